Source: an optimization exercise on an open RTL-to-GDS flow (aim: small area, a short achievable clock period and few clock cycles). Production flows keep margins and buffers that such runs may drop.
At most, simulation tests tie the RTL to the original design; equivalence was not proved.
Runs are listed by start time; runs that overlapped did not see each other's results, and the first one shown may already differ from the original design.
The series may have gaps, and a smaller design here may also do less where the tests do not look.
The RTL of run 2 was laid out without a check of its function.
No activity file was given, so power comes from the tool's default toggle rates.

[flow/constraint.sdc]
create_clock -name core_clock -period 10.0 [get_ports {clk}]
set_input_delay 2.0000 -clock core_clock [delete_from_list [all_inputs] [get_ports {clk}]]
set_output_delay 2.0000 -clock core_clock [all_outputs]
set_load 0.01 [all_outputs]
[flow/run.sh]
#!/bin/bash
# synth_recipe.tcl (not shown) runs the flow's synth.tcl, then flattens the netlist and writes it again
# the make line also repeats each setting of config.mk as NAME=value (left out here)
make -C /OpenROAD-flow-scripts/flow DESIGN_CONFIG=/design/flow/config.mk WORK_HOME=/design/flow/orfs CLKGATE_MAP_FILE= SYNTH_SCRIPT=/design/flow/synth_recipe.tcl finish
[flow/design.v]
package rect_pkg;
    localparam int coord_w = 16;
    localparam int area_w = 2 * coord_w + 2;
    typedef struct packed {
        logic [coord_w-1:0] x;
        logic [coord_w-1:0] y;
    } point_t;
    typedef logic [area_w-1:0] area_t;
    typedef enum logic [1:0] {
        idle,
        fetch_i,    
        issue,      
        finish
    } sched_state_e;
endpackage
`timescale 1ns/1ps
module point_store #(
    parameter int MAX_POINTS = 64,
    parameter int IDX_W      = 6
) (
    input  logic              clk,
    input  logic              rst,
    input  logic              load_en,
    input  logic [IDX_W-1:0]  load_addr,
    input  rect_pkg::point_t  load_point,
    input  logic              busy,
    input  logic [IDX_W-1:0]  idx_i,
    input  logic [IDX_W-1:0]  idx_j,
    output rect_pkg::point_t  point_i,
    output rect_pkg::point_t  point_j
);
    logic [2*rect_pkg::coord_w-1:0] mem [0:MAX_POINTS-1];
    always_ff @(posedge clk) begin
        if (load_en) begin
            mem[load_addr] <= load_point;
        end
    end
    always_ff @(posedge clk) begin
        point_i <= mem[idx_i];   
        point_j <= mem[idx_j];
    end
endmodule
`timescale 1ns/1ps
module pair_scheduler #(
    parameter int MAX_POINTS = 64,
    parameter int IDX_W      = 6
) (
    input  logic              clk,
    input  logic              rst,
    input  logic              start,
    input  logic [IDX_W:0]    num_points,
    output logic              busy,
    output logic [IDX_W-1:0]  idx_i,
    output logic [IDX_W-1:0]  idx_j,
    input  rect_pkg::point_t  point_i,
    input  rect_pkg::point_t  point_j,
    output logic              pairs_valid,
    output logic              pairs_first,
    output logic              pairs_last,
    output rect_pkg::point_t  pairs_a,
    output rect_pkg::point_t  pairs_b
);
    rect_pkg::sched_state_e     state;
    logic [IDX_W:0]   n_q;        
    logic [IDX_W-1:0] i_q;
    logic [IDX_W-1:0] j_q;
    logic             first_q;    
    logic             end_of_row;
    logic             end_of_run;
    logic valid_d;
    logic first_d;
    logic last_d;
    assign end_of_row = ({1'b0, j_q} == n_q - 1'b1);
    assign end_of_run = end_of_row && ({1'b0, i_q} == n_q - 2'd2);
    always_ff @(posedge clk) begin
        if (rst) begin
            state   <= rect_pkg::idle;
            n_q     <= '0;
            i_q     <= '0;
            j_q     <= '0;
            first_q <= 1'b0;
        end else begin
            unique case (state)
                rect_pkg::idle: begin
                    if (start) begin
                        n_q     <= num_points;
                        i_q     <= '0;
                        j_q     <= IDX_W'(1);
                        first_q <= 1'b1;
                        state   <= (num_points < 2) ? rect_pkg::finish : rect_pkg::fetch_i;
                    end
                end
                rect_pkg::fetch_i: begin
                    state <= rect_pkg::issue;
                end
                rect_pkg::issue: begin
                    first_q <= 1'b0;
                    if (end_of_run) begin
                        state <= rect_pkg::finish;
                    end else if (end_of_row) begin
                        i_q   <= i_q + IDX_W'(1);
                        j_q   <= i_q + IDX_W'(2);
                        state <= rect_pkg::fetch_i;
                    end else begin
                        j_q <= j_q + IDX_W'(1);
                    end
                end
                rect_pkg::finish: begin
                    first_q <= 1'b0;
                    state   <= rect_pkg::idle;
                end
                default: state <= rect_pkg::idle;
            endcase
        end
    end
    always_ff @(posedge clk) begin
        if (rst) begin
            valid_d <= 1'b0;
            first_d <= 1'b0;
            last_d  <= 1'b0;
        end else begin
            valid_d <= (state == rect_pkg::issue);
            first_d <= first_q && (state == rect_pkg::issue || state == rect_pkg::finish);
            last_d  <= (state == rect_pkg::issue && end_of_run) || (state == rect_pkg::finish && n_q < 2);
        end
    end
    assign idx_i = i_q;
    assign idx_j = j_q;
    assign busy = (state != rect_pkg::idle) || valid_d || last_d;
    assign pairs_valid = valid_d;
    assign pairs_first = first_d;
    assign pairs_last  = last_d;
    assign pairs_a     = point_i;
    assign pairs_b     = point_j;
endmodule
`timescale 1ns/1ps
module area_pipeline (
    input  logic            clk,
    input  logic            rst,
    input  logic            pairs_valid,
    input  logic            pairs_first,
    input  logic            pairs_last,
    input  rect_pkg::point_t pairs_a,
    input  rect_pkg::point_t pairs_b,
    output rect_pkg::area_t max_area,
    output logic            done
);
    logic               v1;
    logic               f1;
    logic               l1;
    logic [rect_pkg::coord_w-1:0] dx1;
    logic [rect_pkg::coord_w-1:0] dy1;
    logic               v2;
    logic               f2;
    logic               l2;
    logic [rect_pkg::coord_w:0]   w2;
    logic [rect_pkg::coord_w:0]   h2;
    rect_pkg::area_t              prod;
    logic               l3;
    always_ff @(posedge clk) begin
        if (rst) begin
            v1 <= 1'b0;
            f1 <= 1'b0;
            l1 <= 1'b0;
        end else begin
            v1 <= pairs_valid;
            f1 <= pairs_first;
            l1 <= pairs_last;
        end
    end
    always_ff @(posedge clk) begin
        dx1 <= (pairs_a.x > pairs_b.x) ? pairs_a.x - pairs_b.x : pairs_b.x - pairs_a.x;
        dy1 <= (pairs_a.y > pairs_b.y) ? pairs_a.y - pairs_b.y : pairs_b.y - pairs_a.y;
    end
    always_ff @(posedge clk) begin
        if (rst) begin
            v2 <= 1'b0;
            f2 <= 1'b0;
            l2 <= 1'b0;
        end else begin
            v2 <= v1;
            f2 <= f1;
            l2 <= l1;
        end
    end
    always_ff @(posedge clk) begin
        w2 <= {1'b0, dx1} + 1'b1;   
        h2 <= {1'b0, dy1} + 1'b1;
    end
    assign prod = rect_pkg::area_t'(w2) * rect_pkg::area_t'(h2);
    always_ff @(posedge clk) begin
        if (rst) begin
            max_area <= '0;
            l3       <= 1'b0;
        end else begin
            l3 <= l2;
            if (f2) begin
                max_area <= v2 ? prod : '0;   
            end else if (v2 && prod > max_area) begin
                max_area <= prod;
            end
        end
    end
    always_ff @(posedge clk) begin
        if (rst) begin
            done <= 1'b0;
        end else if (pairs_first) begin
            done <= 1'b0;
        end else if (l3) begin
            done <= 1'b1;
        end
    end
endmodule
`timescale 1ns/1ps
module rect_top #(
    parameter int  MAX_POINTS = 64,
    localparam int IDX_W      = $clog2(MAX_POINTS)
) (
    input  logic                         clk,
    input  logic                         rst,
    input  logic                         load_en,
    input  logic [IDX_W-1:0]             load_addr,
    input  logic [rect_pkg::coord_w-1:0] load_x,
    input  logic [rect_pkg::coord_w-1:0] load_y,
    input  logic [IDX_W:0]               num_points,
    input  logic                         start,
    output logic [rect_pkg::area_w-1:0]  max_area,
    output logic                         done
);
    rect_pkg::point_t           load_point;
    logic             busy;
    logic [IDX_W-1:0] idx_i;
    logic [IDX_W-1:0] idx_j;
    rect_pkg::point_t           point_i;
    rect_pkg::point_t           point_j;
    rect_pkg::area_t            pipe_max;
    logic             pipe_done;
    logic             pairs_valid;
    logic             pairs_first;
    logic             pairs_last;
    rect_pkg::point_t           pairs_a;
    rect_pkg::point_t           pairs_b;
    assign load_point.x = load_x;
    assign load_point.y = load_y;
    point_store #(
        .MAX_POINTS (MAX_POINTS),
        .IDX_W      (IDX_W)
    ) u_store (
        .clk        (clk),
        .rst        (rst),
        .load_en    (load_en),
        .load_addr  (load_addr),
        .load_point (load_point),
        .busy       (busy),
        .idx_i      (idx_i),
        .idx_j      (idx_j),
        .point_i    (point_i),
        .point_j    (point_j)
    );
    pair_scheduler #(
        .MAX_POINTS (MAX_POINTS),
        .IDX_W      (IDX_W)
    ) u_sched (
        .clk        (clk),
        .rst        (rst),
        .start      (start),
        .num_points (num_points),
        .busy       (busy),
        .idx_i      (idx_i),
        .idx_j      (idx_j),
        .point_i    (point_i),
        .point_j    (point_j),
        .pairs_valid (pairs_valid),
        .pairs_first (pairs_first),
        .pairs_last  (pairs_last),
        .pairs_a     (pairs_a),
        .pairs_b     (pairs_b)
    );
    area_pipeline u_pipe (
        .clk      (clk),
        .rst      (rst),
        .pairs_valid (pairs_valid),
        .pairs_first (pairs_first),
        .pairs_last  (pairs_last),
        .pairs_a     (pairs_a),
        .pairs_b     (pairs_b),
        .max_area (pipe_max),
        .done     (pipe_done)
    );
    assign max_area = pipe_max;
    assign done = pipe_done && !busy;
endmodule
[flow/config.mk]
export PLATFORM = sky130hd
export DESIGN_NAME = rect_top
export DESIGN_NICKNAME = rect_top
export VERILOG_FILES = /design/flow/design.v
export SDC_FILE = /design/flow/constraint.sdc
export NUM_CORES = 4
export LEC_CHECK = 0
export CAP_MARGIN = 20
export CORE_MARGIN = 2
export CORE_UTILIZATION = 40
export SLEW_MARGIN = 20
==> results of run 1 <==
## per-stage QoR
step	instances	cell area (µm²)	hold WS [ns]	utilization (%)
final	10618	127000	0.409	45.0
after global routing	10609	127000	0.430	45.0
after CTS	10601	127000	0.410	44.9
after detailed placement	10155	119000	0.396	42.1
after global placement	10155	119000	0.388	42.1
after floorplan	6641	114000	0.370	-
## how the worst max path moves through the flow
stage / start / end / cells past startpoint
CTS: u_pipe.w2[12] / u_pipe.max_area[6] / 30
global placement: u_pipe.w2[10] / u_pipe.max_area[0] / 30
detailed placement: u_pipe.w2[12] / u_pipe.max_area[6] / 30
finish: u_pipe.w2[10] / u_pipe.max_area[6] / 30
global route: u_pipe.w2[12] / u_pipe.max_area[7] / 30
floorplan: u_pipe.h2[9] / u_pipe.max_area[26] / 36
## cell type report
class                   count  area [µm²]  share of cell area [%]
flip-flops and latches   2245       65500                    51.6
multi-input cells        3520       45200                    35.6
clock buffers             321        6570                    5.18
well taps                3743        4680                    3.69
repair buffers            236        2060                    1.63
inverters                 417        1570                    1.23
clock inverters           125        1330                    1.05
diodes                     11        27.5                  0.0217
## synth_stat cells (126+ instances only)
master / instances
mux4_2: 1069
buf_2: 148
fa_1: 228
mux2i_1: 386
inv_1: 417
nor2_1: 149
o21ai_0: 209
and2_1: 126
a21oi_1: 148
dfxtp_1: 197
ha_1: 212
clkbuf_1: 250
nand2_1: 291
edfxtp_1: 2048
## cells by family after synthesis
logic type | Yosys count
AOI/OAI and AO/OA | 726
adders and majority gates | 440
buffers and inverters | 876
xor gates and xnor gates | 108
muxes | 1476
and+or+nand+nor | 770
DFF | 2245
## layer usage
metal	GRT usage, %	up-vias
li1	-	26642
met2	39.8	3663
met4	7.69	14
met1	34.5	36020
met5	0	-
met3	4.88	596
## registers in the layout, indices dropped and copies added (netlist names), 2 cells and up
signal and flops:
u_store.mem 2048, u_pipe.max_area 34, u_store.point_i 32, u_store.point_j 32
u_pipe.h2 17, u_pipe.w2 17, u_pipe.dx1 16, u_pipe.dy1 16
u_sched.n_q 7, u_sched.i_q 6, u_sched.j_q 6, u_sched.state 2
## report_power, final
group | leakage, nW | internal (mW) | switching, mW
Sequential | 20.1 | 10.4 | 0.279
Combinational | 16.2 | 10.4 | 14.6
Clock | 3.86 | 5.18 | 3.84
==> results.sh, run 1 <==
export IMPL_outcome="no timing/DRC/antenna violations"
export IMPL_hold_path_class="reg -> reg"
export IMPL_die_x_um=537
export IMPL_synth_comb_area_leader="multiplexers"
export IMPL_avgSynthCellArea_um2=17.1
export IMPL_worst_path_max_fanout=27
export IMPL_worst_slack_ns=1.57
export IMPL_path_clk_slew_ns=0.06
export IMPL_max_stage_delay_ns=0.83
export IMPL_synth_edf_count=2048
export IMPL_critPathTopFamily="adder cells"
export IMPL_grt_pass1_vias=67346
export IMPL_fillCellCount=24096
export IMPL_vias=66935
export IMPL_num_rows=195
export IMPL_cts_buffers=239
export IMPL_p_per_area_nw_per_um2=352
export IMPL_synth_cells=6641
export IMPL_hold_path_end="u_pipe.w2[0]"
export IMPL_topRoutingLayerUsed="met5"
export IMPL_synthMuxAreaShare_pct=24.8
export IMPL_routabilityCongestion=0.844
export IMPL_fin_skew_ns=0.138
export IMPL_crit_path_top_delay_cell="dfxtp_1"
export IMPL_r2r_slack_ns=1.57
export IMPL_total_leakage_power_nw=40.1
export IMPL_synthFlopType="edfxtp_1"
export IMPL_port_buffers=83
export IMPL_ctsResizeCount=0
export IMPL_finalPower_mw=44.7
export IMPL_drtIter0Drc=9339
export IMPL_max_slew_worst_pin_slew_ns=1.12
export IMPL_fin_nets=7148
export IMPL_clk_latency_ns=0.94
export IMPL_seq_area_frac_synth_pct=57.6
export IMPL_synth_seq_cells=2245
export IMPL_ctsHoldBuffers=0
export IMPL_ys_types=78
export IMPL_die_area_um2=288000
export IMPL_grt_usage_pct=24.9
export IMPL_holdPathStages=1
export IMPL_wl_met1_um=143000
export IMPL_yosys_warnings=3
export IMPL_finalCritPeriodShare_pct=84.3
export IMPL_regToRegStartpoint="u_pipe.w2[10]"
export IMPL_place_detailed_hpwl_um=209000
export IMPL_rr_endpoint="u_pipe.max_area[6]"
export IMPL_drive_above_1_share_pct=25.1
export IMPL_peakVddDrop_mv=1.38
export IMPL_synth_top_area_cell="edfxtp_1"
export IMPL_root_buffer="clkbuf_16"
export IMPL_setup_tns_ns=0
export IMPL_syn_cell_area_um2=114000
export IMPL_ys_async_sr_fraction_pct=0
export IMPL_finalHoldViolations=0
export IMPL_via_per_inst=6.30
export IMPL_synth_compound_area_share_pct=4.08
export IMPL_area_growth_pct=11.7
export IMPL_finalMaxSlewViolations=0
export IMPL_wl_met2_um=170000
export IMPL_synth_top_area_share_pct=54.1
export IMPL_min_from="u_pipe.dx1[0]"
export IMPL_synth_fa_ha_area_share_pct=6.35
export IMPL_synthTopCellsByArea="edfxtp_1 (54%), mux4_2 (21%), fa_1 (4.0%)"
export IMPL_path_class="reg -> reg"
export IMPL_setup_viol=0
export IMPL_cts_tree="done"
export IMPL_cp_required_ns=10.67
export IMPL_cts_buffer_depth=4
export IMPL_grt_max_degree=112
export IMPL_grt_remaining_overflow=0
export IMPL_grt_first_pass_wirelength_um=511000
export IMPL_h_tree_depth=4
export IMPL_cp_buffers_inverters=4
export IMPL_ant_nets=0
export IMPL_synthXorXnorAreaFrac_pct=0.832
export IMPL_crit_path_start_kind="flop"
export IMPL_endpoint_kind="flop"
export IMPL_drc=0
export IMPL_r2r_cells=30
export IMPL_ios=84
export IMPL_mostFrequentLayoutCell="edfxtp_1"
export IMPL_fmax_mhz=119
export IMPL_start_util_pct=40.3
export IMPL_antenna_found_initial=29
export IMPL_rsz0062_at_grt="false"
export IMPL_cap_violations=0
export IMPL_die_h_um=537
export IMPL_wl_met3_um=35000
export IMPL_first_pass_iters=6
export IMPL_core_area_um2=282000
export IMPL_final_cell_mix="edfxtp_1 (2048), mux4_2 (1069), inv_1 (417), mux2i_1 (386), nand2_1 (291)"
export IMPL_pre_cts_ws_ns=1.66
export IMPL_synth_simple_gate_area_share_pct=3.26
export IMPL_clock_sinks=2245
export IMPL_min_period_ns=8.43
export IMPL_wire_per_inst_um=34.0
export IMPL_critPathArrivalTime_ns=9.10
export IMPL_cts_setup_buffers=0
export IMPL_routed_wl_um=361000
export IMPL_relSlewSlack_pct=25.1
Testbench counts, summed over its fixed seeds: cycles 94,421.
==> inputs of run 2 (changes only) <==
==> flow/design.v (replaced) <==
package rect_pkg;
    localparam int coord_w = 16;
    localparam int area_w = 2 * coord_w + 2;
    typedef struct packed {
        logic [coord_w-1:0] x;
        logic [coord_w-1:0] y;
    } point_t;
    typedef logic [area_w-1:0] area_t;
    function automatic logic [63:0] or_below(input logic [63:0] m);
        logic [63:0] r;
        r = {m[62:0], 1'b0};
        for (int s = 1; s < 64; s = s * 2) r = r | (r << s);
        or_below = r;
    endfunction
    function automatic logic [63:0] or_above(input logic [63:0] m);
        logic [63:0] r;
        r = {1'b0, m[63:1]};
        for (int s = 1; s < 64; s = s * 2) r = r | (r >> s);
        or_above = r;
    endfunction
    function automatic logic [5:0] enc64(input logic [63:0] oh);
        logic [5:0] r;
        for (int k = 0; k < 6; k++) begin
            r[k] = 1'b0;
            for (int i = 0; i < 64; i++) if (((i >> k) & 1) == 1) r[k] = r[k] | oh[i];
        end
        enc64 = r;
    endfunction
    function automatic logic [63:0] dec64(input logic [5:0] a);
        logic [7:0] h;
        logic [7:0] l;
        for (int k = 0; k < 8; k++) begin
            h[k] = (a[5:3] == 3'(k));
            l[k] = (a[2:0] == 3'(k));
        end
        for (int i = 0; i < 64; i++) dec64[i] = h[i >> 3] & l[i & 7];
    endfunction
    function automatic logic lt16(input logic [15:0] a, input logic [15:0] b);
        logic r;
        r = 1'b0;
        for (int k = 0; k < 16; k++) r = (~a[k] & b[k]) | ((~a[k] | b[k]) & r);
        lt16 = r;
    endfunction
endpackage
`timescale 1ns/1ps
module point_store (
    input  logic              clk,
    input  logic              we,
    input  logic [5:0]        waddr,
    input  rect_pkg::point_t  wdata,
    input  rect_pkg::point_t  bpt,
    output logic [63:0]       cx,       
    output logic [63:0]       cy,       
    input  logic [5:0]        ra,
    input  logic [5:0]        rb,
    output rect_pkg::point_t  qa,
    output rect_pkg::point_t  qb
);
    logic [31:0] ents [0:63];
    for (genvar i = 0; i < 64; i++) begin : g_ent
        logic [31:0] ent;
        always_ff @(posedge clk) begin
            if (we && waddr == 6'(i)) ent <= wdata;
        end
        assign ents[i] = ent;
        assign cx[i]   = rect_pkg::lt16(ent[31:16], bpt.x);
        assign cy[i]   = rect_pkg::lt16(ent[15:0], bpt.y);
    end
    assign qa = ents[ra];
    assign qb = ents[rb];
endmodule
`timescale 1ns/1ps
module pair_scheduler (
    input  logic                 clk,
    input  logic                 rst,
    input  logic                 load_en,
    input  logic [5:0]           load_addr,
    input  logic [15:0]          load_x,
    input  logic [15:0]          load_y,
    input  logic [6:0]           num_points,
    input  logic                 start,
    output logic                 we,
    output logic [5:0]           waddr,
    output rect_pkg::point_t     bpt,
    input  logic [63:0]          cx,
    input  logic [63:0]          cy,
    output logic [5:0]           ra,
    output logic [5:0]           rb,
    input  rect_pkg::point_t     qa,
    input  rect_pkg::point_t     qb,
    output rect_pkg::point_t     pair_p,
    output rect_pkg::point_t     pair_qa,
    output rect_pkg::point_t     pair_qb,
    output logic                 pair_va,
    output logic                 pair_vb,
    output logic                 flush,
    input  logic                 pipe_busy,
    input  rect_pkg::area_t      acc_next,
    output rect_pkg::area_t      max_area,
    output logic                 done
);
    typedef enum logic [1:0] {
        m_idle,
        m_scan,
        m_run
    } mode_e;
    mode_e mode;
    logic             bv;
    logic             b_ld;
    logic [5:0]       b_addr;
    rect_pkg::point_t b_pt;
    logic             bv2;
    logic             b2_clr;
    logic [5:0]       b2_addr;
    logic [63:0]      cx2;
    logic [63:0]      cy2;
    logic             fresh;     
    logic             seq_ok;    
    logic [6:0]       cnt;       
    logic             s_q;
    logic [6:0]       n_q;
    logic [5:0]       scan_idx;
    logic [5:0]       rd_idx;
    logic             scan_rd;
    logic             kill;
    logic             clr;
    logic             rd_va;
    logic             rd_vb;
    logic             rd_p;
    logic             rd_scan;
    logic [63:0] f_ll, f_ur, f_ul, f_lr, pend;
    logic [63:0] e_ll, e_ur, e_ul, e_lr, e_pend;
    logic [63:0] n_ll, n_ur, n_ul, n_lr, n_pend;
    logic        dom_ll, dom_ur, dom_ul, dom_lr;
    logic        b_any;
    logic        slot_v;      
    logic [5:0]  slot_p;
    logic        slot1_v;
    logic [5:0]  slot1_p;
    logic        cur_v;
    logic        cur_first;
    logic [5:0]  cur_p;
    logic [63:0] cur_mask;
    logic [63:0] new_mask;
    logic [63:0] slot_mask;
    logic [63:0] below;
    logic [63:0] above;
    logic [5:0]  lo, hi;
    logic        two;
    logic        eng_en;
    logic        take;
    logic        byp;
    logic        xfer;
    logic        pick_any;
    logic [5:0]  pick_idx;
    logic        cur_last;
    assign scan_rd = (mode == m_scan);
    assign eng_en  = (mode != m_scan);
    always_ff @(posedge clk) begin
        if (load_en) begin
            b_pt   <= {load_x, load_y};
            b_addr <= load_addr;
        end else if (rd_scan) begin
            b_pt   <= qa;
            b_addr <= rd_idx;
        end
    end
    always_ff @(posedge clk) begin
        if (rst) begin
            bv   <= 1'b0;
            b_ld <= 1'b0;
        end else begin
            bv   <= load_en || rd_scan;
            b_ld <= load_en;
        end
    end
    assign we    = bv && b_ld;
    assign waddr = b_addr;
    assign bpt   = b_pt;
    always_ff @(posedge clk) begin
        if (rst) begin
            bv2    <= 1'b0;
            b2_clr <= 1'b0;
        end else begin
            bv2    <= bv;
            b2_clr <= clr;
        end
    end
    always_ff @(posedge clk) begin
        b2_addr <= b_addr;
        cx2     <= cx;
        cy2     <= cy;
    end
    assign clr = bv && b_ld && fresh;
    always_ff @(posedge clk) begin
        if (rst) begin
            fresh  <= 1'b1;
            seq_ok <= 1'b0;
            cnt    <= '0;
        end else if (s_q) begin
            fresh  <= 1'b1;
        end else if (bv && b_ld) begin
            fresh  <= 1'b0;
            cnt    <= fresh ? 7'd1 : cnt + 7'd1;
            seq_ok <= fresh ? (b_addr == 6'd0) : (seq_ok && {1'b0, b_addr} == cnt);
        end
    end
    logic fast;
    assign fast  = !fresh && seq_ok && (cnt == n_q);
    assign kill  = s_q && (n_q >= 7'd2) && !fast;
    assign flush = kill || b2_clr;
    logic all_idle;
    assign all_idle = !bv && !bv2 && !rd_scan && !rd_va && !rd_vb && !rd_p && !cur_v && !slot_v && !slot1_v &&
                      !pick_any && !pair_va && !pair_vb && !pipe_busy;
    always_ff @(posedge clk) begin
        if (rst) begin
            mode     <= m_idle;
            s_q      <= 1'b0;
            done     <= 1'b0;
            scan_idx <= '0;
        end else begin
            s_q <= start;
            if (start) begin
                done <= 1'b0;
            end
            unique case (mode)
                m_idle: begin
                    if (s_q) begin
                        if (n_q < 7'd2) begin
                            done <= 1'b1;
                        end else if (fast) begin
                            mode <= m_run;
                        end else begin
                            mode     <= m_scan;
                            scan_idx <= '0;
                        end
                    end
                end
                m_scan: begin
                    scan_idx <= scan_idx + 6'd1;
                    if ({1'b0, scan_idx} == n_q - 7'd1) mode <= m_run;
                end
                m_run: begin
                    if (all_idle) begin
                        done <= 1'b1;
                        mode <= m_idle;
                    end
                end
                default: mode <= m_idle;
            endcase
        end
    end
    always_ff @(posedge clk) begin
        if (start) n_q <= num_points;
    end
    always_ff @(posedge clk) begin
        if (mode == m_idle && s_q && n_q < 7'd2) begin
            max_area <= '0;
        end else if (mode == m_run && all_idle) begin
            max_area <= acc_next;
        end
    end
    assign e_ll   = flush ? '0 : f_ll;
    assign e_ur   = flush ? '0 : f_ur;
    assign e_ul   = flush ? '0 : f_ul;
    assign e_lr   = flush ? '0 : f_lr;
    assign e_pend = flush ? '0 : pend;
    assign dom_ll = |(e_ll &  cx2 &  cy2);
    assign dom_ur = |(e_ur & ~cx2 & ~cy2);
    assign dom_ul = |(e_ul &  cx2 & ~cy2);
    assign dom_lr = |(e_lr & ~cx2 &  cy2);
    assign b_any  = bv2 && !kill && !(dom_ll && dom_ur && dom_ul && dom_lr);
    logic        dxfer;
    logic [63:0] b_older;
    logic [63:0] bmask;
    for (genvar i = 0; i < 64; i++) begin : g_bolder
        assign b_older[i] = (3'(i >> 3) < b2_addr[5:3]) ||
                            (3'(i >> 3) == b2_addr[5:3] && 3'(i & 7) < b2_addr[2:0]);
    end
    assign bmask = b_older & (({64{!dom_ll}} & e_ur) | ({64{!dom_ur}} & e_ll) |
                              ({64{!dom_ul}} & e_lr) | ({64{!dom_lr}} & e_ul));
    assign dxfer = eng_en && !slot_v && (!cur_v || cur_last) && b_any && !pick_any && !flush;
    assign byp   = take && !pick_any && b_any && !flush && !dxfer;
    for (genvar i = 0; i < 64; i++) begin : g_flag
        logic hit;
        logic any;
        assign hit = bv2 && !kill && (b2_addr == 6'(i));
        always_comb begin
            if (hit) begin
                n_ll[i] = !dom_ll;
                n_ur[i] = !dom_ur;
                n_ul[i] = !dom_ul;
                n_lr[i] = !dom_lr;
            end else begin
                n_ll[i] = e_ll[i] && !(bv2 && !cx2[i] && !cy2[i]);
                n_ur[i] = e_ur[i] && !(bv2 &&  cx2[i] &&  cy2[i]);
                n_ul[i] = e_ul[i] && !(bv2 && !cx2[i] &&  cy2[i]);
                n_lr[i] = e_lr[i] && !(bv2 &&  cx2[i] && !cy2[i]);
            end
        end
        assign any       = n_ll[i] || n_ur[i] || n_ul[i] || n_lr[i];
        assign n_pend[i] = hit ? (any && !byp && !dxfer)
                               : (e_pend[i] && any && !(take && pick_idx == 6'(i)));
    end
    always_ff @(posedge clk) begin
        f_ll <= n_ll;
        f_ur <= n_ur;
        f_ul <= n_ul;
        f_lr <= n_lr;
    end
    always_ff @(posedge clk) begin
        if (rst) pend <= '0;
        else     pend <= n_pend;
    end
    logic [63:0] pend_lo;
    assign pick_any = |pend;
    assign pend_lo  = pend & ~rect_pkg::or_below(pend);
    assign pick_idx = rect_pkg::enc64(pend_lo);
    assign below    = rect_pkg::or_below(cur_mask);
    assign above    = rect_pkg::or_above(cur_mask);
    assign lo       = rect_pkg::enc64(cur_mask & ~below);
    assign hi       = rect_pkg::enc64(cur_mask & ~above);
    assign two      = |(cur_mask & below);
    assign new_mask = cur_first ? (cur_mask & below) : (cur_mask & below & above);
    logic [63:0] older;
    logic        s_ll, s_ur, s_ul, s_lr;
    for (genvar i = 0; i < 64; i++) begin : g_older
        assign older[i] = (3'(i >> 3) < slot_p[5:3]) ||
                          (3'(i >> 3) == slot_p[5:3] && 3'(i & 7) < slot_p[2:0]);
    end
    assign s_ll      = f_ll[slot_p];
    assign s_ur      = f_ur[slot_p];
    assign s_ul      = f_ul[slot_p];
    assign s_lr      = f_lr[slot_p];
    assign slot_mask = older & (({64{s_ll}} & f_ur) | ({64{s_ur}} & f_ll) |
                                ({64{s_ul}} & f_lr) | ({64{s_lr}} & f_ul));
    assign cur_last = cur_v && (new_mask == '0);
    assign xfer     = eng_en && slot_v && (!cur_v || cur_last);
    assign take     = eng_en && !(slot_v && slot1_v);
    logic       in_v;
    logic [5:0] in_p;
    assign in_v = take && (pick_any || byp);
    assign in_p = pick_any ? pick_idx : b2_addr;
    always_ff @(posedge clk) begin
        if (rst || flush) begin
            cur_v   <= 1'b0;
            slot_v  <= 1'b0;
            slot1_v <= 1'b0;
        end else if (eng_en) begin
            if (xfer) begin
                cur_v <= 1'b1;
            end else if (dxfer) begin
                cur_v <= |bmask;
            end else if (cur_last) begin
                cur_v <= 1'b0;
            end
            if (xfer) begin
                slot_v  <= slot1_v || in_v;
                slot1_v <= slot1_v && in_v;
            end else begin
                slot_v  <= slot_v || in_v;
                slot1_v <= slot1_v || (slot_v && in_v);
            end
        end
    end
    always_ff @(posedge clk) begin
        if (eng_en) begin
            if (xfer) begin
                cur_mask  <= slot_mask;
                cur_p     <= slot_p;
                cur_first <= 1'b1;
            end else if (dxfer) begin
                cur_mask  <= bmask;
                cur_p     <= b2_addr;
                cur_first <= 1'b1;
            end else if (cur_v) begin
                cur_mask  <= new_mask;
                cur_first <= 1'b0;
            end
            if (xfer) begin
                slot_p  <= slot1_v ? slot1_p : in_p;
                slot1_p <= in_p;
            end else begin
                if (!slot_v)  slot_p  <= in_p;
                if (!slot1_v) slot1_p <= in_p;
            end
        end
    end
    always_ff @(posedge clk) begin
        ra     <= scan_rd ? scan_idx : (cur_first ? cur_p : lo);
        rb     <= cur_first ? lo : hi;
        rd_idx <= scan_idx;
    end
    always_ff @(posedge clk) begin
        if (rst || flush) begin
            rd_va <= 1'b0;
            rd_vb <= 1'b0;
            rd_p  <= 1'b0;
        end else begin
            rd_va <= eng_en && cur_v && !cur_first;
            rd_vb <= eng_en && cur_v && (cur_first ? (cur_mask != '0) : two);
            rd_p  <= eng_en && cur_v && cur_first;
        end
    end
    always_ff @(posedge clk) begin
        if (rst) rd_scan <= 1'b0;
        else     rd_scan <= scan_rd;
    end
    always_ff @(posedge clk) begin
        pair_qa <= qa;
        pair_qb <= qb;
        if (rd_p) pair_p <= qa;
    end
    always_ff @(posedge clk) begin
        if (rst || flush) begin
            pair_va <= 1'b0;
            pair_vb <= 1'b0;
        end else begin
            pair_va <= rd_va;
            pair_vb <= rd_vb;
        end
    end
endmodule
`timescale 1ns/1ps
module area_pipeline (
    input  logic              clk,
    input  logic              rst,
    input  logic              flush,      
    input  rect_pkg::point_t  pair_p,
    input  rect_pkg::point_t  pair_qa,
    input  rect_pkg::point_t  pair_qb,
    input  logic              pair_va,
    input  logic              pair_vb,
    output rect_pkg::area_t   acc_next,
    output logic              busy
);
    function automatic logic [15:0] absdiff(input logic [15:0] a, input logic [15:0] b);
        logic [16:0] d1;
        logic [16:0] d2;
        d1 = {1'b0, a} - {1'b0, b};
        d2 = {1'b0, b} - {1'b0, a};
        absdiff = d1[16] ? d2[15:0] : d1[15:0];
    endfunction
    logic v1a, v1b, v2a, v2b;
    always_ff @(posedge clk) begin
        if (rst || flush) begin
            v1a <= 1'b0;
            v1b <= 1'b0;
            v2a <= 1'b0;
            v2b <= 1'b0;
        end else begin
            v1a <= pair_va;
            v1b <= pair_vb;
            v2a <= v1a;
            v2b <= v1b;
        end
    end
    logic [15:0] dxa, dya, dxb, dyb;
    always_ff @(posedge clk) begin
        dxa <= absdiff(pair_p.x, pair_qa.x);
        dya <= absdiff(pair_p.y, pair_qa.y);
        dxb <= absdiff(pair_p.x, pair_qb.x);
        dyb <= absdiff(pair_p.y, pair_qb.y);
    end
    logic [32:0] csa_a, csb_a, csa_b, csb_b;
    logic [32:0] rsa_a, rsb_a, rsa_b, rsb_b;
    area_mul u_mul_a (.dx(dxa), .dy(dya), .ra(csa_a), .rb(csb_a));
    area_mul u_mul_b (.dx(dxb), .dy(dyb), .ra(csa_b), .rb(csb_b));
    always_ff @(posedge clk) begin
        rsa_a <= csa_a;
        rsb_a <= csb_a;
        rsa_b <= csa_b;
        rsb_b <= csb_b;
    end
    rect_pkg::area_t ara, arb;
    rect_pkg::area_t acc;
    logic a_gt, b_gt, a_ge_b;
    function automatic logic gt_cs(input logic [32:0] a1, input logic [32:0] a2,
                                   input logic [33:0] c);
        logic [35:0] x, y, z, s, k;
        x = {3'b0, a1};
        y = {3'b0, a2};
        z = ~{2'b0, c};
        s = x ^ y ^ z;
        k = {(x[34:0] & y[34:0]) | (x[34:0] & z[34:0]) | (y[34:0] & z[34:0]), 1'b0};
        k = s + k;
        gt_cs = !k[35];
    endfunction
    function automatic logic ge_cs(input logic [32:0] a1, input logic [32:0] a2,
                                   input logic [32:0] b1, input logic [32:0] b2);
        logic [35:0] x, y, z, w, s1, c1, s2, c2;
        x  = {3'b0, a1};
        y  = {3'b0, a2};
        z  = ~{3'b0, b1};
        w  = ~{3'b0, b2};
        s1 = x ^ y ^ z;
        c1 = {(x[34:0] & y[34:0]) | (x[34:0] & z[34:0]) | (y[34:0] & z[34:0]), 1'b1};
        s2 = s1 ^ c1 ^ w;
        c2 = {(s1[34:0] & c1[34:0]) | (s1[34:0] & w[34:0]) | (c1[34:0] & w[34:0]), 1'b1};
        s2 = s2 + c2;
        ge_cs = !s2[35];
    endfunction
    assign ara    = rect_pkg::area_t'(rsa_a) + rect_pkg::area_t'(rsb_a);
    assign arb    = rect_pkg::area_t'(rsa_b) + rect_pkg::area_t'(rsb_b);
    assign a_gt   = v2a && gt_cs(rsa_a, rsb_a, acc);
    assign b_gt   = v2b && gt_cs(rsa_b, rsb_b, acc);
    assign a_ge_b = !v2b || ge_cs(rsa_a, rsb_a, rsa_b, rsb_b);
    always_comb begin
        if (a_gt && (a_ge_b || !b_gt)) acc_next = ara;
        else if (b_gt)                 acc_next = arb;
        else                           acc_next = acc;
    end
    always_ff @(posedge clk) begin
        if (flush) acc <= rect_pkg::area_t'(1);
        else       acc <= acc_next;
    end
    assign busy = v1a || v1b;
endmodule
module area_mul (
    input  logic [15:0] dx,
    input  logic [15:0] dy,
    output logic [32:0] ra,
    output logic [32:0] rb
);
    logic [15:0] pp [16];
    for (genvar j = 0; j < 16; j++) begin : g_pp
        assign pp[j] = dx & {16{dy[j]}};
    end
    logic t1;
    logic t2;
    logic t3;
    logic t4;
    logic t5;
    logic t6;
    logic t7;
    logic t8;
    logic t9;
    logic t10;
    logic t11;
    logic t12;
    logic t13;
    logic t14;
    logic t15;
    logic t16;
    logic t17;
    logic t18;
    logic t19;
    logic t20;
    logic t21;
    logic t22;
    logic t23;
    logic t24;
    logic t25;
    logic t26;
    logic t27;
    logic t28;
    logic t29;
    logic t30;
    logic t31;
    logic t32;
    logic t33;
    logic t34;
    logic t35;
    logic t36;
    logic t37;
    logic t38;
    logic t39;
    logic t40;
    logic t41;
    logic t42;
    logic t43;
    logic t44;
    logic t45;
    logic t46;
    logic t47;
    logic t48;
    logic t49;
    logic t50;
    logic t51;
    logic t52;
    logic t53;
    logic t54;
    logic t55;
    logic t56;
    logic t57;
    logic t58;
    logic t59;
    logic t60;
    logic t61;
    logic t62;
    logic t63;
    logic t64;
    logic t65;
    logic t66;
    logic t67;
    logic t68;
    logic t69;
    logic t70;
    logic t71;
    logic t72;
    logic t73;
    logic t74;
    logic t75;
    logic t76;
    logic t77;
    logic t78;
    logic t79;
    logic t80;
    logic t81;
    logic t82;
    logic t83;
    logic t84;
    logic t85;
    logic t86;
    logic t87;
    logic t88;
    logic t89;
    logic t90;
    logic t91;
    logic t92;
    logic t93;
    logic t94;
    logic t95;
    logic t96;
    logic t97;
    logic t98;
    logic t99;
    logic t100;
    logic t101;
    logic t102;
    logic t103;
    logic t104;
    logic t105;
    logic t106;
    logic t107;
    logic t108;
    logic t109;
    logic t110;
    logic t111;
    logic t112;
    logic t113;
    logic t114;
    logic t115;
    logic t116;
    logic t117;
    logic t118;
    logic t119;
    logic t120;
    logic t121;
    logic t122;
    logic t123;
    logic t124;
    logic t125;
    logic t126;
    logic t127;
    logic t128;
    logic t129;
    logic t130;
    logic t131;
    logic t132;
    logic t133;
    logic t134;
    logic t135;
    logic t136;
    logic t137;
    logic t138;
    logic t139;
    logic t140;
    logic t141;
    logic t142;
    logic t143;
    logic t144;
    logic t145;
    logic t146;
    logic t147;
    logic t148;
    logic t149;
    logic t150;
    logic t151;
    logic t152;
    logic t153;
    logic t154;
    logic t155;
    logic t156;
    logic t157;
    logic t158;
    logic t159;
    logic t160;
    logic t161;
    logic t162;
    logic t163;
    logic t164;
    logic t165;
    logic t166;
    logic t167;
    logic t168;
    logic t169;
    logic t170;
    logic t171;
    logic t172;
    logic t173;
    logic t174;
    logic t175;
    logic t176;
    logic t177;
    logic t178;
    logic t179;
    logic t180;
    logic t181;
    logic t182;
    logic t183;
    logic t184;
    logic t185;
    logic t186;
    logic t187;
    logic t188;
    logic t189;
    logic t190;
    logic t191;
    logic t192;
    logic t193;
    logic t194;
    logic t195;
    logic t196;
    logic t197;
    logic t198;
    logic t199;
    logic t200;
    logic t201;
    logic t202;
    logic t203;
    logic t204;
    logic t205;
    logic t206;
    logic t207;
    logic t208;
    logic t209;
    logic t210;
    logic t211;
    logic t212;
    logic t213;
    logic t214;
    logic t215;
    logic t216;
    logic t217;
    logic t218;
    logic t219;
    logic t220;
    logic t221;
    logic t222;
    logic t223;
    logic t224;
    logic t225;
    logic t226;
    logic t227;
    logic t228;
    logic t229;
    logic t230;
    logic t231;
    logic t232;
    logic t233;
    logic t234;
    logic t235;
    logic t236;
    logic t237;
    logic t238;
    logic t239;
    logic t240;
    logic t241;
    logic t242;
    logic t243;
    logic t244;
    logic t245;
    logic t246;
    logic t247;
    logic t248;
    logic t249;
    logic t250;
    logic t251;
    logic t252;
    logic t253;
    logic t254;
    logic t255;
    logic t256;
    logic t257;
    logic t258;
    logic t259;
    logic t260;
    logic t261;
    logic t262;
    logic t263;
    logic t264;
    logic t265;
    logic t266;
    logic t267;
    logic t268;
    logic t269;
    logic t270;
    logic t271;
    logic t272;
    logic t273;
    logic t274;
    logic t275;
    logic t276;
    logic t277;
    logic t278;
    logic t279;
    logic t280;
    logic t281;
    logic t282;
    logic t283;
    logic t284;
    logic t285;
    logic t286;
    logic t287;
    logic t288;
    logic t289;
    logic t290;
    logic t291;
    logic t292;
    logic t293;
    logic t294;
    logic t295;
    logic t296;
    logic t297;
    logic t298;
    logic t299;
    logic t300;
    logic t301;
    logic t302;
    logic t303;
    logic t304;
    logic t305;
    logic t306;
    logic t307;
    logic t308;
    logic t309;
    logic t310;
    logic t311;
    logic t312;
    logic t313;
    logic t314;
    logic t315;
    logic t316;
    logic t317;
    logic t318;
    logic t319;
    logic t320;
    logic t321;
    logic t322;
    logic t323;
    logic t324;
    logic t325;
    logic t326;
    logic t327;
    logic t328;
    logic t329;
    logic t330;
    logic t331;
    logic t332;
    logic t333;
    logic t334;
    logic t335;
    logic t336;
    logic t337;
    logic t338;
    logic t339;
    logic t340;
    logic t341;
    logic t342;
    logic t343;
    logic t344;
    logic t345;
    logic t346;
    logic t347;
    logic t348;
    logic t349;
    logic t350;
    logic t351;
    logic t352;
    logic t353;
    logic t354;
    logic t355;
    logic t356;
    logic t357;
    logic t358;
    logic t359;
    logic t360;
    logic t361;
    logic t362;
    logic t363;
    logic t364;
    logic t365;
    logic t366;
    logic t367;
    logic t368;
    logic t369;
    logic t370;
    logic t371;
    logic t372;
    logic t373;
    logic t374;
    logic t375;
    logic t376;
    logic t377;
    logic t378;
    logic t379;
    logic t380;
    logic t381;
    logic t382;
    logic t383;
    logic t384;
    logic t385;
    logic t386;
    logic t387;
    logic t388;
    logic t389;
    logic t390;
    logic t391;
    logic t392;
    logic t393;
    logic t394;
    logic t395;
    logic t396;
    logic t397;
    logic t398;
    logic t399;
    logic t400;
    logic t401;
    logic t402;
    logic t403;
    logic t404;
    logic t405;
    logic t406;
    logic t407;
    logic t408;
    logic t409;
    logic t410;
    logic t411;
    logic t412;
    logic t413;
    logic t414;
    logic t415;
    logic t416;
    logic t417;
    logic t418;
    logic t419;
    logic t420;
    logic t421;
    logic t422;
    logic t423;
    logic t424;
    logic t425;
    logic t426;
    logic t427;
    logic t428;
    logic t429;
    logic t430;
    logic t431;
    logic t432;
    logic t433;
    logic t434;
    logic t435;
    logic t436;
    logic t437;
    logic t438;
    logic t439;
    logic t440;
    logic t441;
    logic t442;
    logic t443;
    logic t444;
    logic t445;
    logic t446;
    logic t447;
    logic t448;
    logic t449;
    logic t450;
    logic t451;
    logic t452;
    logic t453;
    logic t454;
    logic t455;
    logic t456;
    logic t457;
    logic t458;
    logic t459;
    logic t460;
    logic t461;
    logic t462;
    logic t463;
    logic t464;
    logic t465;
    logic t466;
    logic t467;
    logic t468;
    logic t469;
    logic t470;
    logic t471;
    logic t472;
    logic t473;
    logic t474;
    logic t475;
    logic t476;
    logic t477;
    logic t478;
    logic t479;
    logic t480;
    logic t481;
    logic t482;
    logic t483;
    logic t484;
    logic t485;
    logic t486;
    logic t487;
    logic t488;
    logic t489;
    logic t490;
    logic t491;
    logic t492;
    logic t493;
    logic t494;
    logic t495;
    logic t496;
    logic t497;
    logic t498;
    logic t499;
    logic t500;
    logic t501;
    logic t502;
    logic t503;
    logic t504;
    logic t505;
    logic t506;
    logic t507;
    logic t508;
    logic t509;
    logic t510;
    logic t511;
    logic t512;
    logic t513;
    logic t514;
    assign t1 = pp[11][0] ^ pp[10][1];
    assign t2 = pp[11][0] & pp[10][1];
    assign t3 = pp[12][0] ^ pp[11][1] ^ pp[10][2];
    assign t4 = (pp[12][0] & pp[11][1]) | (pp[12][0] & pp[10][2]) | (pp[11][1] & pp[10][2]);
    assign t5 = pp[9][3] ^ pp[8][4];
    assign t6 = pp[9][3] & pp[8][4];
    assign t7 = pp[13][0] ^ pp[12][1] ^ pp[11][2];
    assign t8 = (pp[13][0] & pp[12][1]) | (pp[13][0] & pp[11][2]) | (pp[12][1] & pp[11][2]);
    assign t9 = pp[10][3] ^ pp[9][4] ^ pp[8][5];
    assign t10 = (pp[10][3] & pp[9][4]) | (pp[10][3] & pp[8][5]) | (pp[9][4] & pp[8][5]);
    assign t11 = pp[7][6] ^ pp[6][7];
    assign t12 = pp[7][6] & pp[6][7];
    assign t13 = pp[14][0] ^ pp[13][1] ^ pp[12][2];
    assign t14 = (pp[14][0] & pp[13][1]) | (pp[14][0] & pp[12][2]) | (pp[13][1] & pp[12][2]);
    assign t15 = pp[11][3] ^ pp[10][4] ^ pp[9][5];
    assign t16 = (pp[11][3] & pp[10][4]) | (pp[11][3] & pp[9][5]) | (pp[10][4] & pp[9][5]);
    assign t17 = pp[8][6] ^ pp[7][7] ^ pp[6][8];
    assign t18 = (pp[8][6] & pp[7][7]) | (pp[8][6] & pp[6][8]) | (pp[7][7] & pp[6][8]);
    assign t19 = pp[5][9] ^ pp[4][10];
    assign t20 = pp[5][9] & pp[4][10];
    assign t21 = pp[15][0] ^ pp[14][1] ^ pp[13][2];
    assign t22 = (pp[15][0] & pp[14][1]) | (pp[15][0] & pp[13][2]) | (pp[14][1] & pp[13][2]);
    assign t23 = pp[12][3] ^ pp[11][4] ^ pp[10][5];
    assign t24 = (pp[12][3] & pp[11][4]) | (pp[12][3] & pp[10][5]) | (pp[11][4] & pp[10][5]);
    assign t25 = pp[9][6] ^ pp[8][7] ^ pp[7][8];
    assign t26 = (pp[9][6] & pp[8][7]) | (pp[9][6] & pp[7][8]) | (pp[8][7] & pp[7][8]);
    assign t27 = pp[6][9] ^ pp[5][10] ^ pp[4][11];
    assign t28 = (pp[6][9] & pp[5][10]) | (pp[6][9] & pp[4][11]) | (pp[5][10] & pp[4][11]);
    assign t29 = pp[3][12] ^ pp[2][13];
    assign t30 = pp[3][12] & pp[2][13];
    assign t31 = pp[15][1] ^ pp[14][2] ^ pp[13][3];
    assign t32 = (pp[15][1] & pp[14][2]) | (pp[15][1] & pp[13][3]) | (pp[14][2] & pp[13][3]);
    assign t33 = pp[12][4] ^ pp[11][5] ^ pp[10][6];
    assign t34 = (pp[12][4] & pp[11][5]) | (pp[12][4] & pp[10][6]) | (pp[11][5] & pp[10][6]);
    assign t35 = pp[9][7] ^ pp[8][8] ^ pp[7][9];
    assign t36 = (pp[9][7] & pp[8][8]) | (pp[9][7] & pp[7][9]) | (pp[8][8] & pp[7][9]);
    assign t37 = pp[6][10] ^ pp[5][11];
    assign t38 = pp[6][10] & pp[5][11];
    assign t39 = pp[15][2] ^ pp[14][3] ^ pp[13][4];
    assign t40 = (pp[15][2] & pp[14][3]) | (pp[15][2] & pp[13][4]) | (pp[14][3] & pp[13][4]);
    assign t41 = pp[12][5] ^ pp[11][6] ^ pp[10][7];
    assign t42 = (pp[12][5] & pp[11][6]) | (pp[12][5] & pp[10][7]) | (pp[11][6] & pp[10][7]);
    assign t43 = pp[9][8] ^ pp[8][9];
    assign t44 = pp[9][8] & pp[8][9];
    assign t45 = pp[15][3] ^ pp[14][4] ^ pp[13][5];
    assign t46 = (pp[15][3] & pp[14][4]) | (pp[15][3] & pp[13][5]) | (pp[14][4] & pp[13][5]);
    assign t47 = pp[12][6] ^ pp[11][7];
    assign t48 = pp[12][6] & pp[11][7];
    assign t49 = pp[15][4] ^ pp[14][5];
    assign t50 = pp[15][4] & pp[14][5];
    assign t51 = pp[7][0] ^ pp[6][1];
    assign t52 = pp[7][0] & pp[6][1];
    assign t53 = pp[8][0] ^ pp[7][1] ^ pp[6][2];
    assign t54 = (pp[8][0] & pp[7][1]) | (pp[8][0] & pp[6][2]) | (pp[7][1] & pp[6][2]);
    assign t55 = pp[5][3] ^ pp[4][4];
    assign t56 = pp[5][3] & pp[4][4];
    assign t57 = pp[9][0] ^ pp[8][1] ^ pp[7][2];
    assign t58 = (pp[9][0] & pp[8][1]) | (pp[9][0] & pp[7][2]) | (pp[8][1] & pp[7][2]);
    assign t59 = pp[6][3] ^ pp[5][4] ^ pp[4][5];
    assign t60 = (pp[6][3] & pp[5][4]) | (pp[6][3] & pp[4][5]) | (pp[5][4] & pp[4][5]);
    assign t61 = pp[3][6] ^ pp[2][7];
    assign t62 = pp[3][6] & pp[2][7];
    assign t63 = pp[10][0] ^ pp[9][1] ^ pp[8][2];
    assign t64 = (pp[10][0] & pp[9][1]) | (pp[10][0] & pp[8][2]) | (pp[9][1] & pp[8][2]);
    assign t65 = pp[7][3] ^ pp[6][4] ^ pp[5][5];
    assign t66 = (pp[7][3] & pp[6][4]) | (pp[7][3] & pp[5][5]) | (pp[6][4] & pp[5][5]);
    assign t67 = pp[4][6] ^ pp[3][7] ^ pp[2][8];
    assign t68 = (pp[4][6] & pp[3][7]) | (pp[4][6] & pp[2][8]) | (pp[3][7] & pp[2][8]);
    assign t69 = pp[1][9] ^ pp[0][10];
    assign t70 = pp[1][9] & pp[0][10];
    assign t71 = t1 ^ pp[9][2] ^ pp[8][3];
    assign t72 = (t1 & pp[9][2]) | (t1 & pp[8][3]) | (pp[9][2] & pp[8][3]);
    assign t73 = pp[7][4] ^ pp[6][5] ^ pp[5][6];
    assign t74 = (pp[7][4] & pp[6][5]) | (pp[7][4] & pp[5][6]) | (pp[6][5] & pp[5][6]);
    assign t75 = pp[4][7] ^ pp[3][8] ^ pp[2][9];
    assign t76 = (pp[4][7] & pp[3][8]) | (pp[4][7] & pp[2][9]) | (pp[3][8] & pp[2][9]);
    assign t77 = pp[1][10] ^ pp[0][11] ^ dx[11];
    assign t78 = (pp[1][10] & pp[0][11]) | (pp[1][10] & dx[11]) | (pp[0][11] & dx[11]);
    assign t79 = t2 ^ t3 ^ t5;
    assign t80 = (t2 & t3) | (t2 & t5) | (t3 & t5);
    assign t81 = pp[7][5] ^ pp[6][6] ^ pp[5][7];
    assign t82 = (pp[7][5] & pp[6][6]) | (pp[7][5] & pp[5][7]) | (pp[6][6] & pp[5][7]);
    assign t83 = pp[4][8] ^ pp[3][9] ^ pp[2][10];
    assign t84 = (pp[4][8] & pp[3][9]) | (pp[4][8] & pp[2][10]) | (pp[3][9] & pp[2][10]);
    assign t85 = pp[1][11] ^ pp[0][12] ^ dx[12];
    assign t86 = (pp[1][11] & pp[0][12]) | (pp[1][11] & dx[12]) | (pp[0][12] & dx[12]);
    assign t87 = t4 ^ t6 ^ t7;
    assign t88 = (t4 & t6) | (t4 & t7) | (t6 & t7);
    assign t89 = t9 ^ t11 ^ pp[5][8];
    assign t90 = (t9 & t11) | (t9 & pp[5][8]) | (t11 & pp[5][8]);
    assign t91 = pp[4][9] ^ pp[3][10] ^ pp[2][11];
    assign t92 = (pp[4][9] & pp[3][10]) | (pp[4][9] & pp[2][11]) | (pp[3][10] & pp[2][11]);
    assign t93 = pp[1][12] ^ pp[0][13] ^ dx[13];
    assign t94 = (pp[1][12] & pp[0][13]) | (pp[1][12] & dx[13]) | (pp[0][13] & dx[13]);
    assign t95 = t8 ^ t10 ^ t12;
    assign t96 = (t8 & t10) | (t8 & t12) | (t10 & t12);
    assign t97 = t13 ^ t15 ^ t17;
    assign t98 = (t13 & t15) | (t13 & t17) | (t15 & t17);
    assign t99 = t19 ^ pp[3][11] ^ pp[2][12];
    assign t100 = (t19 & pp[3][11]) | (t19 & pp[2][12]) | (pp[3][11] & pp[2][12]);
    assign t101 = pp[1][13] ^ pp[0][14] ^ dx[14];
    assign t102 = (pp[1][13] & pp[0][14]) | (pp[1][13] & dx[14]) | (pp[0][14] & dx[14]);
    assign t103 = t14 ^ t16 ^ t18;
    assign t104 = (t14 & t16) | (t14 & t18) | (t16 & t18);
    assign t105 = t20 ^ t21 ^ t23;
    assign t106 = (t20 & t21) | (t20 & t23) | (t21 & t23);
    assign t107 = t25 ^ t27 ^ t29;
    assign t108 = (t25 & t27) | (t25 & t29) | (t27 & t29);
    assign t109 = pp[1][14] ^ pp[0][15] ^ dx[15];
    assign t110 = (pp[1][14] & pp[0][15]) | (pp[1][14] & dx[15]) | (pp[0][15] & dx[15]);
    assign t111 = t22 ^ t24 ^ t26;
    assign t112 = (t22 & t24) | (t22 & t26) | (t24 & t26);
    assign t113 = t28 ^ t30 ^ t31;
    assign t114 = (t28 & t30) | (t28 & t31) | (t30 & t31);
    assign t115 = t33 ^ t35 ^ t37;
    assign t116 = (t33 & t35) | (t33 & t37) | (t35 & t37);
    assign t117 = pp[4][12] ^ pp[3][13] ^ pp[2][14];
    assign t118 = (pp[4][12] & pp[3][13]) | (pp[4][12] & pp[2][14]) | (pp[3][13] & pp[2][14]);
    assign t119 = t32 ^ t34 ^ t36;
    assign t120 = (t32 & t34) | (t32 & t36) | (t34 & t36);
    assign t121 = t38 ^ t39 ^ t41;
    assign t122 = (t38 & t39) | (t38 & t41) | (t39 & t41);
    assign t123 = t43 ^ pp[7][10] ^ pp[6][11];
    assign t124 = (t43 & pp[7][10]) | (t43 & pp[6][11]) | (pp[7][10] & pp[6][11]);
    assign t125 = pp[5][12] ^ pp[4][13] ^ pp[3][14];
    assign t126 = (pp[5][12] & pp[4][13]) | (pp[5][12] & pp[3][14]) | (pp[4][13] & pp[3][14]);
    assign t127 = t40 ^ t42 ^ t44;
    assign t128 = (t40 & t42) | (t40 & t44) | (t42 & t44);
    assign t129 = t45 ^ t47 ^ pp[10][8];
    assign t130 = (t45 & t47) | (t45 & pp[10][8]) | (t47 & pp[10][8]);
    assign t131 = pp[9][9] ^ pp[8][10] ^ pp[7][11];
    assign t132 = (pp[9][9] & pp[8][10]) | (pp[9][9] & pp[7][11]) | (pp[8][10] & pp[7][11]);
    assign t133 = pp[6][12] ^ pp[5][13] ^ pp[4][14];
    assign t134 = (pp[6][12] & pp[5][13]) | (pp[6][12] & pp[4][14]) | (pp[5][13] & pp[4][14]);
    assign t135 = t46 ^ t48 ^ t49;
    assign t136 = (t46 & t48) | (t46 & t49) | (t48 & t49);
    assign t137 = pp[13][6] ^ pp[12][7] ^ pp[11][8];
    assign t138 = (pp[13][6] & pp[12][7]) | (pp[13][6] & pp[11][8]) | (pp[12][7] & pp[11][8]);
    assign t139 = pp[10][9] ^ pp[9][10] ^ pp[8][11];
    assign t140 = (pp[10][9] & pp[9][10]) | (pp[10][9] & pp[8][11]) | (pp[9][10] & pp[8][11]);
    assign t141 = pp[7][12] ^ pp[6][13] ^ pp[5][14];
    assign t142 = (pp[7][12] & pp[6][13]) | (pp[7][12] & pp[5][14]) | (pp[6][13] & pp[5][14]);
    assign t143 = t50 ^ pp[15][5] ^ pp[14][6];
    assign t144 = (t50 & pp[15][5]) | (t50 & pp[14][6]) | (pp[15][5] & pp[14][6]);
    assign t145 = pp[13][7] ^ pp[12][8] ^ pp[11][9];
    assign t146 = (pp[13][7] & pp[12][8]) | (pp[13][7] & pp[11][9]) | (pp[12][8] & pp[11][9]);
    assign t147 = pp[10][10] ^ pp[9][11] ^ pp[8][12];
    assign t148 = (pp[10][10] & pp[9][11]) | (pp[10][10] & pp[8][12]) | (pp[9][11] & pp[8][12]);
    assign t149 = pp[7][13] ^ pp[6][14];
    assign t150 = pp[7][13] & pp[6][14];
    assign t151 = pp[15][6] ^ pp[14][7] ^ pp[13][8];
    assign t152 = (pp[15][6] & pp[14][7]) | (pp[15][6] & pp[13][8]) | (pp[14][7] & pp[13][8]);
    assign t153 = pp[12][9] ^ pp[11][10] ^ pp[10][11];
    assign t154 = (pp[12][9] & pp[11][10]) | (pp[12][9] & pp[10][11]) | (pp[11][10] & pp[10][11]);
    assign t155 = pp[9][12] ^ pp[8][13];
    assign t156 = pp[9][12] & pp[8][13];
    assign t157 = pp[15][7] ^ pp[14][8] ^ pp[13][9];
    assign t158 = (pp[15][7] & pp[14][8]) | (pp[15][7] & pp[13][9]) | (pp[14][8] & pp[13][9]);
    assign t159 = pp[12][10] ^ pp[11][11];
    assign t160 = pp[12][10] & pp[11][11];
    assign t161 = pp[15][8] ^ pp[14][9];
    assign t162 = pp[15][8] & pp[14][9];
    assign t163 = pp[4][0] ^ pp[3][1];
    assign t164 = pp[4][0] & pp[3][1];
    assign t165 = pp[5][0] ^ pp[4][1] ^ pp[3][2];
    assign t166 = (pp[5][0] & pp[4][1]) | (pp[5][0] & pp[3][2]) | (pp[4][1] & pp[3][2]);
    assign t167 = pp[2][3] ^ pp[1][4];
    assign t168 = pp[2][3] & pp[1][4];
    assign t169 = pp[6][0] ^ pp[5][1] ^ pp[4][2];
    assign t170 = (pp[6][0] & pp[5][1]) | (pp[6][0] & pp[4][2]) | (pp[5][1] & pp[4][2]);
    assign t171 = pp[3][3] ^ pp[2][4] ^ pp[1][5];
    assign t172 = (pp[3][3] & pp[2][4]) | (pp[3][3] & pp[1][5]) | (pp[2][4] & pp[1][5]);
    assign t173 = pp[0][6] ^ dx[6];
    assign t174 = pp[0][6] & dx[6];
    assign t175 = t51 ^ pp[5][2] ^ pp[4][3];
    assign t176 = (t51 & pp[5][2]) | (t51 & pp[4][3]) | (pp[5][2] & pp[4][3]);
    assign t177 = pp[3][4] ^ pp[2][5] ^ pp[1][6];
    assign t178 = (pp[3][4] & pp[2][5]) | (pp[3][4] & pp[1][6]) | (pp[2][5] & pp[1][6]);
    assign t179 = pp[0][7] ^ dx[7] ^ dy[7];
    assign t180 = (pp[0][7] & dx[7]) | (pp[0][7] & dy[7]) | (dx[7] & dy[7]);
    assign t181 = t52 ^ t53 ^ t55;
    assign t182 = (t52 & t53) | (t52 & t55) | (t53 & t55);
    assign t183 = pp[3][5] ^ pp[2][6] ^ pp[1][7];
    assign t184 = (pp[3][5] & pp[2][6]) | (pp[3][5] & pp[1][7]) | (pp[2][6] & pp[1][7]);
    assign t185 = pp[0][8] ^ dx[8] ^ dy[8];
    assign t186 = (pp[0][8] & dx[8]) | (pp[0][8] & dy[8]) | (dx[8] & dy[8]);
    assign t187 = t54 ^ t56 ^ t57;
    assign t188 = (t54 & t56) | (t54 & t57) | (t56 & t57);
    assign t189 = t59 ^ t61 ^ pp[1][8];
    assign t190 = (t59 & t61) | (t59 & pp[1][8]) | (t61 & pp[1][8]);
    assign t191 = pp[0][9] ^ dx[9] ^ dy[9];
    assign t192 = (pp[0][9] & dx[9]) | (pp[0][9] & dy[9]) | (dx[9] & dy[9]);
    assign t193 = t58 ^ t60 ^ t62;
    assign t194 = (t58 & t60) | (t58 & t62) | (t60 & t62);
    assign t195 = t63 ^ t65 ^ t67;
    assign t196 = (t63 & t65) | (t63 & t67) | (t65 & t67);
    assign t197 = t69 ^ dx[10] ^ dy[10];
    assign t198 = (t69 & dx[10]) | (t69 & dy[10]) | (dx[10] & dy[10]);
    assign t199 = t64 ^ t66 ^ t68;
    assign t200 = (t64 & t66) | (t64 & t68) | (t66 & t68);
    assign t201 = t70 ^ t71 ^ t73;
    assign t202 = (t70 & t71) | (t70 & t73) | (t71 & t73);
    assign t203 = t75 ^ t77 ^ dy[11];
    assign t204 = (t75 & t77) | (t75 & dy[11]) | (t77 & dy[11]);
    assign t205 = t72 ^ t74 ^ t76;
    assign t206 = (t72 & t74) | (t72 & t76) | (t74 & t76);
    assign t207 = t78 ^ t79 ^ t81;
    assign t208 = (t78 & t79) | (t78 & t81) | (t79 & t81);
    assign t209 = t83 ^ t85 ^ dy[12];
    assign t210 = (t83 & t85) | (t83 & dy[12]) | (t85 & dy[12]);
    assign t211 = t80 ^ t82 ^ t84;
    assign t212 = (t80 & t82) | (t80 & t84) | (t82 & t84);
    assign t213 = t86 ^ t87 ^ t89;
    assign t214 = (t86 & t87) | (t86 & t89) | (t87 & t89);
    assign t215 = t91 ^ t93 ^ dy[13];
    assign t216 = (t91 & t93) | (t91 & dy[13]) | (t93 & dy[13]);
    assign t217 = t88 ^ t90 ^ t92;
    assign t218 = (t88 & t90) | (t88 & t92) | (t90 & t92);
    assign t219 = t94 ^ t95 ^ t97;
    assign t220 = (t94 & t95) | (t94 & t97) | (t95 & t97);
    assign t221 = t99 ^ t101 ^ dy[14];
    assign t222 = (t99 & t101) | (t99 & dy[14]) | (t101 & dy[14]);
    assign t223 = t96 ^ t98 ^ t100;
    assign t224 = (t96 & t98) | (t96 & t100) | (t98 & t100);
    assign t225 = t102 ^ t103 ^ t105;
    assign t226 = (t102 & t103) | (t102 & t105) | (t103 & t105);
    assign t227 = t107 ^ t109 ^ dy[15];
    assign t228 = (t107 & t109) | (t107 & dy[15]) | (t109 & dy[15]);
    assign t229 = t104 ^ t106 ^ t108;
    assign t230 = (t104 & t106) | (t104 & t108) | (t106 & t108);
    assign t231 = t110 ^ t111 ^ t113;
    assign t232 = (t110 & t111) | (t110 & t113) | (t111 & t113);
    assign t233 = t115 ^ t117 ^ pp[1][15];
    assign t234 = (t115 & t117) | (t115 & pp[1][15]) | (t117 & pp[1][15]);
    assign t235 = t112 ^ t114 ^ t116;
    assign t236 = (t112 & t114) | (t112 & t116) | (t114 & t116);
    assign t237 = t118 ^ t119 ^ t121;
    assign t238 = (t118 & t119) | (t118 & t121) | (t119 & t121);
    assign t239 = t123 ^ t125 ^ pp[2][15];
    assign t240 = (t123 & t125) | (t123 & pp[2][15]) | (t125 & pp[2][15]);
    assign t241 = t120 ^ t122 ^ t124;
    assign t242 = (t120 & t122) | (t120 & t124) | (t122 & t124);
    assign t243 = t126 ^ t127 ^ t129;
    assign t244 = (t126 & t127) | (t126 & t129) | (t127 & t129);
    assign t245 = t131 ^ t133 ^ pp[3][15];
    assign t246 = (t131 & t133) | (t131 & pp[3][15]) | (t133 & pp[3][15]);
    assign t247 = t128 ^ t130 ^ t132;
    assign t248 = (t128 & t130) | (t128 & t132) | (t130 & t132);
    assign t249 = t134 ^ t135 ^ t137;
    assign t250 = (t134 & t135) | (t134 & t137) | (t135 & t137);
    assign t251 = t139 ^ t141 ^ pp[4][15];
    assign t252 = (t139 & t141) | (t139 & pp[4][15]) | (t141 & pp[4][15]);
    assign t253 = t136 ^ t138 ^ t140;
    assign t254 = (t136 & t138) | (t136 & t140) | (t138 & t140);
    assign t255 = t142 ^ t143 ^ t145;
    assign t256 = (t142 & t143) | (t142 & t145) | (t143 & t145);
    assign t257 = t147 ^ t149 ^ pp[5][15];
    assign t258 = (t147 & t149) | (t147 & pp[5][15]) | (t149 & pp[5][15]);
    assign t259 = t144 ^ t146 ^ t148;
    assign t260 = (t144 & t146) | (t144 & t148) | (t146 & t148);
    assign t261 = t150 ^ t151 ^ t153;
    assign t262 = (t150 & t151) | (t150 & t153) | (t151 & t153);
    assign t263 = t155 ^ pp[7][14] ^ pp[6][15];
    assign t264 = (t155 & pp[7][14]) | (t155 & pp[6][15]) | (pp[7][14] & pp[6][15]);
    assign t265 = t152 ^ t154 ^ t156;
    assign t266 = (t152 & t154) | (t152 & t156) | (t154 & t156);
    assign t267 = t157 ^ t159 ^ pp[10][12];
    assign t268 = (t157 & t159) | (t157 & pp[10][12]) | (t159 & pp[10][12]);
    assign t269 = pp[9][13] ^ pp[8][14] ^ pp[7][15];
    assign t270 = (pp[9][13] & pp[8][14]) | (pp[9][13] & pp[7][15]) | (pp[8][14] & pp[7][15]);
    assign t271 = t158 ^ t160 ^ t161;
    assign t272 = (t158 & t160) | (t158 & t161) | (t160 & t161);
    assign t273 = pp[13][10] ^ pp[12][11] ^ pp[11][12];
    assign t274 = (pp[13][10] & pp[12][11]) | (pp[13][10] & pp[11][12]) | (pp[12][11] & pp[11][12]);
    assign t275 = pp[10][13] ^ pp[9][14] ^ pp[8][15];
    assign t276 = (pp[10][13] & pp[9][14]) | (pp[10][13] & pp[8][15]) | (pp[9][14] & pp[8][15]);
    assign t277 = t162 ^ pp[15][9] ^ pp[14][10];
    assign t278 = (t162 & pp[15][9]) | (t162 & pp[14][10]) | (pp[15][9] & pp[14][10]);
    assign t279 = pp[13][11] ^ pp[12][12] ^ pp[11][13];
    assign t280 = (pp[13][11] & pp[12][12]) | (pp[13][11] & pp[11][13]) | (pp[12][12] & pp[11][13]);
    assign t281 = pp[10][14] ^ pp[9][15];
    assign t282 = pp[10][14] & pp[9][15];
    assign t283 = pp[15][10] ^ pp[14][11] ^ pp[13][12];
    assign t284 = (pp[15][10] & pp[14][11]) | (pp[15][10] & pp[13][12]) | (pp[14][11] & pp[13][12]);
    assign t285 = pp[12][13] ^ pp[11][14];
    assign t286 = pp[12][13] & pp[11][14];
    assign t287 = pp[15][11] ^ pp[14][12];
    assign t288 = pp[15][11] & pp[14][12];
    assign t289 = pp[2][0] ^ pp[1][1];
    assign t290 = pp[2][0] & pp[1][1];
    assign t291 = pp[3][0] ^ pp[2][1] ^ pp[1][2];
    assign t292 = (pp[3][0] & pp[2][1]) | (pp[3][0] & pp[1][2]) | (pp[2][1] & pp[1][2]);
    assign t293 = pp[0][3] ^ dx[3];
    assign t294 = pp[0][3] & dx[3];
    assign t295 = t163 ^ pp[2][2] ^ pp[1][3];
    assign t296 = (t163 & pp[2][2]) | (t163 & pp[1][3]) | (pp[2][2] & pp[1][3]);
    assign t297 = pp[0][4] ^ dx[4] ^ dy[4];
    assign t298 = (pp[0][4] & dx[4]) | (pp[0][4] & dy[4]) | (dx[4] & dy[4]);
    assign t299 = t164 ^ t165 ^ t167;
    assign t300 = (t164 & t165) | (t164 & t167) | (t165 & t167);
    assign t301 = pp[0][5] ^ dx[5] ^ dy[5];
    assign t302 = (pp[0][5] & dx[5]) | (pp[0][5] & dy[5]) | (dx[5] & dy[5]);
    assign t303 = t166 ^ t168 ^ t169;
    assign t304 = (t166 & t168) | (t166 & t169) | (t168 & t169);
    assign t305 = t171 ^ t173 ^ dy[6];
    assign t306 = (t171 & t173) | (t171 & dy[6]) | (t173 & dy[6]);
    assign t307 = t170 ^ t172 ^ t174;
    assign t308 = (t170 & t172) | (t170 & t174) | (t172 & t174);
    assign t309 = t175 ^ t177 ^ t179;
    assign t310 = (t175 & t177) | (t175 & t179) | (t177 & t179);
    assign t311 = t176 ^ t178 ^ t180;
    assign t312 = (t176 & t178) | (t176 & t180) | (t178 & t180);
    assign t313 = t181 ^ t183 ^ t185;
    assign t314 = (t181 & t183) | (t181 & t185) | (t183 & t185);
    assign t315 = t182 ^ t184 ^ t186;
    assign t316 = (t182 & t184) | (t182 & t186) | (t184 & t186);
    assign t317 = t187 ^ t189 ^ t191;
    assign t318 = (t187 & t189) | (t187 & t191) | (t189 & t191);
    assign t319 = t188 ^ t190 ^ t192;
    assign t320 = (t188 & t190) | (t188 & t192) | (t190 & t192);
    assign t321 = t193 ^ t195 ^ t197;
    assign t322 = (t193 & t195) | (t193 & t197) | (t195 & t197);
    assign t323 = t194 ^ t196 ^ t198;
    assign t324 = (t194 & t196) | (t194 & t198) | (t196 & t198);
    assign t325 = t199 ^ t201 ^ t203;
    assign t326 = (t199 & t201) | (t199 & t203) | (t201 & t203);
    assign t327 = t200 ^ t202 ^ t204;
    assign t328 = (t200 & t202) | (t200 & t204) | (t202 & t204);
    assign t329 = t205 ^ t207 ^ t209;
    assign t330 = (t205 & t207) | (t205 & t209) | (t207 & t209);
    assign t331 = t206 ^ t208 ^ t210;
    assign t332 = (t206 & t208) | (t206 & t210) | (t208 & t210);
    assign t333 = t211 ^ t213 ^ t215;
    assign t334 = (t211 & t213) | (t211 & t215) | (t213 & t215);
    assign t335 = t212 ^ t214 ^ t216;
    assign t336 = (t212 & t214) | (t212 & t216) | (t214 & t216);
    assign t337 = t217 ^ t219 ^ t221;
    assign t338 = (t217 & t219) | (t217 & t221) | (t219 & t221);
    assign t339 = t218 ^ t220 ^ t222;
    assign t340 = (t218 & t220) | (t218 & t222) | (t220 & t222);
    assign t341 = t223 ^ t225 ^ t227;
    assign t342 = (t223 & t225) | (t223 & t227) | (t225 & t227);
    assign t343 = t224 ^ t226 ^ t228;
    assign t344 = (t224 & t226) | (t224 & t228) | (t226 & t228);
    assign t345 = t229 ^ t231 ^ t233;
    assign t346 = (t229 & t231) | (t229 & t233) | (t231 & t233);
    assign t347 = t230 ^ t232 ^ t234;
    assign t348 = (t230 & t232) | (t230 & t234) | (t232 & t234);
    assign t349 = t235 ^ t237 ^ t239;
    assign t350 = (t235 & t237) | (t235 & t239) | (t237 & t239);
    assign t351 = t236 ^ t238 ^ t240;
    assign t352 = (t236 & t238) | (t236 & t240) | (t238 & t240);
    assign t353 = t241 ^ t243 ^ t245;
    assign t354 = (t241 & t243) | (t241 & t245) | (t243 & t245);
    assign t355 = t242 ^ t244 ^ t246;
    assign t356 = (t242 & t244) | (t242 & t246) | (t244 & t246);
    assign t357 = t247 ^ t249 ^ t251;
    assign t358 = (t247 & t249) | (t247 & t251) | (t249 & t251);
    assign t359 = t248 ^ t250 ^ t252;
    assign t360 = (t248 & t250) | (t248 & t252) | (t250 & t252);
    assign t361 = t253 ^ t255 ^ t257;
    assign t362 = (t253 & t255) | (t253 & t257) | (t255 & t257);
    assign t363 = t254 ^ t256 ^ t258;
    assign t364 = (t254 & t256) | (t254 & t258) | (t256 & t258);
    assign t365 = t259 ^ t261 ^ t263;
    assign t366 = (t259 & t261) | (t259 & t263) | (t261 & t263);
    assign t367 = t260 ^ t262 ^ t264;
    assign t368 = (t260 & t262) | (t260 & t264) | (t262 & t264);
    assign t369 = t265 ^ t267 ^ t269;
    assign t370 = (t265 & t267) | (t265 & t269) | (t267 & t269);
    assign t371 = t266 ^ t268 ^ t270;
    assign t372 = (t266 & t268) | (t266 & t270) | (t268 & t270);
    assign t373 = t271 ^ t273 ^ t275;
    assign t374 = (t271 & t273) | (t271 & t275) | (t273 & t275);
    assign t375 = t272 ^ t274 ^ t276;
    assign t376 = (t272 & t274) | (t272 & t276) | (t274 & t276);
    assign t377 = t277 ^ t279 ^ t281;
    assign t378 = (t277 & t279) | (t277 & t281) | (t279 & t281);
    assign t379 = t278 ^ t280 ^ t282;
    assign t380 = (t278 & t280) | (t278 & t282) | (t280 & t282);
    assign t381 = t283 ^ t285 ^ pp[10][15];
    assign t382 = (t283 & t285) | (t283 & pp[10][15]) | (t285 & pp[10][15]);
    assign t383 = t284 ^ t286 ^ t287;
    assign t384 = (t284 & t286) | (t284 & t287) | (t286 & t287);
    assign t385 = pp[13][13] ^ pp[12][14] ^ pp[11][15];
    assign t386 = (pp[13][13] & pp[12][14]) | (pp[13][13] & pp[11][15]) | (pp[12][14] & pp[11][15]);
    assign t387 = t288 ^ pp[15][12] ^ pp[14][13];
    assign t388 = (t288 & pp[15][12]) | (t288 & pp[14][13]) | (pp[15][12] & pp[14][13]);
    assign t389 = pp[13][14] ^ pp[12][15];
    assign t390 = pp[13][14] & pp[12][15];
    assign t391 = pp[15][13] ^ pp[14][14];
    assign t392 = pp[15][13] & pp[14][14];
    assign t393 = pp[0][0] ^ dx[0];
    assign t394 = pp[0][0] & dx[0];
    assign t395 = pp[1][0] ^ pp[0][1] ^ dx[1];
    assign t396 = (pp[1][0] & pp[0][1]) | (pp[1][0] & dx[1]) | (pp[0][1] & dx[1]);
    assign t397 = t289 ^ pp[0][2] ^ dx[2];
    assign t398 = (t289 & pp[0][2]) | (t289 & dx[2]) | (pp[0][2] & dx[2]);
    assign t399 = t290 ^ t291 ^ t293;
    assign t400 = (t290 & t291) | (t290 & t293) | (t291 & t293);
    assign t401 = t292 ^ t294 ^ t295;
    assign t402 = (t292 & t294) | (t292 & t295) | (t294 & t295);
    assign t403 = t296 ^ t298 ^ t299;
    assign t404 = (t296 & t298) | (t296 & t299) | (t298 & t299);
    assign t405 = t300 ^ t302 ^ t303;
    assign t406 = (t300 & t302) | (t300 & t303) | (t302 & t303);
    assign t407 = t304 ^ t306 ^ t307;
    assign t408 = (t304 & t306) | (t304 & t307) | (t306 & t307);
    assign t409 = t308 ^ t310 ^ t311;
    assign t410 = (t308 & t310) | (t308 & t311) | (t310 & t311);
    assign t411 = t312 ^ t314 ^ t315;
    assign t412 = (t312 & t314) | (t312 & t315) | (t314 & t315);
    assign t413 = t316 ^ t318 ^ t319;
    assign t414 = (t316 & t318) | (t316 & t319) | (t318 & t319);
    assign t415 = t320 ^ t322 ^ t323;
    assign t416 = (t320 & t322) | (t320 & t323) | (t322 & t323);
    assign t417 = t324 ^ t326 ^ t327;
    assign t418 = (t324 & t326) | (t324 & t327) | (t326 & t327);
    assign t419 = t328 ^ t330 ^ t331;
    assign t420 = (t328 & t330) | (t328 & t331) | (t330 & t331);
    assign t421 = t332 ^ t334 ^ t335;
    assign t422 = (t332 & t334) | (t332 & t335) | (t334 & t335);
    assign t423 = t336 ^ t338 ^ t339;
    assign t424 = (t336 & t338) | (t336 & t339) | (t338 & t339);
    assign t425 = t340 ^ t342 ^ t343;
    assign t426 = (t340 & t342) | (t340 & t343) | (t342 & t343);
    assign t427 = t344 ^ t346 ^ t347;
    assign t428 = (t344 & t346) | (t344 & t347) | (t346 & t347);
    assign t429 = t348 ^ t350 ^ t351;
    assign t430 = (t348 & t350) | (t348 & t351) | (t350 & t351);
    assign t431 = t352 ^ t354 ^ t355;
    assign t432 = (t352 & t354) | (t352 & t355) | (t354 & t355);
    assign t433 = t356 ^ t358 ^ t359;
    assign t434 = (t356 & t358) | (t356 & t359) | (t358 & t359);
    assign t435 = t360 ^ t362 ^ t363;
    assign t436 = (t360 & t362) | (t360 & t363) | (t362 & t363);
    assign t437 = t364 ^ t366 ^ t367;
    assign t438 = (t364 & t366) | (t364 & t367) | (t366 & t367);
    assign t439 = t368 ^ t370 ^ t371;
    assign t440 = (t368 & t370) | (t368 & t371) | (t370 & t371);
    assign t441 = t372 ^ t374 ^ t375;
    assign t442 = (t372 & t374) | (t372 & t375) | (t374 & t375);
    assign t443 = t376 ^ t378 ^ t379;
    assign t444 = (t376 & t378) | (t376 & t379) | (t378 & t379);
    assign t445 = t380 ^ t382 ^ t383;
    assign t446 = (t380 & t382) | (t380 & t383) | (t382 & t383);
    assign t447 = t384 ^ t386 ^ t387;
    assign t448 = (t384 & t386) | (t384 & t387) | (t386 & t387);
    assign t449 = t388 ^ t390 ^ t391;
    assign t450 = (t388 & t390) | (t388 & t391) | (t390 & t391);
    assign t451 = t392 ^ pp[15][14];
    assign t452 = t392 & pp[15][14];
    assign t453 = t393 ^ dy[0];
    assign t454 = t393 & dy[0];
    assign t455 = t394 ^ t395 ^ dy[1];
    assign t456 = (t394 & t395) | (t394 & dy[1]) | (t395 & dy[1]);
    assign t457 = t396 ^ t397 ^ dy[2];
    assign t458 = (t396 & t397) | (t396 & dy[2]) | (t397 & dy[2]);
    assign t459 = t398 ^ t399 ^ dy[3];
    assign t460 = (t398 & t399) | (t398 & dy[3]) | (t399 & dy[3]);
    assign t461 = t400 ^ t401 ^ t297;
    assign t462 = (t400 & t401) | (t400 & t297) | (t401 & t297);
    assign t463 = t402 ^ t403 ^ t301;
    assign t464 = (t402 & t403) | (t402 & t301) | (t403 & t301);
    assign t465 = t404 ^ t405 ^ t305;
    assign t466 = (t404 & t405) | (t404 & t305) | (t405 & t305);
    assign t467 = t406 ^ t407 ^ t309;
    assign t468 = (t406 & t407) | (t406 & t309) | (t407 & t309);
    assign t469 = t408 ^ t409 ^ t313;
    assign t470 = (t408 & t409) | (t408 & t313) | (t409 & t313);
    assign t471 = t410 ^ t411 ^ t317;
    assign t472 = (t410 & t411) | (t410 & t317) | (t411 & t317);
    assign t473 = t412 ^ t413 ^ t321;
    assign t474 = (t412 & t413) | (t412 & t321) | (t413 & t321);
    assign t475 = t414 ^ t415 ^ t325;
    assign t476 = (t414 & t415) | (t414 & t325) | (t415 & t325);
    assign t477 = t416 ^ t417 ^ t329;
    assign t478 = (t416 & t417) | (t416 & t329) | (t417 & t329);
    assign t479 = t418 ^ t419 ^ t333;
    assign t480 = (t418 & t419) | (t418 & t333) | (t419 & t333);
    assign t481 = t420 ^ t421 ^ t337;
    assign t482 = (t420 & t421) | (t420 & t337) | (t421 & t337);
    assign t483 = t422 ^ t423 ^ t341;
    assign t484 = (t422 & t423) | (t422 & t341) | (t423 & t341);
    assign t485 = t424 ^ t425 ^ t345;
    assign t486 = (t424 & t425) | (t424 & t345) | (t425 & t345);
    assign t487 = t426 ^ t427 ^ t349;
    assign t488 = (t426 & t427) | (t426 & t349) | (t427 & t349);
    assign t489 = t428 ^ t429 ^ t353;
    assign t490 = (t428 & t429) | (t428 & t353) | (t429 & t353);
    assign t491 = t430 ^ t431 ^ t357;
    assign t492 = (t430 & t431) | (t430 & t357) | (t431 & t357);
    assign t493 = t432 ^ t433 ^ t361;
    assign t494 = (t432 & t433) | (t432 & t361) | (t433 & t361);
    assign t495 = t434 ^ t435 ^ t365;
    assign t496 = (t434 & t435) | (t434 & t365) | (t435 & t365);
    assign t497 = t436 ^ t437 ^ t369;
    assign t498 = (t436 & t437) | (t436 & t369) | (t437 & t369);
    assign t499 = t438 ^ t439 ^ t373;
    assign t500 = (t438 & t439) | (t438 & t373) | (t439 & t373);
    assign t501 = t440 ^ t441 ^ t377;
    assign t502 = (t440 & t441) | (t440 & t377) | (t441 & t377);
    assign t503 = t442 ^ t443 ^ t381;
    assign t504 = (t442 & t443) | (t442 & t381) | (t443 & t381);
    assign t505 = t444 ^ t445 ^ t385;
    assign t506 = (t444 & t445) | (t444 & t385) | (t445 & t385);
    assign t507 = t446 ^ t447 ^ t389;
    assign t508 = (t446 & t447) | (t446 & t389) | (t447 & t389);
    assign t509 = t448 ^ t449 ^ pp[13][15];
    assign t510 = (t448 & t449) | (t448 & pp[13][15]) | (t449 & pp[13][15]);
    assign t511 = t450 ^ t451 ^ pp[14][15];
    assign t512 = (t450 & t451) | (t450 & pp[14][15]) | (t451 & pp[14][15]);
    assign t513 = t452 ^ pp[15][15];
    assign t514 = t452 & pp[15][15];
    assign ra = {1'b0, t514, t512, t510, t508, t506, t504, t502, t500, t498, t496, t494, t492, t490, t488, t486, t484, t482, t480, t478, t476, t474, t472, t470, t468, t466, t464, t462, t460, t458, t456, t454, t453};
    assign rb = {1'b0, 1'b0, t513, t511, t509, t507, t505, t503, t501, t499, t497, t495, t493, t491, t489, t487, t485, t483, t481, t479, t477, t475, t473, t471, t469, t467, t465, t463, t461, t459, t457, t455, 1'b1};
endmodule
`timescale 1ns/1ps
module rect_top #(
    parameter int  MAX_POINTS = 64,
    localparam int IDX_W      = $clog2(MAX_POINTS)
) (
    input  logic                         clk,
    input  logic                         rst,
    input  logic                         load_en,
    input  logic [IDX_W-1:0]             load_addr,
    input  logic [rect_pkg::coord_w-1:0] load_x,
    input  logic [rect_pkg::coord_w-1:0] load_y,
    input  logic [IDX_W:0]               num_points,
    input  logic                         start,
    output logic [rect_pkg::area_w-1:0]  max_area,
    output logic                         done
);
    logic             we;
    logic [5:0]       waddr;
    rect_pkg::point_t bpt;
    logic [63:0]      cx;
    logic [63:0]      cy;
    logic [5:0]       ra;
    logic [5:0]       rb;
    rect_pkg::point_t qa;
    rect_pkg::point_t qb;
    rect_pkg::point_t pair_p;
    rect_pkg::point_t pair_qa;
    rect_pkg::point_t pair_qb;
    logic             pair_va;
    logic             pair_vb;
    logic             flush;
    logic             pipe_busy;
    rect_pkg::area_t  acc_next;
    point_store u_store (
        .clk   (clk),
        .we    (we),
        .waddr (waddr),
        .wdata (bpt),
        .bpt   (bpt),
        .cx    (cx),
        .cy    (cy),
        .ra    (ra),
        .rb    (rb),
        .qa    (qa),
        .qb    (qb)
    );
    pair_scheduler u_sched (
        .clk        (clk),
        .rst        (rst),
        .load_en    (load_en),
        .load_addr  (load_addr),
        .load_x     (load_x),
        .load_y     (load_y),
        .num_points (num_points),
        .start      (start),
        .we         (we),
        .waddr      (waddr),
        .bpt        (bpt),
        .cx         (cx),
        .cy         (cy),
        .ra         (ra),
        .rb         (rb),
        .qa         (qa),
        .qb         (qb),
        .pair_p     (pair_p),
        .pair_qa    (pair_qa),
        .pair_qb    (pair_qb),
        .pair_va    (pair_va),
        .pair_vb    (pair_vb),
        .flush      (flush),
        .pipe_busy  (pipe_busy),
        .acc_next   (acc_next),
        .max_area   (max_area),
        .done       (done)
    );
    area_pipeline u_pipe (
        .clk     (clk),
        .rst     (rst),
        .flush   (flush),
        .pair_p  (pair_p),
        .pair_qa (pair_qa),
        .pair_qb (pair_qb),
        .pair_va (pair_va),
        .pair_vb (pair_vb),
        .acc_next (acc_next),
        .busy    (pipe_busy)
    );
endmodule
--- a/flow/config.mk
+++ b/flow/config.mk
@@ -9,3 +9,5 @@
 export CORE_MARGIN = 2
-export CORE_UTILIZATION = 40
+export CORE_UTILIZATION = 55
+export CTS_BUF_LIST = sky130_fd_sc_hd__clkbuf_8
+export SETUP_SLACK_MARGIN = 5
 export SLEW_MARGIN = 20
==> run 2 against run 1 <==
Compared with the run above: the flow now stops in global routing (5_1_grt); area after synthesis rose by 66%; synthesized cell count rose to 2.8 times the previous value.
==> results.sh, run 2 <==
export IMPL_outcome="did not finish"
export IMPL_stop_stage="global routing (5_1_grt)"
export IMPL_error="[ERROR GRT-0116] Global routing finished with congestion. Check the congestion regions in the DRC Viewer."
export IMPL_ctsHoldBuffers=0
export IMPL_clock_sinks=3036
export IMPL_syn_cell_area_um2=189000
export IMPL_grt_remaining_overflow=714
export IMPL_start_util_pct=55.2
export IMPL_ys_types=99
export IMPL_die_x_um=590
export IMPL_h_tree_depth=6
export IMPL_synth_top_area_share_pct=35.1
export IMPL_num_rows=215
export IMPL_synth_common_cells="edfxtp_1 (2208), a22oi_1 (1831), inv_1 (1622)"
export IMPL_root_buffer="clkbuf_8"
export IMPL_synth_edf_count=2208
export IMPL_place_detailed_hpwl_um=889000
export IMPL_seq_area_frac_synth_pct=43.8
export IMPL_pre_cts_ws_ns=3.31
export IMPL_synthTopCellsByArea="edfxtp_1 (35%), dfxtp_1 (8.8%), a22oi_1 (7.3%)"
export IMPL_synth_most_common_cell="edfxtp_1"
export IMPL_ios=84
export IMPL_avgSynthCellArea_um2=10.0
export IMPL_synth_top_area_cell="edfxtp_1"
export IMPL_synth_seq_cells=3036
export IMPL_synthFlopType="edfxtp_1"
export IMPL_routabilityCongestion=1.25
export IMPL_grt_max_degree=164
export IMPL_port_buffers=83
export IMPL_die_h_um=590
export IMPL_grt_usage_pct=81.0
export IMPL_grt_pass1_vias=209043
export IMPL_grt_first_pass_wirelength_um=1950000
export IMPL_cts_buffer_depth=4
export IMPL_synth_cells=18869
export IMPL_cts_buffers=536
export IMPL_ys_async_sr_fraction_pct=0
export IMPL_yosys_warnings=6
run 2: cell types whose count changed after synthesis, sizes merged, moves of 612 or more:
cell    previous run  this run
clkbuf           252      1129
dfxtp            197       828
mux4            1069        67
nor2             149       894
a22oi             27      1831
nand2            291      1071
o21ai            215       827
inv              417      1628
nand4             33       650
run 2: timing repair:
| action | CTS |
|---|---|
| setup endpoints to repair | 533 |
| cloned | 18 |
| gates resized for setup | 362 |
| setup buffers | 97 |
| pin swaps | 69 |
run 2: routing by layer:
layer,track usage [%],overflow
met2,91.8,321
met3,71.9,31
met5,49.4,4
met4,74.6,323
met1,83.0,35
run 2: cells by family after synthesis:
logic type	after synthesis	share of synthesized area [%]
AO/OA/AOI/OAI	5733	21.7
XOR/XNOR	157	0.727
adder cells (fa/ha/maj)	1466	11.2
buffers and inverters	2899	5.77
flip-flops	3036	43.8
multiplexers	236	1.74
other	1	0.00198
AND/OR/NAND/NOR	5341	15.0
run 2: worst max-delay path by stage:
stage	to	cells past startpoint	slack (ns)	startpoint
2_1_floorplan	u_sched.cx2[42]	12	5.17	u_sched.b_pt[17]
3_3_place_gp	u_sched.cy2[35]	14	2.39	u_sched.b_pt[3]
3_5_place_dp	u_sched.cur_mask[52]	13	3.31	u_sched.n_q[2]
4_1_cts	u_sched.cy2[49]	15	4.86	u_sched.b_pt[0]
run 2: per-stage QoR:
| step | hold slack [ns] | total power [mW] | area (µm²) | std cells | util [%] |
|---|---|---|---|---|---|
| after floorplan | 0.329 | 35.2 | 189000 | 18870 | - |
| after global placement | 0.430 | 45.5 | 198000 | 22890 | 57.7 |
| after detailed placement | 0.421 | 47.7 | 198000 | 22909 | 57.8 |
| after CTS | 0.438 | 60.9 | 211000 | 23985 | 61.7 |
run 2: power groups by stage:
stage / logic (mW) / registers (mW) / clock network (mW)
CTS: 32.5 / 16.6 / 11.8
detailed placement: 30.8 / 16.9 / 0
global placement: 28.6 / 16.9 / 0
floorplan: 19.1 / 16.1 / 0
==> inputs of run 3 (changes only) <==
--- a/flow/design.v
+++ b/flow/design.v
@@ -68,4 +68,21 @@
     end
-    assign qa = ents[ra];
-    assign qb = ents[rb];
+    function automatic logic [31:0] rd64(input logic [5:0] a, input logic [2047:0] e);
+        logic [31:0] l1 [32];
+        logic [31:0] l2 [16];
+        logic [31:0] l3 [8];
+        logic [31:0] l4 [4];
+        logic [31:0] l5 [2];
+        for (int j = 0; j < 32; j++) l1[j] = a[0] ? e[32*(2*j+1) +: 32] : e[32*(2*j) +: 32];
+        for (int j = 0; j < 16; j++) l2[j] = a[1] ? l1[2*j+1] : l1[2*j];
+        for (int j = 0; j < 8; j++)  l3[j] = a[2] ? l2[2*j+1] : l2[2*j];
+        for (int j = 0; j < 4; j++)  l4[j] = a[3] ? l3[2*j+1] : l3[2*j];
+        for (int j = 0; j < 2; j++)  l5[j] = a[4] ? l4[2*j+1] : l4[2*j];
+        rd64 = a[5] ? l5[1] : l5[0];
+    endfunction
+    logic [2047:0] flat;
+    for (genvar i = 0; i < 64; i++) begin : g_flat
+        assign flat[32*i +: 32] = ents[i];
+    end
+    assign qa = rd64(ra, flat);
+    assign qb = rd64(rb, flat);
 endmodule
--- a/flow/config.mk
+++ b/flow/config.mk
@@ -9,4 +9,4 @@
 export CORE_MARGIN = 2
-export CORE_UTILIZATION = 55
-export CTS_BUF_LIST = sky130_fd_sc_hd__clkbuf_8
+export CORE_UTILIZATION = 35
+export PLACE_DENSITY = 0.45
 export SETUP_SLACK_MARGIN = 5
==> run 3 against run 2 <==
Compared with the run above: now clean on timing, DRC and antenna; synthesized cell count shrank 8.8%; area after synthesis grew 5.2%.
==> results.sh, run 3 <==
export IMPL_final_cell_mix="edfxtp_1 (2208), inv_1 (1539), mux4_2 (1388), nand2_1 (970), o21ai_0 (911)"
export IMPL_cp_cell_sequence="nand2_1, o22ai_1, nor4_1, nand4_1, nor2_1, nor2_4, buf_4, o21ai_0, o41ai_1, a21oi_1"
export IMPL_die_area_um2=575000
export IMPL_critPathArrivalTime_ns=6.10
export IMPL_outcome="no timing/DRC/antenna violations"
export IMPL_avgSynthCellArea_um2=11.6
export IMPL_start_util_pct=35.2
export IMPL_port_buffers=83
export IMPL_synthFlopType="edfxtp_1"
export IMPL_ys_async_sr_fraction_pct=0
export IMPL_grt_usage_pct=31.4
export IMPL_crit_path_top_delay_cell="dfxtp_1"
export IMPL_fillCellCount=53999
export IMPL_synth_top_area_cell="edfxtp_1"
export IMPL_synth_cells=17212
export IMPL_root_buffer="clkbuf_16"
export IMPL_cp_required_ns=10.85
export IMPL_routabilityCongestion=1.04
export IMPL_ant_nets=0
export IMPL_synth_simple_gate_area_share_pct=11.1
export IMPL_clk_latency_ns=1.05
export IMPL_ys_types=101
export IMPL_fin_nets=18070
export IMPL_multiInputGateArea_um2=108000
export IMPL_syn_cell_area_um2=199000
export IMPL_synthTopCellsByArea="edfxtp_1 (33%), mux4_2 (16%), dfxtp_1 (8.3%)"
export IMPL_crit_path_start_kind="flop"
export IMPL_rsz0062_at_grt="true"
export IMPL_met3_usage_pct=7.07
export IMPL_max_slew_worst_pin_slew_ns=1.34
export IMPL_area_growth_pct=13.3
export IMPL_grt_max_degree=198
export IMPL_fin_area_um2=225000
export IMPL_clock_sinks=3036
export IMPL_total_leakage_power_nw=78.4
export IMPL_synth_top_area_share_pct=33.3
export IMPL_synthXorXnorAreaFrac_pct=0.682
export IMPL_die_h_um=758
export IMPL_worst_slack_ns=4.75
export IMPL_synth_fa_ha_area_share_pct=10.4
export IMPL_drive_above_1_share_pct=18.2
export IMPL_grt_use_met2_pct=45.0
export IMPL_endpoint_kind="flop"
export IMPL_setup_viol=0
export IMPL_antenna_found_initial=73
export IMPL_finalHoldViolations=0
export IMPL_setup_tns_ns=0
export IMPL_regMostFlops="u_store.g_ent.ent"
export IMPL_worstSetupEndpoint="u_sched.pend[58]"
export IMPL_path_class="reg -> reg"
export IMPL_worst_path_max_fanout=40
export IMPL_drtIter0Drc=22482
export IMPL_cp_buffers_inverters=1
export IMPL_cts_buffer_depth=4
export IMPL_min_period_ns=5.25
export IMPL_routed_wl_um=930000
export IMPL_finalMaxSlewViolations=0
export IMPL_r2r_slack_ns=4.75
export IMPL_largest_reg_flops=2048
export IMPL_relSlewSlack_pct=8.61
export IMPL_critical_path_cell_count=10
export IMPL_drc=0
export IMPL_num_rows=276
export IMPL_synth_seq_cells=3036
export IMPL_yosys_warnings=16
export IMPL_utilization_pct=39.9
export IMPL_dpl_cell_area_um2=210000
export IMPL_grt_pass1_vias=149907
export IMPL_r2r_cells=10
export IMPL_synth_common_cells="edfxtp_1 (2208), inv_1 (1555), mux4_2 (1388)"
export IMPL_die_x_um=758
export IMPL_fmax_mhz=191
export IMPL_grt_first_pass_wirelength_um=1270000
export IMPL_synth_most_common_cell="edfxtp_1"
export IMPL_crit_start="u_sched.cy2[57]"
export IMPL_path_clk_slew_ns=0.06
export IMPL_fin_skew_ns=0.0992
export IMPL_cts_tree="done"
export IMPL_grtUsageMet1_pct=43.9
export IMPL_synthMuxAreaShare_pct=16.7
export IMPL_peakVddDrop_mv=0.606
export IMPL_p_per_area_nw_per_um2=267
export IMPL_rr_endpoint="u_sched.pend[58]"
export IMPL_pre_cts_ws_ns=3.51
export IMPL_seq_area_frac_synth_pct=41.7
export IMPL_cts_buffers=374
export IMPL_synth_compound_area_share_pct=14.3
export IMPL_ios=84
export IMPL_seqCellArea_um2=82900
export IMPL_h_tree_depth=5
export IMPL_mostFrequentLayoutCell="edfxtp_1"
export IMPL_first_pass_iters=8
export IMPL_regToRegStartpoint="u_sched.cy2[57]"
export IMPL_grt_remaining_overflow=0
export IMPL_finalCritPeriodShare_pct=52.5
export IMPL_critPathTopFamily="simple AND/OR/NAND/NOR gates"
export IMPL_synth_edf_count=2208
export IMPL_max_stage_delay_ns=0.95
export IMPL_synth_comb_area_leader="multiplexers"
export IMPL_place_detailed_hpwl_um=674000
export IMPL_grt_busiest_layer="met2"
export IMPL_via_per_inst=6.36
export IMPL_wire_per_inst_um=37.1
export IMPL_cap_violations=0
export IMPL_hold_path_class="reg -> reg"
export IMPL_vias=159085
export IMPL_core_area_um2=566000
run 3: changes by cell type after synthesis, sizes merged, moves of 116 or more:
cell,previous run,this run
a22o,210,94
nand3,470,283
mux4,67,1388
clkbuf,1129,960
nor4,323,147
a22oi,1831,253
a221oi,254,126
nand4,650,299
run 3: final cells by class:
class                      instances  share of cell area, %
inverter                        1573                   2.66
clock inverter                   225                   1.15
antenna                           91                  0.101
tap                             7506                   4.17
timing repair buffer             692                   2.89
clock buffer                     473                   4.49
sequential                      3036                   36.8
multi-input combinational      11431                   47.7
run 3: worst min path at each step:
stage,start,end,slack (ns),cells past startpoint
floorplan,u_sched.b_addr[0],u_sched.b2_addr[0],0.35,0
global placement,u_sched.max_area[27],u_sched.max_area[27],0.44,2
detailed placement,u_sched.max_area[27],u_sched.max_area[27],0.45,2
CTS,u_sched.max_area[27],u_sched.max_area[27],0.46,2
global route,u_sched.scan_idx[5],u_sched.rd_idx[5],0.48,0
finish,u_sched.max_area[25],u_sched.max_area[25],0.45,2
run 3: repair_timing:
action	4_1_cts	5_1_grt
setup buffers	69	59
pin swaps	18	38
hold buffers	0	0
setup endpoints to repair	400	323
cloned	12	11
gates resized for setup	163	172
hold endpoints to repair	0	0
run 3: worst reg2reg max path, stage by stage, from the launching register on:
cell and delay (ns):
dfxtp_1 0.95, nand2_1 0.39, o22ai_1 0.53, nor4_1 0.13
nand4_1 0.37, nor2_1 0.29, nor2_4 0.67, buf_4 0.71
o21ai_0 0.31, o41ai_1 0.69, a21oi_1 0.08
run 3: metrics by stage:
step | hold WS [ns] | total power [mW] | instances
global route | 0.479 | 64.7 | 24942
global placement | 0.441 | 45.8 | 24082
finish | 0.453 | 60.2 | 25027
CTS | 0.458 | 60.7 | 24865
floorplan | 0.346 | 33.9 | 17213
detailed placement | 0.446 | 46.1 | 24086
run 3: logic make-up (layout without fill, tap and decap cells):
group | Yosys count | in the layout
AO/OA/AOI/OAI | 4061 | 4063
flip-flops | 3036 | 3036
multiplexers | 1571 | 1571
other | 1 | 93
buffers and inverters | 2752 | 2963
adder cells (fa/ha/maj) | 1411 | 1411
AND/OR/NAND/NOR | 4225 | 4229
XOR/XNOR | 155 | 155
run 3: metal layers:
layer  routed length, µm  part of all wire, %
met1              391000                   42
met2              389000                   42
met3               87500                  9.4
met4               62100                  6.7
met5                 158                0.017
run 3: where the power goes:
group / internal [mW] / total (mW) / switching (mW)
clock: 8.41 / 14.5 / 6.07
sequential: 14.9 / 16.5 / 1.58
combinational: 11.5 / 29.2 / 17.7
Testbench counts for the RTL of run 3, summed over its fixed seeds: cycles 6,094.

==> what the ideal ports hide <==
In the flow no input, the clock included, has a driving cell. The finished layouts below were timed again as built, in two steps. Step 1: set_driving_cell puts a clkbuf_16 on clk and a buf_2 on each other input, an assumption about the parent block. Step 2 also shifts input and output timing later by t, the mid clock arrival at the registers, as if the neighbouring blocks saw the same clock. Three values: no drivers, after step 1, after step 2; two values: the first two.
run	t, ns	setup WS [ns]	hold WS [ns]	worst setup path at the end	clock arrival spread, ns
run 1	0.961	1.572 / 1.572 / 1.572	0.409 / 0.409 / 0.409	register to register	0.146 / 0.147
run 3	1.131	4.753 / 4.753 / 4.753	0.453 / 0.453 / 0.453	register to register	0.105 / 0.105
After both steps every run listed still meets setup and hold.
